Source: an optimization exercise on an open RTL-to-GDS flow (aim: small area, a short achievable clock period and few clock cycles per item). Production flows keep margins and buffers that such runs may drop. Where RTL was checked, it was by simulation tests only, not by an equivalence proof against the original. Runs are listed by start time; runs that overlapped did not see each other's results, and the first one shown may already differ from the original design. The series may have gaps, and a smaller design here may also do less where the tests do not look. Function not checked in runs 1 and 3 to 7: the RTL went through the layout flow alone.

==> flow/config.mk <==
export PLATFORM = sky130hd
export DESIGN_NAME = sample_fifo_pwm_feeder_top
export DESIGN_NICKNAME = sample_fifo_pwm_feeder_top
export VERILOG_FILES = /design/flow/design.v
export SDC_FILE = /design/flow/constraint.sdc
export NUM_CORES = 4
export LEC_CHECK = 0
export CAP_MARGIN = 20
export CORE_MARGIN = 2
export CORE_UTILIZATION = 50
export PLACE_DENSITY = 0.6
export SLEW_MARGIN = 20
export SYNTH_HIERARCHICAL = 1
export SYNTH_MINIMUM_KEEP_SIZE = 0
==> flow/constraint.sdc <==
create_clock -name core_clock -period 6.0 [get_ports {clk}]
set_input_delay 1.2000 -clock core_clock [delete_from_list [all_inputs] [get_ports {clk}]]
set_output_delay 1.2000 -clock core_clock [all_outputs]
set_load 0.01 [all_outputs]
==> flow/design.v <==
package sfpf_pkg;
  localparam int DATA_W = 8;
  localparam int CNT_W  = 9;
  localparam int DEPTH  = 256;
  localparam int AW     = 8;
  localparam logic [DATA_W-1:0] DUTY_RESET  = 8'd240;
  localparam logic [CNT_W-1:0]  LIMIT_RESET = 9'd128;
  localparam logic FUNC_SAMPLE = 1'b0;
  localparam logic FUNC_PERIOD = 1'b1;
endpackage
module sfpf_ram #(
  parameter int WIDTH = 8,
  parameter int DEPTH = 256
) (
  input  logic                     clk,
  input  logic                     rst,
  input  logic                     we,
  input  logic [$clog2(DEPTH)-1:0] waddr,
  input  logic [WIDTH-1:0]         wdata,
  input  logic [$clog2(DEPTH)-1:0] raddr,
  output logic [WIDTH-1:0]         rdata
);
  localparam int AW   = $clog2(DEPTH);
  localparam int LOW  = AW / 2;
  localparam int COLS = 1 << LOW;
  localparam int ROWS = DEPTH / COLS;
  logic                         parity;
  logic [DEPTH-1:0][WIDTH-1:0]  cells;
  logic [WIDTH-1:0]             wenc;
  logic [ROWS-1:0]              w_row, r_row;
  logic [COLS-1:0]              w_col, r_col;
  logic [ROWS-1:0][WIDTH-1:0]   row_data;
  logic [WIDTH-1:0]             rraw;
  always_ff @(posedge clk) begin
    if (rst) parity <= 1'b0;
    else     parity <= ~parity;
  end
  assign wenc = wdata ^ {WIDTH{~parity}};
  always_comb begin
    for (int r = 0; r < ROWS; r++) begin
      w_row[r] = we && (waddr[AW-1:LOW] == r[AW-LOW-1:0]);
      r_row[r] = (raddr[AW-1:LOW] == r[AW-LOW-1:0]);
    end
    for (int c = 0; c < COLS; c++) begin
      w_col[c] = (waddr[LOW-1:0] == c[LOW-1:0]);
      r_col[c] = (raddr[LOW-1:0] == c[LOW-1:0]);
    end
  end
  logic [WIDTH-1:0] wdn;
  assign wdn = ~wenc;
  for (genvar i = 0; i < DEPTH; i++) begin : g_word
    logic wsel, nsel;
    assign wsel = w_row[i / COLS] && w_col[i % COLS];
    assign nsel = !wsel;
    for (genvar b = 0; b < WIDTH; b++) begin : g_bit
      sfpf_bit u_bit (
        .clk  (clk),
        .sel  (wsel),
        .nsel (nsel),
        .wdn  (wdn[b]),
        .q    (cells[i][b])
      );
    end
  end
  always_comb begin
    for (int r = 0; r < ROWS; r++) begin
      row_data[r] = '0;
      for (int c = 0; c < COLS; c++) begin
        row_data[r] = row_data[r] | (cells[r * COLS + c] & {WIDTH{r_col[c]}});
      end
    end
    rraw = '0;
    for (int r = 0; r < ROWS; r++) begin
      rraw = rraw | (row_data[r] & {WIDTH{r_row[r]}});
    end
  end
  assign rdata = rraw ^ {WIDTH{parity}};
endmodule
module sfpf_bit (
  input  logic clk,
  input  logic sel,
  input  logic nsel,
  input  logic wdn,
  output logic q
);
  always_ff @(posedge clk) begin
    q <= ~((q | sel) & (wdn | nsel));
  end
endmodule
module sfpf_ctrl (
  input  logic                        clk,
  input  logic                        rst,
  input  logic                        req_valid,
  output logic                        req_stall,
  input  logic                        func,
  input  logic [sfpf_pkg::DATA_W-1:0] sample,
  output logic                        rsp_valid,
  input  logic                        rsp_stall,
  output logic                        proc,
  output logic                        proc_func,
  output logic [sfpf_pkg::DATA_W-1:0] proc_sample
);
  logic                        pend_valid;
  logic                        pend_func;
  logic [sfpf_pkg::DATA_W-1:0] pend_sample;
  logic                        out_free;
  logic                        take;
  assign req_stall   = pend_valid;
  assign out_free    = !rsp_valid || !rsp_stall;
  assign take        = req_valid && !pend_valid;
  assign proc        = out_free && (pend_valid || req_valid);
  assign proc_func   = pend_valid ? pend_func   : func;
  assign proc_sample = pend_valid ? pend_sample : sample;
  always_ff @(posedge clk) begin
    if (rst) begin
      rsp_valid  <= 1'b0;
      pend_valid <= 1'b0;
    end else begin
      rsp_valid <= proc || (rsp_valid && rsp_stall);
      if (out_free) begin
        pend_valid <= 1'b0;
      end else if (take) begin
        pend_valid <= 1'b1;
      end
    end
  end
  always_ff @(posedge clk) begin
    if (take && !out_free) begin
      pend_func   <= func;
      pend_sample <= sample;
    end
  end
endmodule
module sfpf_datapath (
  input  logic                        clk,
  input  logic                        rst,
  input  logic                        proc,
  input  logic                        proc_func,
  input  logic [sfpf_pkg::DATA_W-1:0] proc_sample,
  input  logic                        cfg_wr_en,
  input  logic [sfpf_pkg::CNT_W-1:0]  cfg_wr_data,
  output logic                        accepted,
  output logic [sfpf_pkg::DATA_W-1:0] duty,
  output logic                        duty_updated,
  output logic                        underflow,
  output logic [sfpf_pkg::CNT_W-1:0]  fill_level
);
  localparam int AW = sfpf_pkg::AW;
  logic [AW-1:0]               wr_ptr;
  logic [AW-1:0]               rd_ptr;
  logic [sfpf_pkg::CNT_W-1:0]  count;
  logic [sfpf_pkg::CNT_W-1:0]  limit;
  logic                        phase;
  logic [sfpf_pkg::DATA_W-1:0] head;
  logic                        reload;
  logic                        wb_valid;
  logic [sfpf_pkg::DATA_W-1:0] wb_data;
  logic [sfpf_pkg::DATA_W-1:0] rdata;
  logic empty, store_ok, store, pop, set_uf, is_period;
  sfpf_ram #(.WIDTH(sfpf_pkg::DATA_W), .DEPTH(sfpf_pkg::DEPTH)) u_ram (
    .clk   (clk),
    .rst   (rst),
    .we    (wb_valid),
    .waddr (wr_ptr),
    .wdata (wb_data),
    .raddr (rd_ptr),
    .rdata (rdata)
  );
  assign empty     = (count == '0);
  assign store_ok  = !count[sfpf_pkg::CNT_W-1] && (count < limit);
  assign is_period = proc && (proc_func == sfpf_pkg::FUNC_PERIOD);
  assign store     = proc && (proc_func == sfpf_pkg::FUNC_SAMPLE) && store_ok;
  assign pop       = is_period && !phase && !empty;
  assign set_uf    = is_period && !phase && empty;
  assign fill_level = count;
  always_ff @(posedge clk) begin
    if (rst) begin
      wr_ptr    <= '0;
      rd_ptr    <= '0;
      count     <= '0;
      limit     <= sfpf_pkg::LIMIT_RESET;
      phase     <= 1'b0;
      duty      <= sfpf_pkg::DUTY_RESET;
      underflow <= 1'b0;
      reload    <= 1'b0;
      wb_valid  <= 1'b0;
    end else begin
      if (cfg_wr_en) begin
        limit <= cfg_wr_data;
      end
      if (is_period) begin
        phase <= !phase;
      end
      if (pop) begin
        duty      <= head;
        underflow <= 1'b0;
        rd_ptr    <= rd_ptr + 1'b1;
        count     <= count - 1'b1;
      end else if (set_uf) begin
        underflow <= 1'b1;
      end else if (store) begin
        count <= count + 1'b1;
      end
      if (wb_valid) begin
        wr_ptr <= wr_ptr + 1'b1;
      end
      wb_valid <= store;
      reload   <= pop;
    end
  end
  always_ff @(posedge clk) begin
    if (proc) begin
      accepted     <= store;
      duty_updated <= pop;
    end
    if (store) begin
      wb_data <= proc_sample;
    end
    if (store && empty) begin
      head <= proc_sample;
    end else if (reload) begin
      head <= rdata;
    end
  end
endmodule
module sample_fifo_pwm_feeder_top (
  input  logic              clk,
  input  logic              rst,
  input  logic              req_valid,
  output logic              req_stall,
  input  logic              func,
  input  logic [sfpf_pkg::DATA_W-1:0] sample,
  output logic              rsp_valid,
  input  logic              rsp_stall,
  output logic              accepted,
  output logic [sfpf_pkg::DATA_W-1:0] duty,
  output logic              duty_updated,
  output logic              underflow,
  output logic [sfpf_pkg::CNT_W-1:0]  fill_level,
  input  logic              cfg_wr_en,
  input  logic [sfpf_pkg::CNT_W-1:0]  cfg_wr_data
);
  logic                        proc;
  logic                        proc_func;
  logic [sfpf_pkg::DATA_W-1:0] proc_sample;
  sfpf_ctrl u_ctrl (
    .clk         (clk),
    .rst         (rst),
    .req_valid   (req_valid),
    .req_stall   (req_stall),
    .func        (func),
    .sample      (sample),
    .rsp_valid   (rsp_valid),
    .rsp_stall   (rsp_stall),
    .proc        (proc),
    .proc_func   (proc_func),
    .proc_sample (proc_sample)
  );
  sfpf_datapath u_datapath (
    .clk          (clk),
    .rst          (rst),
    .proc         (proc),
    .proc_func    (proc_func),
    .proc_sample  (proc_sample),
    .cfg_wr_en    (cfg_wr_en),
    .cfg_wr_data  (cfg_wr_data),
    .accepted     (accepted),
    .duty         (duty),
    .duty_updated (duty_updated),
    .underflow    (underflow),
    .fill_level   (fill_level)
  );
endmodule
==> flow/run.sh <==
#!/bin/bash
# synth_recipe.tcl (not shown) runs the flow's synth.tcl, then flattens the netlist and writes it again
# the make line also repeats each setting of config.mk as NAME=value (left out here)
make -C /OpenROAD-flow-scripts/flow DESIGN_CONFIG=/design/flow/config.mk WORK_HOME=/design/flow/orfs CLKGATE_MAP_FILE= SYNTH_SCRIPT=/design/flow/synth_recipe.tcl finish
==> flow_metrics.py, run 1 <==
metrics = {
    "outcome": {
        "status": "timing/DRC/antenna clean",
    },
    "timing": {
        "fin_skew_ns": 0.0310,
        "period_needed_ns": 5.71,
        "grt_setup_unrepaired": "no",
        "fin_crit_sh": 0.951,
        "hold_viol_final": 0,
        "maxSlewViolCount": 0,
        "setup-violations-final": 0,
        "tightest_slew_ns": 1.24,
        "relSlewSlack": 0.172,
        "max_freq_ghz": 0.175,
    },
    "global_route": {
        "grt_use_total": 0.353,
        "grt_pass1_wl_mm": 406,
        "grt_max_degree": 147,
        "overflow": 0,
        "antenna_found_initial": 6,
        "grt_pass1_vias": 60285,
    },
    "cts": {
        "cts.clk_slew.worst_paths_ns": 0.07,
        "ctsHoldBuffers": 0,
        "cts-resized-gates": 0,
        "root_buffer": "clkbuf_16",
        "h-tree-depth": 4,
        "clkLatencyLatePin_ns": 0.85,
        "clk_path_buf_depth": 3,
        "cts.sinks": 2124,
        "cts-buffers-inserted": 210,
        "cts_tree": "built",
        "cts_setup_buffers": 0,
    },
    "cells_and_area": {
        "n_fill_cell": 12558,
        "fin_util": 0.579,
        "drive_above_1_share": 0.0928,
        "multi_input_area_sq_mm": 0.0291,
        "final_common_cell": "dfxtp_1",
        "seqCellArea_sq_mm": 0.0428,
        "final_area_sq_mm": 0.0844,
        "area_delta_synth_final_pct": 14.6,
        "layout_common_cells": "2092 x dfxtp_1, 2078 x o22ai_1, 587 x a22oi_1",
        "layout.nets": 7136,
    },
    "synthesis": {
        "synth.ff_latch_count": 2124,
        "synth_comb_area_leader": "compound AO/OA/AOI/OAI gates",
        "synth_ff_type": "dfxtp_1",
        "synthCells": 7016,
        "synth.yosys.seq_area_share": 0.581,
        "synthAdderAreaFrac": 0.00316,
        "synth_compound_area_frac": 0.308,
        "yosys_warnings": 10,
        "synthSimpleGateAreaFrac": 0.0486,
        "synthMuxAreaShare": 0.0244,
        "postSynthAreaPerCell_sq_um": 10.5,
        "syn_nets": 7057,
        "synth_xor_area_frac": 0.00357,
        "synth_cell_type_count": 68,
        "syn-cell-area_sq_mm": 0.0737,
        "async_flop_share": 0,
        "synth_edf_count": 27,
    },
    "floorplan": {
        "pin_count": 45,
        "fp.coreArea_sq_mm": 0.146,
        "initial_core_util": 0.505,
        "dieHeight_um": 388,
        "dieArea_sq_mm": 0.150,
        "die_x_um": 388,
        "fp-row-count": 140,
    },
    "placed_design": {
        "gp_congestion": 0.922,
        "place_area_sq_mm": 0.0770,
        "hpwl_mm": 177,
        "port_buffers": 44,
    },
    "setup_path": {
        "r2r_end": "u_datapath.head[7]",
        "r2r_setup_slack_ns": 0.29,
        "cp_max_fo": 62,
        "critPathLaunchType": "register",
        "rr_worst_depth": 11,
        "end_kind": "register",
        "worstPathRequired_ns": 6.60,
        "arrival_ns": 6.30,
        "worstSetupPathType": "register to register",
        "r2r-start": "u_datapath.rd_ptr[3]",
    },
    "drt": {
        "detail-route-antenna-nets": 0,
        "drc": 0,
        "vias": 65059,
        "wire_per_inst_um": 30.2,
        "totalWireLength_mm": 277,
        "firstDrtPassIters": 9,
        "drtIter0Drc": 7996,
        "vias_per_cell": 7.08,
    },
    "min_path": {
        "min_to": "u_datapath.u_ram.g_word[155].g_bit[2].u_bit.q",
        "holdPathStages": 1,
        "worstHoldStart": "u_datapath.u_ram.g_word[155].g_bit[2].u_bit.q",
        "hold_path.class": "register to register",
    },
    "run": {
        "cap_violations": 0,
    },
}
[Yosys stat by module (local to each module, per instance), a selection]
| module | area, sq um | cells | copies in the design |
|---|---|---|---|
| sfpf_bit | 26.3 | 2 | 2048 |
| sfpf_ctrl | 490 | 27 | 1 |
| sfpf_datapath | 2940 | 295 | 1 |
[critical path, cell delays in order, from the launching register on]
cell	delay (ns)
dfxtp_4	0.95
buf_4	0.42
nor4b_2	0.12
buf_4	0.40
a22oi_1	0.34
o211ai_1	0.13
o31ai_1	0.69
o2111ai_1	0.71
nor4_1	0.89
o2111ai_1	0.24
xor2_1	0.19
mux2_2	0.30
[metrics by stage]
step                      setup slack (ns)  setup TNS (ns)  hold WS (ns)  cells
after detailed placement             0.589               0         0.429   8799
final                                0.292               0         0.438   9192
after floorplan                     -0.973        -1612.34         0.414   7016
after CTS                            0.573               0         0.437   9188
after global placement               0.542               0         0.421   8796
after global routing                 0.279               0         0.449   9189
[cells in the mapped netlist, types with 20 or more instances]
cell type     n  area share
o221ai_1     20      0.0024
o22ai_1    2078        0.18
a222oi_1     52      0.0071
edfxtp_1     27       0.011
o211ai_1     67      0.0068
buf_2        71      0.0048
o2111ai_1    55      0.0065
a21oi_1      42      0.0029
nor3_1       28      0.0019
nand3_1      42      0.0029
a32oi_1      22      0.0026
clkbuf_1    194      0.0099
xor2_1       25      0.0030
o21ai_0      80      0.0054
a22o_1      117       0.014
inv_1       271       0.014
a22oi_1     587       0.060
nand4_1      56      0.0048
dfxtp_1    2097        0.57
nand2_1     388       0.020
mux2_2       84       0.013
nor2_1      124      0.0063
o31ai_1      61      0.0062
a221oi_1     90       0.011
mux2i_1      73      0.0099
buf_1        39      0.0020
[layout make-up]
type / instances / area share
diodes: 3 / 0.0000889
clock buffers: 307 / 0.0753
clock inverters: 82 / 0.0120
inverters: 272 / 0.0121
multi-input cells: 4304 / 0.344
flip-flops and latches: 2124 / 0.507
well taps: 1917 / 0.0284
repair buffers: 183 / 0.0210
[per-layer routing]
metal	track usage	routed length, um	share of wire
met1	0.494	117000	0.42
met2	0.527	121000	0.44
met3	0.0668	26000	0.094
met4	0.160	13100	0.047
met5	0	0	0
[how the worst max path moves through the flow]
stage	start	end	slack (ns)	depth (start not counted)
after floorplan	u_datapath.u_ram.parity	u_datapath.u_ram.g_word[0].g_bit[6].u_bit.q	-0.97	4
after global placement	u_datapath.rd_ptr[3]	u_datapath.head[7]	0.54	11
after detailed placement	u_datapath.rd_ptr[3]	u_datapath.head[5]	0.59	11
after CTS	u_datapath.rd_ptr[3]	u_datapath.head[5]	0.57	11
after global routing	u_datapath.rd_ptr[3]	u_datapath.head[0]	0.28	11
final	u_datapath.rd_ptr[3]	u_datapath.head[7]	0.29	11
[state kept, by name, indices dropped and copies added, names as in the netlist, 8 cells and up]
register and flops:
u_datapath.u_ram.g_word.g_bit.u_bit.q 2048, u_datapath.count 9, u_datapath.limit 9, u_ctrl.pend_sample 8, u_datapath.duty 8, u_datapath.head 8
u_datapath.rd_ptr 8, u_datapath.wb_data 8, u_datapath.wr_ptr 8
[cells by family after synthesis]
kind of cell | after synthesis
simple gates | 763
mux | 165
buf+inv | 588
xor+xnor | 30
compound gates | 3328
flops | 2124
fa+ha+maj | 18
Power of run 1 is not shown: the default activity estimate is doubtful for this run.
==> run 2: changes to the inputs <==
--- a/flow/design.v
+++ b/flow/design.v
@@ -10,44 +10,42 @@
 endpackage
 module sfpf_ram #(
   parameter int WIDTH = 8,
-  parameter int DEPTH = 256
+  parameter int ROWS  = 16,
+  parameter int COLS  = 16
 ) (
-  input  logic                     clk,
-  input  logic                     rst,
-  input  logic                     we,
-  input  logic [$clog2(DEPTH)-1:0] waddr,
-  input  logic [WIDTH-1:0]         wdata,
-  input  logic [$clog2(DEPTH)-1:0] raddr,
-  output logic [WIDTH-1:0]         rdata
-);
-  localparam int AW   = $clog2(DEPTH);
-  localparam int LOW  = AW / 2;
-  localparam int COLS = 1 << LOW;
-  localparam int ROWS = DEPTH / COLS;
-  logic                         parity;
+  input  logic                              clk,
+  input  logic                              rst,
+  input  logic                              we,
+  input  logic [$clog2(ROWS*COLS)-1:0]      waddr,
+  input  logic [WIDTH-1:0]                  wdata,
+  input  logic                              ren,
+  input  logic [ROWS-1:0]                   rrow,
+  input  logic [COLS-1:0]                   rcol,
+  output logic [WIDTH-1:0]                  rdata_enc,
+  output logic                              parity
+);
+  localparam int DEPTH = ROWS * COLS;
+  localparam int AW    = $clog2(DEPTH);
+  localparam int LOW   = $clog2(COLS);
   logic [DEPTH-1:0][WIDTH-1:0]  cells;
-  logic [WIDTH-1:0]             wenc;
+  logic [WIDTH-1:0]             wdn;
   logic [ROWS-1:0]              w_row, r_row;
-  logic [COLS-1:0]              w_col, r_col;
+  logic [COLS-1:0]              w_col;
   logic [ROWS-1:0][WIDTH-1:0]   row_data;
-  logic [WIDTH-1:0]             rraw;
   always_ff @(posedge clk) begin
     if (rst) parity <= 1'b0;
     else     parity <= ~parity;
   end
-  assign wenc = wdata ^ {WIDTH{~parity}};
+  assign wdn = wdata ^ {WIDTH{parity}};
   always_comb begin
     for (int r = 0; r < ROWS; r++) begin
       w_row[r] = we && (waddr[AW-1:LOW] == r[AW-LOW-1:0]);
-      r_row[r] = (raddr[AW-1:LOW] == r[AW-LOW-1:0]);
     end
     for (int c = 0; c < COLS; c++) begin
       w_col[c] = (waddr[LOW-1:0] == c[LOW-1:0]);
-      r_col[c] = (raddr[LOW-1:0] == c[LOW-1:0]);
-    end
-  end
-  logic [WIDTH-1:0] wdn;
-  assign wdn = ~wenc;
+    end
+  end
+  assign r_row = rrow & {ROWS{ren}};
   for (genvar i = 0; i < DEPTH; i++) begin : g_word
     logic wsel, nsel;
     assign wsel = w_row[i / COLS] && w_col[i % COLS];
@@ -66,15 +64,14 @@
     for (int r = 0; r < ROWS; r++) begin
       row_data[r] = '0;
       for (int c = 0; c < COLS; c++) begin
-        row_data[r] = row_data[r] | (cells[r * COLS + c] & {WIDTH{r_col[c]}});
-      end
-    end
-    rraw = '0;
+        row_data[r] = row_data[r] | (cells[r * COLS + c] & {WIDTH{rcol[c]}});
+      end
+    end
+    rdata_enc = '0;
     for (int r = 0; r < ROWS; r++) begin
-      rraw = rraw | (row_data[r] & {WIDTH{r_row[r]}});
-    end
-  end
-  assign rdata = rraw ^ {WIDTH{parity}};
+      rdata_enc = rdata_enc | (row_data[r] & {WIDTH{r_row[r]}});
+    end
+  end
 endmodule
 module sfpf_bit (
   input  logic clk,
@@ -145,26 +142,34 @@
   output logic                        underflow,
   output logic [sfpf_pkg::CNT_W-1:0]  fill_level
 );
-  localparam int AW = sfpf_pkg::AW;
+  localparam int AW   = sfpf_pkg::AW;
+  localparam int COLS = 16;
+  localparam int ROWS = sfpf_pkg::DEPTH / COLS;
+  localparam int DW   = sfpf_pkg::DATA_W;
   logic [AW-1:0]               wr_ptr;
-  logic [AW-1:0]               rd_ptr;
+  logic [ROWS-1:0]             rd_row;
+  logic [COLS-1:0]             rd_col;
   logic [sfpf_pkg::CNT_W-1:0]  count;
   logic [sfpf_pkg::CNT_W-1:0]  limit;
   logic                        phase;
-  logic [sfpf_pkg::DATA_W-1:0] head;
-  logic                        reload;
   logic                        wb_valid;
-  logic [sfpf_pkg::DATA_W-1:0] wb_data;
-  logic [sfpf_pkg::DATA_W-1:0] rdata;
-  logic empty, store_ok, store, pop, set_uf, is_period;
-  sfpf_ram #(.WIDTH(sfpf_pkg::DATA_W), .DEPTH(sfpf_pkg::DEPTH)) u_ram (
-    .clk   (clk),
-    .rst   (rst),
-    .we    (wb_valid),
-    .waddr (wr_ptr),
-    .wdata (wb_data),
-    .raddr (rd_ptr),
-    .rdata (rdata)
+  logic [DW-1:0]               wb_data;
+  logic                        pinned;
+  logic [DW-1:0]               head_enc;
+  logic [DW-1:0]               rdata_enc;
+  logic                        parity;
+  logic empty, store_ok, store, pop, set_uf, is_period, byp;
+  sfpf_ram #(.WIDTH(DW), .ROWS(ROWS), .COLS(COLS)) u_ram (
+    .clk       (clk),
+    .rst       (rst),
+    .we        (wb_valid),
+    .waddr     (wr_ptr),
+    .wdata     (wb_data),
+    .ren       (!empty && !pinned),
+    .rrow      (rd_row),
+    .rcol      (rd_col),
+    .rdata_enc (rdata_enc),
+    .parity    (parity)
   );
   assign empty     = (count == '0);
   assign store_ok  = !count[sfpf_pkg::CNT_W-1] && (count < limit);
@@ -172,18 +177,20 @@
   assign store     = proc && (proc_func == sfpf_pkg::FUNC_SAMPLE) && store_ok;
   assign pop       = is_period && !phase && !empty;
   assign set_uf    = is_period && !phase && empty;
+  assign byp       = store && empty;
   assign fill_level = count;
   always_ff @(posedge clk) begin
     if (rst) begin
       wr_ptr    <= '0;
-      rd_ptr    <= '0;
+      rd_row    <= ROWS'(1);
+      rd_col    <= COLS'(1);
       count     <= '0;
       limit     <= sfpf_pkg::LIMIT_RESET;
       phase     <= 1'b0;
       duty      <= sfpf_pkg::DUTY_RESET;
       underflow <= 1'b0;
-      reload    <= 1'b0;
       wb_valid  <= 1'b0;
+      pinned    <= 1'b0;
     end else begin
       if (cfg_wr_en) begin
         limit <= cfg_wr_data;
@@ -192,9 +199,12 @@
         phase <= !phase;
       end
       if (pop) begin
-        duty      <= head;
+        duty      <= head_enc ^ {DW{~parity}};
         underflow <= 1'b0;
-        rd_ptr    <= rd_ptr + 1'b1;
+        rd_col    <= {rd_col[COLS-2:0], rd_col[COLS-1]};
+        if (rd_col[COLS-1]) begin
+          rd_row <= {rd_row[ROWS-2:0], rd_row[ROWS-1]};
+        end
         count     <= count - 1'b1;
       end else if (set_uf) begin
         underflow <= 1'b1;
@@ -205,7 +215,7 @@
         wr_ptr <= wr_ptr + 1'b1;
       end
       wb_valid <= store;
-      reload   <= pop;
+      pinned   <= byp;
     end
   end
   always_ff @(posedge clk) begin
@@ -216,11 +226,9 @@
     if (store) begin
       wb_data <= proc_sample;
     end
-    if (store && empty) begin
-      head <= proc_sample;
-    end else if (reload) begin
-      head <= rdata;
-    end
+    head_enc <= rdata_enc
+              | (~head_enc & {DW{pinned}})
+              | ((proc_sample ^ {DW{parity}}) & {DW{byp}});
   end
 endmodule
 module sample_fifo_pwm_feeder_top (
==> flow/flow/run.sh (new file) <==
#!/bin/bash
set -e
cp standard.sh standard.sh.txt
export BUFFER_PORTS_ARGS="-buffer_cell sky130_fd_sc_hd__buf_4"
bash standard.sh > standard.log 2>&1
==> flow/standard.sh (new file) <==
#!/bin/bash
# synth_recipe.tcl (not shown) runs the flow's synth.tcl, then flattens the netlist and writes it again
# the make line also repeats each setting of config.mk as NAME=value (left out here)
make -C /OpenROAD-flow-scripts/flow DESIGN_CONFIG=/design/flow/config.mk WORK_HOME=/design/flow/orfs CLKGATE_MAP_FILE= SYNTH_SCRIPT=/design/flow/synth_recipe.tcl "${@:-finish}"
--- a/flow/config.mk
+++ b/flow/config.mk
@@ -9,6 +9,8 @@
 export CORE_MARGIN = 2
 export CORE_UTILIZATION = 50
 export PLACE_DENSITY = 0.6
+export SETUP_SLACK_MARGIN = 3.2
 export SLEW_MARGIN = 20
 export SYNTH_HIERARCHICAL = 1
 export SYNTH_MINIMUM_KEEP_SIZE = 0
+export TNS_END_PERCENT = 5
removed: flow/run.sh
==> flow_metrics.py, run 2 <==
metrics = {
    "cts": {
        "cts_tree": "built",
        "root_buffer": "clkbuf_16",
        "clkLatencyLatePin_ns": 0.83,
        "cts.sinks": 2148,
        "cts.clk_slew.worst_paths_ns": 0.06,
        "clk_path_buf_depth": 3,
        "h-tree-depth": 4,
        "cts-buffers-inserted": 211,
    },
    "synthesis": {
        "synthMostInstantiatedCell": "dfxtp_1",
        "yosys_warnings": 10,
        "yosysTopAreaCell": "dfxtp_1",
        "synth_cell_type_count": 60,
        "synth_ff_type": "dfxtp_1",
        "synth_edf_count": 19,
        "synth.ff_latch_count": 2148,
        "async_flop_share": 0,
        "syn-cell-area_sq_mm": 0.0725,
        "synth_top_area_frac": 0.588,
        "postSynthAreaPerCell_sq_um": 10.4,
        "syn_nets": 7007,
        "netlist_top_cells_count": "2129 x dfxtp_1, 2048 x o22ai_1, 1023 x a22oi_1, 574 x nand2_1, 277 x inv_1",
        "synth.yosys.seq_area_share": 0.596,
        "yosys-top-cells-area": "dfxtp_1 59%, o22ai_1 18%, a22oi_1 11%",
        "synthCells": 6967,
    },
    "floorplan": {
        "pin_count": 45,
        "initial_core_util": 0.504,
        "dieHeight_um": 385,
        "fp-row-count": 139,
        "dieArea_sq_mm": 0.148,
        "fp.coreArea_sq_mm": 0.144,
        "die_x_um": 385,
    },
    "drt": {
        "drtIter0Drc": 7072,
        "drc": 0,
        "totalWireLength_mm": 270,
        "vias": 63934,
        "firstDrtPassIters": 7,
        "detail-route-antenna-nets": 0,
        "vias_per_cell": 6.95,
        "wire_per_inst_um": 29.4,
    },
    "setup_path": {
        "crit_path_cell_trace": "buf_12, buf_8, bufbuf_16, a22oi_1, nand4_1, o31ai_1, nand4_1, or4_1, a21oi_1, o21ai_0",
        "slowest_stage": "or4_1",
        "cp_max_fo": 6,
        "end_kind": "register",
        "worstSetupPathType": "register to register",
        "worstPathRequired_ns": 6.70,
        "path_common_cell": "nand4_1",
        "crit_family": "simple AND/OR/NAND/NOR gates",
        "worst-path-buf-inv": 3,
        "cpPeakStageDelay_ns": 0.50,
        "critPathLaunchType": "register",
        "arrival_ns": 3.86,
    },
    "global_route": {
        "grt_max_degree": 169,
        "overflow": 0,
        "grt_pass1_wl_mm": 395,
        "antenna_found_initial": 5,
        "grt_pass1_vias": 60033,
        "grt_use_total": 0.352,
    },
    "timing": {
        "hold_viol_final": 0,
        "fin_setup_tns_ns": 0,
        "setup-violations-final": 0,
        "relSlewSlack": 0.222,
        "maxSlewViolCount": 0,
        "grt_setup_unrepaired": "yes",
        "tightest_slew_ns": 1.17,
        "fin_crit_sh": 0.527,
        "period_needed_ns": 3.16,
        "fin_skew_ns": 0.0293,
        "max_freq_ghz": 0.316,
    },
    "cells_and_area": {
        "n_fill_cell": 12319,
        "drive_above_1_share": 0.107,
        "largestRegisters": "u_datapath.u_ram.g_word.g_bit.u_bit.q (2048), u_datapath.rd_col (16), u_datapath.rd_row (16)",
        "final_common_cell": "dfxtp_1",
        "layout_common_cells": "2103 x dfxtp_1, 2048 x o22ai_1, 1000 x a22oi_1",
        "layout.nets": 7167,
        "regMostFlops": "u_datapath.u_ram.g_word.g_bit.u_bit.q",
        "largest_reg_flops": 2048,
        "area_delta_synth_final_pct": 17.3,
    },
    "placed_design": {
        "hpwl_mm": 153,
        "gp_congestion": 0.893,
        "port_buffers": 44,
    },
    "outcome": {
        "status": "timing/DRC/antenna clean",
    },
    "run": {
        "cap_violations": 0,
    },
    "min_path": {
        "hold_path.class": "register to register",
    },
}
run 2: kinds of logic (layout without fill, tap and decap cells):
group                    count (synthesis)  count (layout)  share of synthesized area
AO/OA/AOI/OAI                         3286            3286                      0.304
flip-flops                            2148            2148                      0.596
AND/OR/NAND/NOR                        875             875                     0.0537
buffers and inverters                  576             900                     0.0347
multiplexers                            34              34                    0.00527
XOR/XNOR                                31              32                    0.00375
adder cells (fa/ha/maj)                 17              17                    0.00304
other                                    0               2                          0
run 2: path summary, 6_finish.rpt:
| check | startpoint | to | slack (ns) | depth (start not counted) |
|---|---|---|---|---|
| worst max-delay path | u_datapath.rd_col[2] | u_datapath.head_enc[7] | 2.84 | 10 |
| worst max register to register | u_datapath.rd_col[2] | u_datapath.head_enc[7] | 2.84 | 10 |
| worst min register to register | u_datapath.u_ram.g_word[78].g_bit[7].u_bit.q | u_datapath.u_ram.g_word[78].g_bit[7].u_bit.q | 0.44 | 1 |
| worst min-delay path | u_datapath.u_ram.g_word[78].g_bit[7].u_bit.q | u_datapath.u_ram.g_word[78].g_bit[7].u_bit.q | 0.44 | 1 |
run 2: cell type report:
class / instances / area [sq um] / area share
sequential: 2148 / 43300 / 0.509
multi-input combinational: 4244 / 28100 / 0.330
clock buffer: 320 / 6350 / 0.0747
timing repair buffer: 243 / 3430 / 0.0403
tap: 1903 / 2380 / 0.0280
inverter: 279 / 1060 / 0.0125
clock inverter: 58 / 464 / 0.00546
antenna: 2 / 5.00 / 0.0000589
run 2: metrics by stage:
step	utilization	instances	hold slack, ns	setup slack (ns)	instance area (sq um)
floorplan	-	6967	0.422	1.98	72600
global placement	0.522	8714	0.429	1.69	75000
detailed placement	0.522	8714	0.438	1.71	75000
CTS	0.591	9187	0.446	2.92	84900
global route	0.592	9195	0.454	2.87	85000
finish	0.592	9197	0.444	2.84	85000
run 2: modules after synthesis, one instance, submodules excluded, a selection:
module,flip-flops and latches,cells inside,copies in the design
sfpf_datapath,88,410,1
sfpf_ctrl,11,27,1
sfpf_bit,1,2,2048
run 2: worst reg2reg max path, stage by stage (launching register included):
cell	delay, ns
dfxtp_4	0.38
buf_12	0.16
buf_8	0.14
bufbuf_16	0.29
a22oi_1	0.30
nand4_1	0.24
o31ai_1	0.47
nand4_1	0.35
or4_1	0.51
a21oi_1	0.13
o21ai_0	0.09
run 2: metal layers:
layer,share of wire,track usage,routed length (um),vias to the layer above
met1,0.42,0.483,113000,31819
met2,0.44,0.537,120000,3275
li1,-,-,-,28228
met5,0.00017,0,47,-
met4,0.048,0.160,13000,6
met3,0.089,0.0668,24200,606
run 2: what timing repair did:
action                                  4_1_cts  5_1_grt
endpoints found under the hold margin         0        0
pin swaps                                    68        5
hold buffers                                  0        0
gates resized for setup                     319        4
gates cloned                                 17        2
endpoints found under the setup margin     1355      955
setup buffers                                78        6
Testbench counts for the RTL of run 2, summed over its fixed seeds: cycles 24,008, items 24,000.
Power of run 2 is not shown: the default activity estimate is doubtful for this run.
==> run 3: changes to the inputs <==
--- a/flow/design.v
+++ b/flow/design.v
@@ -15,9 +15,9 @@
 ) (
   input  logic                              clk,
   input  logic                              rst,
-  input  logic                              we,
-  input  logic [$clog2(ROWS*COLS)-1:0]      waddr,
-  input  logic [WIDTH-1:0]                  wdata,
+  input  logic [ROWS-1:0]                   wrow,
+  input  logic [COLS-1:0]                   wcol,
+  input  logic [WIDTH-1:0]                  wenc,
   input  logic                              ren,
   input  logic [ROWS-1:0]                   rrow,
   input  logic [COLS-1:0]                   rcol,
@@ -25,53 +25,60 @@
   output logic                              parity
 );
   localparam int DEPTH = ROWS * COLS;
-  localparam int AW    = $clog2(DEPTH);
-  localparam int LOW   = $clog2(COLS);
   logic [DEPTH-1:0][WIDTH-1:0]  cells;
-  logic [WIDTH-1:0]             wdn;
-  logic [ROWS-1:0]              w_row, r_row;
+  logic [ROWS-1:0]              w_row, w_nrow, r_row;
   logic [COLS-1:0]              w_col;
-  logic [ROWS-1:0][WIDTH-1:0]   row_data;
+  logic [COLS-1:0][WIDTH-1:0]   wdn;
   always_ff @(posedge clk) begin
     if (rst) parity <= 1'b0;
     else     parity <= ~parity;
   end
-  assign wdn = wdata ^ {WIDTH{parity}};
+  assign w_row  = wrow;
+  assign w_nrow = ~wrow;
+  assign w_col  = wcol;
   always_comb begin
-    for (int r = 0; r < ROWS; r++) begin
-      w_row[r] = we && (waddr[AW-1:LOW] == r[AW-LOW-1:0]);
-    end
     for (int c = 0; c < COLS; c++) begin
-      w_col[c] = (waddr[LOW-1:0] == c[LOW-1:0]);
+      wdn[c] = ~(wenc & {WIDTH{w_col[c]}});
     end
   end
   assign r_row = rrow & {ROWS{ren}};
   for (genvar i = 0; i < DEPTH; i++) begin : g_word
-    logic wsel, nsel;
+    logic wsel;
     assign wsel = w_row[i / COLS] && w_col[i % COLS];
-    assign nsel = !wsel;
     for (genvar b = 0; b < WIDTH; b++) begin : g_bit
       sfpf_bit u_bit (
         .clk  (clk),
         .sel  (wsel),
-        .nsel (nsel),
-        .wdn  (wdn[b]),
+        .nsel (w_nrow[i / COLS]),
+        .wdn  (wdn[i % COLS][b]),
         .q    (cells[i][b])
       );
     end
   end
-  always_comb begin
-    for (int r = 0; r < ROWS; r++) begin
-      row_data[r] = '0;
-      for (int c = 0; c < COLS; c++) begin
-        row_data[r] = row_data[r] | (cells[r * COLS + c] & {WIDTH{rcol[c]}});
-      end
-    end
-    rdata_enc = '0;
-    for (int r = 0; r < ROWS; r++) begin
-      rdata_enc = rdata_enc | (row_data[r] & {WIDTH{r_row[r]}});
-    end
-  end
+  logic [WIDTH-1:0][ROWS-1:0] rn;
+  logic [WIDTH-1:0]           rdata_n;
+  for (genvar b = 0; b < WIDTH; b++) begin : g_rd
+    for (genvar r = 0; r < ROWS; r++) begin : g_row
+      logic [COLS-1:0] d;
+      for (genvar c = 0; c < COLS; c++) begin : g_col
+        assign d[c] = cells[r * COLS + c][b];
+      end
+      logic [1:0] h;
+      for (genvar k = 0; k < 2; k++) begin : g_half
+        sfpf_sel8 u_h (
+          .d (d[8 * k +: 8]),
+          .s (rcol[8 * k +: 8]),
+          .y (h[k])
+        );
+      end
+      assign rn[b][r] = ~((h[0] | h[1]) & r_row[r]);
+    end
+    sfpf_or16n #(.N(ROWS)) u_or (
+      .a_n (rn[b]),
+      .y_n (rdata_n[b])
+    );
+  end
+  assign rdata_enc = ~rdata_n;
 endmodule
 module sfpf_bit (
   input  logic clk,
@@ -83,6 +90,21 @@
   always_ff @(posedge clk) begin
     q <= ~((q | sel) & (wdn | nsel));
   end
+endmodule
+module sfpf_sel8 (
+  input  logic [7:0] d,
+  input  logic [7:0] s,
+  output logic       y
+);
+  assign y = |(d & s);
+endmodule
+module sfpf_or16n #(
+  parameter int N = 16
+) (
+  input  logic [N-1:0] a_n,
+  output logic         y_n
+);
+  assign y_n = &a_n;
 endmodule
 module sfpf_ctrl (
   input  logic                        clk,
@@ -152,8 +174,9 @@
   logic [sfpf_pkg::CNT_W-1:0]  count;
   logic [sfpf_pkg::CNT_W-1:0]  limit;
   logic                        phase;
-  logic                        wb_valid;
-  logic [DW-1:0]               wb_data;
+  logic [ROWS-1:0]             wb_row;
+  logic [COLS-1:0]             wb_col;
+  logic [DW-1:0]               wb_enc;
   logic                        pinned;
   logic [DW-1:0]               head_enc;
   logic [DW-1:0]               rdata_enc;
@@ -162,9 +185,9 @@
   sfpf_ram #(.WIDTH(DW), .ROWS(ROWS), .COLS(COLS)) u_ram (
     .clk       (clk),
     .rst       (rst),
-    .we        (wb_valid),
-    .waddr     (wr_ptr),
-    .wdata     (wb_data),
+    .wrow      (wb_row),
+    .wcol      (wb_col),
+    .wenc      (wb_enc),
     .ren       (!empty && !pinned),
     .rrow      (rd_row),
     .rcol      (rd_col),
@@ -189,7 +212,7 @@
       phase     <= 1'b0;
       duty      <= sfpf_pkg::DUTY_RESET;
       underflow <= 1'b0;
-      wb_valid  <= 1'b0;
+      wb_row    <= '0;
       pinned    <= 1'b0;
     end else begin
       if (cfg_wr_en) begin
@@ -209,12 +232,12 @@
       end else if (set_uf) begin
         underflow <= 1'b1;
       end else if (store) begin
-        count <= count + 1'b1;
-      end
-      if (wb_valid) begin
+        count  <= count + 1'b1;
         wr_ptr <= wr_ptr + 1'b1;
       end
-      wb_valid <= store;
+      for (int r = 0; r < ROWS; r++) begin
+        wb_row[r] <= store && (wr_ptr[AW-1:AW-4] == r[3:0]);
+      end
       pinned   <= byp;
     end
   end
@@ -223,8 +246,9 @@
       accepted     <= store;
       duty_updated <= pop;
     end
-    if (store) begin
-      wb_data <= proc_sample;
+    wb_enc <= proc_sample ^ {DW{parity}};
+    for (int c = 0; c < COLS; c++) begin
+      wb_col[c] <= (wr_ptr[3:0] == c[3:0]);
     end
     head_enc <= rdata_enc
               | (~head_enc & {DW{pinned}})
==> flow_metrics.py, run 3 <==
metrics = {
    "outcome": {
        "status": "timing/DRC/antenna clean",
    },
    "floorplan": {
        "dieHeight_um": 384,
        "dieArea_sq_mm": 0.147,
        "initial_core_util": 0.503,
        "fp.coreArea_sq_mm": 0.143,
        "pin_count": 45,
        "die_x_um": 384,
        "fp-row-count": 139,
    },
    "synthesis": {
        "synthCells": 6576,
        "synth_ff_type": "dfxtp_1",
        "synthMostInstantiatedCell": "dfxtp_1",
        "netlist_top_cells_count": "2168 x dfxtp_1, 2048 x o22ai_1, 1024 x a22oi_1, 290 x nand4_1, 270 x and2_1",
        "yosysTopAreaCell": "dfxtp_1",
        "synth.yosys.seq_area_share": 0.606,
        "syn_nets": 6619,
        "yosys_warnings": 10,
        "syn-cell-area_sq_mm": 0.0722,
        "synth_edf_count": 11,
        "synth_top_area_frac": 0.602,
        "async_flop_share": 0,
        "yosys-top-cells-area": "dfxtp_1 60%, o22ai_1 18%, a22oi_1 11%",
        "synth.ff_latch_count": 2179,
        "synth_cell_type_count": 50,
        "postSynthAreaPerCell_sq_um": 11.0,
    },
    "setup_path": {
        "end_kind": "register",
        "critPathLaunchType": "register",
        "worstSetupPathType": "register to register",
        "cp_max_fo": 13,
        "arrival_ns": 3.87,
        "worstPathRequired_ns": 6.73,
    },
    "cts": {
        "clkLatencyLatePin_ns": 0.86,
        "cts.clk_slew.worst_paths_ns": 0.06,
        "cts.sinks": 2179,
        "root_buffer": "clkbuf_16",
        "cts-buffers-inserted": 215,
        "clk_path_buf_depth": 3,
        "h-tree-depth": 4,
        "cts_tree": "built",
    },
    "timing": {
        "fin_crit_sh": 0.523,
        "grt_setup_unrepaired": "yes",
        "fin_skew_ns": 0.0291,
        "maxSlewViolCount": 0,
        "setup-violations-final": 0,
        "tightest_slew_ns": 1.27,
        "relSlewSlack": 0.152,
        "hold_viol_final": 0,
        "max_freq_ghz": 0.318,
        "fin_setup_tns_ns": 0,
        "period_needed_ns": 3.14,
    },
    "drt": {
        "drtIter0Drc": 11350,
        "vias_per_cell": 7.62,
        "vias": 69695,
        "firstDrtPassIters": 7,
        "totalWireLength_mm": 351,
        "detail-route-antenna-nets": 0,
        "drc": 0,
        "wire_per_inst_um": 38.4,
    },
    "placed_design": {
        "hpwl_mm": 210,
        "gp_congestion": 0.964,
        "port_buffers": 44,
        "place_inst": 8616,
    },
    "min_path": {
        "hold_path.class": "register to register",
    },
    "cells_and_area": {
        "largest_reg_flops": 2048,
        "final_common_cell": "dfxtp_1",
        "regMostFlops": "u_datapath.u_ram.g_word.g_bit.u_bit.q",
        "finalNonFillerCells": 9147,
        "area_delta_synth_final_pct": 19.3,
        "n_fill_cell": 12031,
        "drive_above_1_share": 0.124,
        "layout_common_cells": "2144 x dfxtp_1, 2048 x o22ai_1, 947 x a22oi_1",
        "layout.nets": 7108,
    },
    "global_route": {
        "grt_pass1_wl_mm": 478,
        "grt_use_total": 0.457,
        "grt_pass1_vias": 62418,
        "grt_max_degree": 105,
        "antenna_found_initial": 13,
        "overflow": 0,
    },
    "run": {
        "cap_violations": 0,
    },
}
## run 3: changes by cell type after synthesis, sizes merged, moves of 26 or more
cell / change
and2: +253
buf: -126
clkbuf: -49
dfxtp: +39
inv: -231
nand2: -353
nand4: +123
nor2: -26
o211ai: +129
o31ai: -125
## run 3: stage by stage
step	worst slack, ns	instance area (sq um)	utilization	hold WS, ns
final	2.86	86100	0.600	0.443
after global routing	2.94	86100	0.600	0.453
after CTS	3.05	85700	0.597	0.446
after detailed placement	1.85	76100	0.530	0.438
after global placement	1.82	76100	0.530	0.430
after floorplan	2.53	72200	-	0.387
## run 3: logic make-up after synthesis
kind of cell    count (synthesis)  share of synthesized area
compound gates               3301                      0.306
xor+xnor                       23                    0.00279
fa+ha+maj                      20                    0.00357
buf+inv                       171                     0.0117
flops                        2179                      0.606
mux                            17                    0.00293
simple gates                  865                     0.0669
## run 3: metal layers
layer | vias up | global-route usage | part of all wire
li1 | 28419 | - | -
met1 | 34520 | 0.614 | 0.38
met2 | 5602 | 0.593 | 0.39
met3 | 1154 | 0.170 | 0.15
met4 | 0 | 0.332 | 0.085
met5 | - | 0 | 0
## run 3: worst paths after layout
kind,endpoint,cells past startpoint,slack (ns),start
min reg2reg,u_datapath.u_ram.g_word[223].g_bit[0].u_bit.q,1,0.44,u_datapath.u_ram.g_word[223].g_bit[0].u_bit.q
max,u_datapath.head_enc[1],8,2.86,u_datapath.rd_col[5]
max reg2reg,u_datapath.head_enc[1],8,2.86,u_datapath.rd_col[5]
min,u_datapath.u_ram.g_word[223].g_bit[0].u_bit.q,1,0.44,u_datapath.u_ram.g_word[223].g_bit[0].u_bit.q
## run 3: worst max-delay path, stage by stage (launching register included)
cell,delay [ns]
dfxtp_4,0.44
buf_12,0.19
a22oi_2,0.26
nand4_1,0.40
o211ai_1,0.42
nand4_1,0.42
nor4_2,0.40
inv_1,0.18
a221o_1,0.29
## run 3: layout make-up
type / instances / area [sq um] / share of cell area
Antenna cell: 13 / 32.5 / 0.000378
Clock buffer: 323 / 6480 / 0.0753
Clock inverter: 60 / 603 / 0.00700
Inverter: 49 / 225 / 0.00262
Multi-Input combinational cell: 4226 / 28100 / 0.326
Sequential cell: 2179 / 43800 / 0.509
Tap cell: 1903 / 2380 / 0.0277
Timing Repair Buffer: 393 / 4470 / 0.0519
Timing Repair inverter: 1 / 8.76 / 0.000102
## run 3: repair_timing
item,in CTS,in global routing
endpoints found under the hold margin,0,0
cloned,25,4
resized for setup,174,40
setup buffers,88,16
hold buffers,0,0
setup endpoints to repair,310,269
pin swaps,117,28
## run 3: modules after synthesis (local to each module, per instance), a selection
module	cells	cell area, sq um	copies in the design
sfpf_datapath	501	4570	1
sfpf_ctrl	27	490	1
sfpf_bit	2	26.3	2048
sfpf_sel8	5	36.3	256
Power of run 3 is not shown: the default activity estimate is doubtful for this run.
==> run 4: changes to the inputs <==
--- a/flow/design.v
+++ b/flow/design.v
@@ -26,7 +26,8 @@
 );
   localparam int DEPTH = ROWS * COLS;
   logic [DEPTH-1:0][WIDTH-1:0]  cells;
-  logic [ROWS-1:0]              w_row, w_nrow, r_row;
+  logic [ROWS-1:0]              w_row, r_row;
+  logic [ROWS-1:0][3:0]         w_nrow;
   logic [COLS-1:0]              w_col;
   logic [COLS-1:0][WIDTH-1:0]   wdn;
   always_ff @(posedge clk) begin
@@ -34,8 +35,15 @@
     else     parity <= ~parity;
   end
   assign w_row  = wrow;
-  assign w_nrow = ~wrow;
   assign w_col  = wcol;
+  for (genvar r = 0; r < ROWS; r++) begin : g_nrow
+    for (genvar k = 0; k < 4; k++) begin : g_copy
+      sfpf_inv u_inv (
+        .a (wrow[r]),
+        .y (w_nrow[r][k])
+      );
+    end
+  end
   always_comb begin
     for (int c = 0; c < COLS; c++) begin
       wdn[c] = ~(wenc & {WIDTH{w_col[c]}});
@@ -49,7 +57,7 @@
       sfpf_bit u_bit (
         .clk  (clk),
         .sel  (wsel),
-        .nsel (w_nrow[i / COLS]),
+        .nsel (w_nrow[i / COLS][(i % COLS) / (COLS / 4)]),
         .wdn  (wdn[i % COLS][b]),
         .q    (cells[i][b])
       );
@@ -106,6 +114,12 @@
 );
   assign y_n = &a_n;
 endmodule
+module sfpf_inv (
+  input  logic a,
+  output logic y
+);
+  assign y = ~a;
+endmodule
 module sfpf_ctrl (
   input  logic                        clk,
   input  logic                        rst,
@@ -182,6 +196,8 @@
   logic [DW-1:0]               rdata_enc;
   logic                        parity;
   logic empty, store_ok, store, pop, set_uf, is_period, byp;
+  logic [sfpf_pkg::CNT_W-1:0] count_inc, count_dec, limit_next;
+  logic                       ok_inc, ok_dec, ok_same, is_one;
   sfpf_ram #(.WIDTH(DW), .ROWS(ROWS), .COLS(COLS)) u_ram (
     .clk       (clk),
     .rst       (rst),
@@ -194,8 +210,13 @@
     .rdata_enc (rdata_enc),
     .parity    (parity)
   );
-  assign empty     = (count == '0);
-  assign store_ok  = !count[sfpf_pkg::CNT_W-1] && (count < limit);
+  assign count_inc  = count + 1'b1;
+  assign count_dec  = count - 1'b1;
+  assign limit_next = cfg_wr_en ? cfg_wr_data : limit;
+  assign ok_inc     = !count_inc[sfpf_pkg::CNT_W-1] && (count_inc < limit_next);
+  assign ok_dec     = !count_dec[sfpf_pkg::CNT_W-1] && (count_dec < limit_next);
+  assign ok_same    = !count[sfpf_pkg::CNT_W-1]     && (count     < limit_next);
+  assign is_one     = (count == sfpf_pkg::CNT_W'(1));
   assign is_period = proc && (proc_func == sfpf_pkg::FUNC_PERIOD);
   assign store     = proc && (proc_func == sfpf_pkg::FUNC_SAMPLE) && store_ok;
   assign pop       = is_period && !phase && !empty;
@@ -208,6 +229,8 @@
       rd_row    <= ROWS'(1);
       rd_col    <= COLS'(1);
       count     <= '0;
+      empty     <= 1'b1;
+      store_ok  <= 1'b1;
       limit     <= sfpf_pkg::LIMIT_RESET;
       phase     <= 1'b0;
       duty      <= sfpf_pkg::DUTY_RESET;
@@ -228,12 +251,19 @@
         if (rd_col[COLS-1]) begin
           rd_row <= {rd_row[ROWS-2:0], rd_row[ROWS-1]};
         end
-        count     <= count - 1'b1;
+        count     <= count_dec;
+        empty     <= is_one;
+        store_ok  <= ok_dec;
       end else if (set_uf) begin
         underflow <= 1'b1;
+        store_ok  <= ok_same;
       end else if (store) begin
-        count  <= count + 1'b1;
-        wr_ptr <= wr_ptr + 1'b1;
+        count    <= count_inc;
+        empty    <= 1'b0;
+        store_ok <= ok_inc;
+        wr_ptr   <= wr_ptr + 1'b1;
+      end else begin
+        store_ok <= ok_same;
       end
       for (int r = 0; r < ROWS; r++) begin
         wb_row[r] <= store && (wr_ptr[AW-1:AW-4] == r[3:0]);
--- a/flow/config.mk
+++ b/flow/config.mk
@@ -8,6 +8,8 @@
 export CAP_MARGIN = 20
 export CORE_MARGIN = 2
 export CORE_UTILIZATION = 50
+export CTS_CLUSTER_DIAMETER = 100
+export CTS_CLUSTER_SIZE = 30
 export PLACE_DENSITY = 0.6
 export SETUP_SLACK_MARGIN = 3.2
 export SLEW_MARGIN = 20
==> flow_metrics.py, run 4 <==
metrics = {
    "cells_and_area": {
        "final_area_sq_mm": 0.0808,
        "layout_common_cells": "2147 x dfxtp_1, 2049 x o22ai_1, 1006 x a22oi_1",
        "final_common_cell": "dfxtp_1",
        "area_delta_synth_final_pct": 10.8,
        "regMostFlops": "u_datapath.u_ram.g_word.g_bit.u_bit.q",
        "layout.nets": 7020,
        "largest_reg_flops": 2048,
        "drive_above_1_share": 0.0891,
    },
    "timing": {
        "tightest_slew_ns": 1.34,
        "hold_viol_final": 0,
        "grt_setup_unrepaired": "yes",
        "setup-violations-final": 0,
        "fin_setup_tns_ns": 0,
        "fin_skew_ns": 0.0290,
        "fin_crit_sh": 0.539,
        "period_needed_ns": 3.24,
        "max_freq_ghz": 0.309,
        "maxSlewViolCount": 0,
        "relSlewSlack": 0.104,
    },
    "floorplan": {
        "initial_core_util": 0.502,
        "pin_count": 45,
        "fp.coreArea_sq_mm": 0.145,
        "dieArea_sq_mm": 0.149,
        "fp-row-count": 140,
        "dieHeight_um": 386,
        "die_x_um": 386,
    },
    "cts": {
        "clkLatencyLatePin_ns": 0.77,
        "ctsHoldBuffers": 0,
        "cts_tree": "built",
        "cts.clk_slew.worst_paths_ns": 0.12,
        "h-tree-depth": 3,
        "clk_path_buf_depth": 3,
        "cts.sinks": 2181,
        "cts-buffers-inserted": 82,
        "root_buffer": "clkbuf_16",
    },
    "setup_path": {
        "slowest_stage": "nand4_1",
        "crit_start": "u_datapath.rd_col[0]",
        "arrival_ns": 3.91,
        "r2r-start": "u_datapath.rd_col[0]",
        "cpPeakStageDelay_ns": 0.64,
        "end_kind": "register",
        "path_common_cell": "nand4_1",
        "rr_worst_depth": 8,
        "r2r_setup_slack_ns": 2.76,
        "cp_max_fo": 77,
        "worstSetupPathType": "register to register",
        "crit_path_cell_trace": "buf_12, a22oi_1, nand4_1, o211ai_1, nand4_1, nor4_2, inv_1, a311o_1",
        "r2r_end": "u_datapath.head_enc[5]",
        "endpoint": "u_datapath.head_enc[5]",
        "critPathLaunchType": "register",
        "worstPathRequired_ns": 6.67,
    },
    "placed_design": {
        "port_buffers": 44,
        "place_area_sq_mm": 0.0766,
        "hpwl_mm": 214,
        "gp_congestion": 0.960,
    },
    "synthesis": {
        "syn_nets": 6725,
        "synthMuxAreaShare": 0.00319,
        "synth_edf_count": 11,
        "synthAdderAreaFrac": 0.00549,
        "synth.yosys.seq_area_share": 0.600,
        "synth_ff_type": "dfxtp_1",
        "synthSimpleGateAreaFrac": 0.0709,
        "async_flop_share": 0,
        "yosys-top-cells-area": "dfxtp_1 60%, o22ai_1 18%, a22oi_1 11%",
        "syn-cell-area_sq_mm": 0.0729,
        "netlist_top_cells_count": "2170 x dfxtp_1, 2049 x o22ai_1, 1029 x a22oi_1, 292 x nand4_1, 212 x nand2_1",
        "synth_xor_area_frac": 0.00443,
        "synth_compound_area_frac": 0.302,
        "synth.ff_latch_count": 2181,
        "yosys_warnings": 10,
        "synthCells": 6670,
        "yosysTopAreaCell": "dfxtp_1",
        "synthMostInstantiatedCell": "dfxtp_1",
        "synth_cell_type_count": 56,
        "synth_comb_area_leader": "compound AO/OA/AOI/OAI gates",
        "postSynthAreaPerCell_sq_um": 10.9,
        "synth_top_area_frac": 0.596,
    },
    "drt": {
        "vias_per_cell": 7.73,
        "drtIter0Drc": 10749,
        "wire_per_inst_um": 39.4,
        "drc": 0,
        "vias": 68887,
        "detail-route-antenna-nets": 0,
        "totalWireLength_mm": 351,
        "firstDrtPassIters": 6,
    },
    "min_path": {
        "hold_path.class": "register to register",
        "worstHoldStart": "u_datapath.u_ram.g_word[126].g_bit[0].u_bit.q",
    },
    "run": {
        "cap_violations": 0,
    },
    "global_route": {
        "grt_pass1_vias": 63255,
        "grt_pass1_wl_mm": 478,
        "overflow": 0,
        "grt_max_degree": 101,
        "antenna_found_initial": 18,
        "grt_use_total": 0.451,
    },
    "outcome": {
        "status": "timing/DRC/antenna clean",
    },
}
==> run 4: cell count changes after synthesis, moves of 11 or more <==
cell | before | now
ha_1 | 19 | 32
and2_1 | 270 | 157
xor2_1 | 13 | 27
inv_1 | 48 | 83
and2_2 | 0 | 112
nor2_1 | 35 | 60
nor2b_1 | 2 | 13
==> run 4: layout make-up <==
| type | instances | area, sq um |
|---|---|---|
| Fill cell | 12748 | 64400 |
| Sequential cell | 2181 | 43800 |
| Multi-Input combinational cell | 4278 | 28300 |
| Timing Repair Buffer | 338 | 3650 |
| Tap cell | 1917 | 2400 |
| Clock buffer | 95 | 2210 |
| Inverter | 84 | 319 |
| Clock inverter | 3 | 46.3 |
| Antenna cell | 10 | 25.0 |
==> run 4: kinds of logic (layout without fill, tap and decap cells) <==
group                      count (synthesis)  in the layout
other                                      0             10
muxes                                     19             19
adders and majority gates                 32             32
AOI/OAI and AO/OA                       3295           3295
DFF                                     2181           2181
and+or+nand+nor                          896            896
buffers and inverters                    211            520
xor gates and xnor gates                  36             36
==> run 4: metal layers <==
metal / GRT usage / up-vias / wire (um)
li1: - / 28066 / -
met1: 0.606 / 34283 / 134000
met2: 0.594 / 5310 / 136000
met3: 0.149 / 1218 / 48700
met4: 0.337 / 10 / 32100
met5: 0.000650 / - / 95
==> run 4: timing repair <==
item                                    in CTS  in global routing
endpoints found under the setup margin      53                113
setup buffers                               57                 13
pin swaps                                   13                 43
cloned                                       6                  6
resized for setup                           48                 34
==> run 4: critical path: cells and delay by family (launching register included) <==
family / cells / cell delay [ns]
AND/OR/NAND/NOR: 3 / 1.52
flip-flops: 1 / 0.38
buffers and inverters: 2 / 0.28
AO/OA/AOI/OAI: 3 / 0.83
==> run 4: metrics by stage <==
step	utilization	setup WS (ns)	hold WS, ns	instances
global route	0.556	2.90	0.459	8896
detailed placement	0.528	1.78	0.438	8700
global placement	0.528	1.81	0.430	8700
finish	0.556	2.76	0.450	8906
CTS	0.551	2.99	0.453	8861
floorplan	-	2.73	0.383	6670
==> run 4: worst min path at each step <==
stage	endpoint	depth (start not counted)
after floorplan	u_datapath.u_ram.parity	1
after global placement	u_datapath.u_ram.g_word[220].g_bit[7].u_bit.q	1
after detailed placement	u_datapath.u_ram.g_word[193].g_bit[2].u_bit.q	1
after CTS	u_datapath.u_ram.g_word[97].g_bit[1].u_bit.q	1
after global routing	u_datapath.u_ram.g_word[175].g_bit[7].u_bit.q	1
final	u_datapath.u_ram.g_word[126].g_bit[0].u_bit.q	1
==> run 4: per-module statistics from Yosys (local to each module, per instance), a selection <==
module         cells  copies in the design  flip-flops and latches  area (sq um)
sfpf_inv           1                    64                       0          3.75
sfpf_sel8          5                   256                       0          36.3
sfpf_ctrl         27                     1                      11           490
sfpf_bit           2                  2048                       1          26.3
sfpf_datapath    547                     1                     121          5050
Power of run 4 is not shown: the default activity estimate is doubtful for this run.
==> run 5: changes to the inputs <==
--- a/flow/design.v
+++ b/flow/design.v
@@ -20,8 +20,8 @@
   input  logic [WIDTH-1:0]                  wenc,
   input  logic                              ren,
   input  logic [ROWS-1:0]                   rrow,
-  input  logic [COLS-1:0]                   rcol,
-  output logic [WIDTH-1:0]                  rdata_enc,
+  input  logic [1:0][COLS-1:0]              rcol,
+  output logic [WIDTH-1:0]                  rdata_enc_n,
   output logic                              parity
 );
   localparam int DEPTH = ROWS * COLS;
@@ -64,7 +64,6 @@
     end
   end
   logic [WIDTH-1:0][ROWS-1:0] rn;
-  logic [WIDTH-1:0]           rdata_n;
   for (genvar b = 0; b < WIDTH; b++) begin : g_rd
     for (genvar r = 0; r < ROWS; r++) begin : g_row
       logic [COLS-1:0] d;
@@ -75,7 +74,7 @@
       for (genvar k = 0; k < 2; k++) begin : g_half
         sfpf_sel8 u_h (
           .d (d[8 * k +: 8]),
-          .s (rcol[8 * k +: 8]),
+          .s (rcol[b / (WIDTH / 2)][8 * k +: 8]),
           .y (h[k])
         );
       end
@@ -83,10 +82,9 @@
     end
     sfpf_or16n #(.N(ROWS)) u_or (
       .a_n (rn[b]),
-      .y_n (rdata_n[b])
+      .y_n (rdata_enc_n[b])
     );
   end
-  assign rdata_enc = ~rdata_n;
 endmodule
 module sfpf_bit (
   input  logic clk,
@@ -133,30 +131,28 @@
   output logic                        proc_func,
   output logic [sfpf_pkg::DATA_W-1:0] proc_sample
 );
-  logic                        pend_valid;
+  logic                        pend_valid, pend_valid_d;
+  logic                        rsp_valid_q, rsp_valid_d;
   logic                        pend_func;
   logic [sfpf_pkg::DATA_W-1:0] pend_sample;
   logic                        out_free;
   logic                        take;
-  assign req_stall   = pend_valid;
-  assign out_free    = !rsp_valid || !rsp_stall;
+  assign out_free    = !rsp_valid_q || !rsp_stall;
   assign take        = req_valid && !pend_valid;
   assign proc        = out_free && (pend_valid || req_valid);
   assign proc_func   = pend_valid ? pend_func   : func;
   assign proc_sample = pend_valid ? pend_sample : sample;
+  assign rsp_valid_d  = !rst && (proc || (rsp_valid_q && rsp_stall));
+  assign pend_valid_d = !rst && !out_free && (pend_valid || take);
   always_ff @(posedge clk) begin
-    if (rst) begin
-      rsp_valid  <= 1'b0;
-      pend_valid <= 1'b0;
-    end else begin
-      rsp_valid <= proc || (rsp_valid && rsp_stall);
-      if (out_free) begin
-        pend_valid <= 1'b0;
-      end else if (take) begin
-        pend_valid <= 1'b1;
-      end
-    end
+    rsp_valid_q <= rsp_valid_d;
+    pend_valid  <= pend_valid_d;
   end
+  sfpf_oreg #(.W(2)) u_out (
+    .clk (clk),
+    .d   ({rsp_valid_d, pend_valid_d}),
+    .q   ({rsp_valid, req_stall})
+  );
   always_ff @(posedge clk) begin
     if (take && !out_free) begin
       pend_func   <= func;
@@ -184,7 +180,8 @@
   localparam int DW   = sfpf_pkg::DATA_W;
   logic [AW-1:0]               wr_ptr;
   logic [ROWS-1:0]             rd_row;
-  logic [COLS-1:0]             rd_col;
+  logic [COLS-1:0]             rd_col, rd_col_d, rd_col_b;
+  logic [sfpf_pkg::CNT_W-1:0]  count_d;
   logic [sfpf_pkg::CNT_W-1:0]  count;
   logic [sfpf_pkg::CNT_W-1:0]  limit;
   logic                        phase;
@@ -193,7 +190,7 @@
   logic [DW-1:0]               wb_enc;
   logic                        pinned;
   logic [DW-1:0]               head_enc;
-  logic [DW-1:0]               rdata_enc;
+  logic [DW-1:0]               rdata_enc_n;
   logic                        parity;
   logic empty, store_ok, store, pop, set_uf, is_period, byp;
   logic [sfpf_pkg::CNT_W-1:0] count_inc, count_dec, limit_next;
@@ -206,8 +203,8 @@
     .wenc      (wb_enc),
     .ren       (!empty && !pinned),
     .rrow      (rd_row),
-    .rcol      (rd_col),
-    .rdata_enc (rdata_enc),
+    .rcol      ({rd_col_b, rd_col}),
+    .rdata_enc_n (rdata_enc_n),
     .parity    (parity)
   );
   assign count_inc  = count + 1'b1;
@@ -222,13 +219,33 @@
   assign pop       = is_period && !phase && !empty;
   assign set_uf    = is_period && !phase && empty;
   assign byp       = store && empty;
-  assign fill_level = count;
+  always_comb begin
+    count_d  = count;
+    rd_col_d = rd_col;
+    if (rst) begin
+      count_d  = '0;
+      rd_col_d = COLS'(1);
+    end else if (pop) begin
+      count_d  = count_dec;
+      rd_col_d = {rd_col[COLS-2:0], rd_col[COLS-1]};
+    end else if (store) begin
+      count_d  = count_inc;
+    end
+  end
+  sfpf_oreg #(.W(sfpf_pkg::CNT_W)) u_fill (
+    .clk (clk),
+    .d   (count_d),
+    .q   (fill_level)
+  );
+  sfpf_oreg #(.W(COLS)) u_rcol_b (
+    .clk (clk),
+    .d   (rd_col_d),
+    .q   (rd_col_b)
+  );
   always_ff @(posedge clk) begin
     if (rst) begin
       wr_ptr    <= '0;
       rd_row    <= ROWS'(1);
-      rd_col    <= COLS'(1);
-      count     <= '0;
       empty     <= 1'b1;
       store_ok  <= 1'b1;
       limit     <= sfpf_pkg::LIMIT_RESET;
@@ -247,18 +264,15 @@
       if (pop) begin
         duty      <= head_enc ^ {DW{~parity}};
         underflow <= 1'b0;
-        rd_col    <= {rd_col[COLS-2:0], rd_col[COLS-1]};
         if (rd_col[COLS-1]) begin
           rd_row <= {rd_row[ROWS-2:0], rd_row[ROWS-1]};
         end
-        count     <= count_dec;
         empty     <= is_one;
         store_ok  <= ok_dec;
       end else if (set_uf) begin
         underflow <= 1'b1;
         store_ok  <= ok_same;
       end else if (store) begin
-        count    <= count_inc;
         empty    <= 1'b0;
         store_ok <= ok_inc;
         wr_ptr   <= wr_ptr + 1'b1;
@@ -272,6 +286,10 @@
     end
   end
   always_ff @(posedge clk) begin
+    count  <= count_d;
+    rd_col <= rd_col_d;
+  end
+  always_ff @(posedge clk) begin
     if (proc) begin
       accepted     <= store;
       duty_updated <= pop;
@@ -280,11 +298,22 @@
     for (int c = 0; c < COLS; c++) begin
       wb_col[c] <= (wr_ptr[3:0] == c[3:0]);
     end
-    head_enc <= rdata_enc
+    head_enc <= ~rdata_enc_n
               | (~head_enc & {DW{pinned}})
               | ((proc_sample ^ {DW{parity}}) & {DW{byp}});
   end
 endmodule
+module sfpf_oreg #(
+  parameter int W = 1
+) (
+  input  logic         clk,
+  input  logic [W-1:0] d,
+  output logic [W-1:0] q
+);
+  always_ff @(posedge clk) begin
+    q <= d;
+  end
+endmodule
 module sample_fifo_pwm_feeder_top (
   input  logic              clk,
   input  logic              rst,
==> flow_metrics.py, run 5 <==
metrics = {
    "setup_path": {
        "cp_max_fo": 63,
        "crit_family": "simple AND/OR/NAND/NOR gates",
        "critPathLaunchType": "register",
        "arrival_ns": 3.75,
        "worst-path-buf-inv": 1,
        "crit_path_cell_trace": "buf_12, a22oi_1, nand4_1, o211ai_1, nand4_1, nor4_4, o211ai_1",
        "end_kind": "register",
        "worstSetupPathType": "register to register",
        "cpPeakStageDelay_ns": 0.62,
        "worstPathRequired_ns": 6.62,
        "slowest_stage": "nor4_4",
        "r2r_setup_slack_ns": 2.87,
    },
    "timing": {
        "tightest_slew_ns": 1.36,
        "fin_skew_ns": 0.0454,
        "relSlewSlack": 0.0921,
        "max_freq_ghz": 0.319,
        "period_needed_ns": 3.13,
        "fin_setup_tns_ns": 0,
        "grt_setup_unrepaired": "yes",
        "fin_crit_sh": 0.522,
        "setup-violations-final": 0,
        "hold_viol_final": 0,
        "maxSlewViolCount": 0,
    },
    "synthesis": {
        "synth_comb_area_leader": "compound AO/OA/AOI/OAI gates",
        "yosys_warnings": 13,
        "synthSimpleGateAreaFrac": 0.0705,
        "synth_edf_count": 11,
        "synth.ff_latch_count": 2208,
        "synthMuxAreaShare": 0.00331,
        "synthCells": 6687,
        "synth_compound_area_frac": 0.300,
        "synth_xor_area_frac": 0.00452,
        "synth.yosys.seq_area_share": 0.604,
        "postSynthAreaPerCell_sq_um": 11.0,
        "yosysTopAreaCell": "dfxtp_1",
        "synth_cell_type_count": 60,
        "yosys-top-cells-area": "dfxtp_1 60%, o22ai_1 17%, a22oi_1 10%",
        "syn-cell-area_sq_mm": 0.0734,
        "synthMostInstantiatedCell": "dfxtp_1",
        "synth_top_area_frac": 0.599,
        "synthAdderAreaFrac": 0.00528,
        "syn_nets": 6741,
        "async_flop_share": 0,
        "synth_ff_type": "dfxtp_1",
        "netlist_top_cells_count": "2197 x dfxtp_1, 2049 x o22ai_1, 1024 x a22oi_1, 291 x nand4_1, 208 x nand2_1",
    },
    "drt": {
        "vias": 69955,
        "drtIter0Drc": 11734,
        "wire_per_inst_um": 41.4,
        "firstDrtPassIters": 7,
        "totalWireLength_mm": 369,
        "detail-route-antenna-nets": 0,
        "drc": 0,
        "vias_per_cell": 7.85,
    },
    "cts": {
        "cts.clk_slew.worst_paths_ns": 0.11,
        "clkLatencyLatePin_ns": 0.78,
        "cts.sinks": 2208,
        "clk_path_buf_depth": 3,
        "cts-buffers-inserted": 83,
        "cts_tree": "built",
        "h-tree-depth": 3,
        "ctsHoldBuffers": 0,
        "root_buffer": "clkbuf_16",
    },
    "floorplan": {
        "pin_count": 45,
        "dieArea_sq_mm": 0.150,
        "dieHeight_um": 387,
        "fp-row-count": 140,
        "fp.coreArea_sq_mm": 0.146,
        "initial_core_util": 0.504,
        "die_x_um": 387,
    },
    "cells_and_area": {
        "area_delta_synth_final_pct": 10.8,
        "finalNonFillerCells": 8915,
        "largest_reg_flops": 2048,
        "regMostFlops": "u_datapath.u_ram.g_word.g_bit.u_bit.q",
        "fin_util": 0.558,
        "layout_common_cells": "2159 x dfxtp_1, 2049 x o22ai_1, 1000 x a22oi_1",
        "drive_above_1_share": 0.0922,
        "final_common_cell": "dfxtp_1",
        "layout.nets": 7033,
    },
    "global_route": {
        "grt_pass1_wl_mm": 487,
        "grt_use_total": 0.454,
        "antenna_found_initial": 17,
        "grt_pass1_vias": 63608,
        "grt_max_degree": 118,
        "overflow": 0,
    },
    "placed_design": {
        "port_buffers": 44,
        "hpwl_mm": 215,
        "gp_congestion": 0.957,
        "place_inst": 8721,
    },
    "outcome": {
        "status": "timing/DRC/antenna clean",
    },
    "run": {
        "cap_violations": 0,
    },
    "min_path": {
        "hold_path.class": "register to register",
    },
}
==> run 5: path summary, 6_finish.rpt <==
path                                                                    from                                      endpoint  cells past startpoint
worst max-delay path                               u_datapath.u_rcol_b.q[10]                        u_datapath.head_enc[4]                      7
worst min register to register  u_datapath.u_ram.g_word[33].g_bit[2].u_bit.q  u_datapath.u_ram.g_word[33].g_bit[2].u_bit.q                      1
worst max register to register                     u_datapath.u_rcol_b.q[10]                        u_datapath.head_enc[4]                      7
worst min-delay path            u_datapath.u_ram.g_word[33].g_bit[2].u_bit.q  u_datapath.u_ram.g_word[33].g_bit[2].u_bit.q                      1
==> run 5: worst register-to-register path: stages (launching register included) <==
cell,delay (ns)
dfxtp_2,0.38
buf_12,0.21
a22oi_1,0.43
nand4_1,0.38
o211ai_1,0.32
nand4_1,0.49
nor4_4,0.62
o211ai_1,0.18
==> run 5: repair_timing <==
| item | CTS | global route |
|---|---|---|
| pin swaps | 19 | 40 |
| cloned | 0 | 17 |
| endpoints found under the setup margin | 34 | 70 |
| gates resized for setup | 113 | 52 |
| setup buffers | 19 | 41 |
| endpoints found under the hold margin | 0 | 0 |
==> run 5: metal layers <==
metal,track usage,vias to the layer above,part of all wire
li1,-,28106,-
met1,0.591,34556,0.36
met2,0.609,5845,0.39
met3,0.162,1423,0.15
met4,0.347,25,0.093
met5,0.00638,-,0.0016
==> run 5: cells by family (layout without fill, tap and decap cells) <==
family	count (synthesis)	after routing
AND/OR/NAND/NOR	900	900
adder cells (fa/ha/maj)	31	31
buffers and inverters	202	499
AO/OA/AOI/OAI	3289	3289
multiplexers	20	20
other	0	14
flip-flops	2208	2208
XOR/XNOR	37	37
==> run 5: area by class of cell <==
type	instances	area [sq um]
Antenna cell	14	35.0
Clock buffer	86	2130
Clock inverter	4	33.8
Fill cell	12873	64400
Inverter	77	292
Multi-Input combinational cell	4277	28400
Sequential cell	2208	44400
Tap cell	1917	2400
Timing Repair Buffer	332	3650
==> run 5: per-stage QoR <==
stage | instance area, sq um | setup slack [ns] | hold WS, ns
floorplan | 73400 | 3.21 | 0.383
global placement | 77000 | 2.26 | 0.430
detailed placement | 77100 | 2.27 | 0.438
CTS | 80000 | 3.16 | 0.453
global route | 81300 | 2.98 | 0.460
finish | 81300 | 2.87 | 0.449
==> run 5: per-module statistics from Yosys (local to each module, per instance), a selection <==
module         cell area, sq um  cells  flops+latches
sfpf_inv                   3.75      1              0
sfpf_datapath              5010    545            121
sfpf_bit                   26.3      2              1
sfpf_sel8                  36.3      5              0
sfpf_ctrl                   490     27             11
Power of run 5 is not shown: the default activity estimate is doubtful for this run.
==> run 6: changes to the inputs <==
--- a/flow/design.v
+++ b/flow/design.v
@@ -16,18 +16,19 @@
   input  logic                              clk,
   input  logic                              rst,
   input  logic [ROWS-1:0]                   wrow,
+  input  logic [ROWS-1:0]                   wrow_b,
   input  logic [COLS-1:0]                   wcol,
   input  logic [WIDTH-1:0]                  wenc,
   input  logic                              ren,
   input  logic [ROWS-1:0]                   rrow,
   input  logic [1:0][COLS-1:0]              rcol,
-  output logic [WIDTH-1:0]                  rdata_enc_n,
+  output logic [1:0][WIDTH-1:0]             rdata_enc_n,
   output logic                              parity
 );
   localparam int DEPTH = ROWS * COLS;
   logic [DEPTH-1:0][WIDTH-1:0]  cells;
   logic [ROWS-1:0]              w_row, r_row;
-  logic [ROWS-1:0][3:0]         w_nrow;
+  logic [ROWS-1:0][7:0]         w_nrow;
   logic [COLS-1:0]              w_col;
   logic [COLS-1:0][WIDTH-1:0]   wdn;
   always_ff @(posedge clk) begin
@@ -37,9 +38,9 @@
   assign w_row  = wrow;
   assign w_col  = wcol;
   for (genvar r = 0; r < ROWS; r++) begin : g_nrow
-    for (genvar k = 0; k < 4; k++) begin : g_copy
+    for (genvar k = 0; k < 8; k++) begin : g_copy
       sfpf_inv u_inv (
-        .a (wrow[r]),
+        .a (wrow_b[r]),
         .y (w_nrow[r][k])
       );
     end
@@ -57,7 +58,7 @@
       sfpf_bit u_bit (
         .clk  (clk),
         .sel  (wsel),
-        .nsel (w_nrow[i / COLS][(i % COLS) / (COLS / 4)]),
+        .nsel (w_nrow[i / COLS][(i % COLS) / (COLS / 8)]),
         .wdn  (wdn[i % COLS][b]),
         .q    (cells[i][b])
       );
@@ -82,7 +83,7 @@
     end
     sfpf_or16n #(.N(ROWS)) u_or (
       .a_n (rn[b]),
-      .y_n (rdata_enc_n[b])
+      .y_n ({rdata_enc_n[1][b], rdata_enc_n[0][b]})
     );
   end
 endmodule
@@ -108,9 +109,10 @@
   parameter int N = 16
 ) (
   input  logic [N-1:0] a_n,
-  output logic         y_n
+  output logic [1:0]   y_n
 );
-  assign y_n = &a_n;
+  assign y_n[0] = &a_n[N/2-1:0];
+  assign y_n[1] = &a_n[N-1:N/2];
 endmodule
 module sfpf_inv (
   input  logic a,
@@ -185,20 +187,22 @@
   logic [sfpf_pkg::CNT_W-1:0]  count;
   logic [sfpf_pkg::CNT_W-1:0]  limit;
   logic                        phase;
-  logic [ROWS-1:0]             wb_row;
+  logic [ROWS-1:0]             wb_row, wb_row_b, wb_row_d;
   logic [COLS-1:0]             wb_col;
   logic [DW-1:0]               wb_enc;
   logic                        pinned;
   logic [DW-1:0]               head_enc;
-  logic [DW-1:0]               rdata_enc_n;
+  logic [1:0][DW-1:0]          rdata_enc_n;
   logic                        parity;
   logic empty, store_ok, store, pop, set_uf, is_period, byp;
+  logic pop_ok;   
   logic [sfpf_pkg::CNT_W-1:0] count_inc, count_dec, limit_next;
   logic                       ok_inc, ok_dec, ok_same, is_one;
   sfpf_ram #(.WIDTH(DW), .ROWS(ROWS), .COLS(COLS)) u_ram (
     .clk       (clk),
     .rst       (rst),
     .wrow      (wb_row),
+    .wrow_b    (wb_row_b),
     .wcol      (wb_col),
     .wenc      (wb_enc),
     .ren       (!empty && !pinned),
@@ -216,7 +220,7 @@
   assign is_one     = (count == sfpf_pkg::CNT_W'(1));
   assign is_period = proc && (proc_func == sfpf_pkg::FUNC_PERIOD);
   assign store     = proc && (proc_func == sfpf_pkg::FUNC_SAMPLE) && store_ok;
-  assign pop       = is_period && !phase && !empty;
+  assign pop       = is_period && pop_ok;
   assign set_uf    = is_period && !phase && empty;
   assign byp       = store && empty;
   always_comb begin
@@ -250,16 +254,19 @@
       store_ok  <= 1'b1;
       limit     <= sfpf_pkg::LIMIT_RESET;
       phase     <= 1'b0;
+      pop_ok    <= 1'b0;
       duty      <= sfpf_pkg::DUTY_RESET;
       underflow <= 1'b0;
-      wb_row    <= '0;
       pinned    <= 1'b0;
     end else begin
       if (cfg_wr_en) begin
         limit <= cfg_wr_data;
       end
       if (is_period) begin
-        phase <= !phase;
+        phase  <= !phase;
+        pop_ok <= phase && !empty;
+      end else if (store) begin
+        pop_ok <= !phase;
       end
       if (pop) begin
         duty      <= head_enc ^ {DW{~parity}};
@@ -279,16 +286,24 @@
       end else begin
         store_ok <= ok_same;
       end
-      for (int r = 0; r < ROWS; r++) begin
-        wb_row[r] <= store && (wr_ptr[AW-1:AW-4] == r[3:0]);
-      end
       pinned   <= byp;
     end
   end
+  always_comb begin
+    for (int r = 0; r < ROWS; r++) begin
+      wb_row_d[r] = !rst && store && (wr_ptr[AW-1:AW-4] == r[3:0]);
+    end
+  end
   always_ff @(posedge clk) begin
     count  <= count_d;
     rd_col <= rd_col_d;
+    wb_row <= wb_row_d;
   end
+  sfpf_oreg #(.W(ROWS)) u_wrow_b (
+    .clk (clk),
+    .d   (wb_row_d),
+    .q   (wb_row_b)
+  );
   always_ff @(posedge clk) begin
     if (proc) begin
       accepted     <= store;
@@ -298,7 +313,7 @@
     for (int c = 0; c < COLS; c++) begin
       wb_col[c] <= (wr_ptr[3:0] == c[3:0]);
     end
-    head_enc <= ~rdata_enc_n
+    head_enc <= ~rdata_enc_n[0] | ~rdata_enc_n[1]
               | (~head_enc & {DW{pinned}})
               | ((proc_sample ^ {DW{parity}}) & {DW{byp}});
   end
--- a/flow/config.mk
+++ b/flow/config.mk
@@ -8,8 +8,8 @@
 export CAP_MARGIN = 20
 export CORE_MARGIN = 2
 export CORE_UTILIZATION = 50
-export CTS_CLUSTER_DIAMETER = 100
-export CTS_CLUSTER_SIZE = 30
+export CTS_CLUSTER_DIAMETER = 80
+export CTS_CLUSTER_SIZE = 25
 export PLACE_DENSITY = 0.6
 export SETUP_SLACK_MARGIN = 3.2
 export SLEW_MARGIN = 20
==> flow_metrics.py, run 6 <==
metrics = {
    "outcome": {
        "status": "timing/DRC/antenna clean",
    },
    "drt": {
        "vias": 68934,
        "drc": 0,
        "wire_per_inst_um": 39.1,
        "detail-route-antenna-nets": 0,
        "drtIter0Drc": 10862,
        "firstDrtPassIters": 12,
        "vias_per_cell": 7.68,
        "totalWireLength_mm": 351,
    },
    "synthesis": {
        "synthMostInstantiatedCell": "dfxtp_1",
        "synth_cell_type_count": 66,
        "yosysTopAreaCell": "dfxtp_1",
        "syn_nets": 6830,
        "yosys_warnings": 13,
        "synth_top_area_frac": 0.599,
        "synth_edf_count": 11,
        "synthCells": 6776,
        "netlist_top_cells_count": "2214 x dfxtp_1, 2050 x o22ai_1, 1027 x a22oi_1, 293 x nand4_1, 220 x nand2_1",
        "synth.yosys.seq_area_share": 0.603,
        "yosys-top-cells-area": "dfxtp_1 60%, o22ai_1 17%, a22oi_1 10%",
        "synth.ff_latch_count": 2225,
        "syn-cell-area_sq_mm": 0.0740,
        "synth_ff_type": "dfxtp_1",
        "postSynthAreaPerCell_sq_um": 10.9,
        "async_flop_share": 0,
    },
    "setup_path": {
        "path_common_cell": "nand4_1",
        "slowest_stage": "nand4_1",
        "worstPathRequired_ns": 6.68,
        "critPathLaunchType": "register",
        "rr_worst_depth": 7,
        "cp_max_fo": 36,
        "cpPeakStageDelay_ns": 0.54,
        "end_kind": "register",
        "r2r-start": "u_datapath.u_rcol_b.q[8]",
        "arrival_ns": 3.79,
        "crit_family": "simple AND/OR/NAND/NOR gates",
        "worst-path-buf-inv": 1,
        "crit_path_cell_trace": "buf_4, a22oi_1, nand4_1, o211ai_1, nand4_1, nor2_2, o2111ai_1",
        "r2r_end": "u_datapath.head_enc[6]",
        "r2r_setup_slack_ns": 2.89,
        "worstSetupPathType": "register to register",
    },
    "min_path": {
        "worstHoldStart": "u_datapath.u_ram.g_word[142].g_bit[0].u_bit.q",
        "holdPathStages": 1,
        "hold_path.class": "register to register",
        "min_to": "u_datapath.u_ram.g_word[142].g_bit[0].u_bit.q",
    },
    "floorplan": {
        "dieHeight_um": 389,
        "dieArea_sq_mm": 0.151,
        "die_x_um": 389,
        "initial_core_util": 0.503,
        "fp-row-count": 141,
        "fp.coreArea_sq_mm": 0.147,
        "pin_count": 45,
    },
    "placed_design": {
        "gp_congestion": 0.989,
        "place_inst": 8806,
        "port_buffers": 44,
        "hpwl_mm": 222,
        "dp_slack_ns": 2.19,
    },
    "run": {
        "cap_violations": 0,
    },
    "timing": {
        "max_freq_ghz": 0.322,
        "hold_viol_final": 0,
        "setup_slack_ns": 2.89,
        "period_needed_ns": 3.11,
        "fin_setup_tns_ns": 0,
        "grt_setup_unrepaired": "yes",
        "setup-violations-final": 0,
        "fin_skew_ns": 0.0504,
        "maxSlewViolCount": 0,
        "tightest_slew_ns": 1.19,
        "fin_crit_sh": 0.518,
        "relSlewSlack": 0.208,
    },
    "cts": {
        "root_buffer": "clkbuf_16",
        "cts_tree": "built",
        "clkLatencyLatePin_ns": 0.81,
        "ctsHoldBuffers": 0,
        "cts.clk_slew.worst_paths_ns": 0.10,
        "cts.sinks": 2225,
        "clk_path_buf_depth": 3,
        "cts-buffers-inserted": 108,
        "h-tree-depth": 3,
    },
    "global_route": {
        "antenna_found_initial": 17,
        "grt_max_degree": 90,
        "grt_pass1_wl_mm": 482,
        "grt_pass1_vias": 63645,
        "overflow": 0,
        "grt_use_total": 0.446,
    },
    "cells_and_area": {
        "drive_above_1_share": 0.0820,
        "regMostFlops": "u_datapath.u_ram.g_word.g_bit.u_bit.q",
        "layout_common_cells": "2180 x dfxtp_1, 2050 x o22ai_1, 1026 x a22oi_1",
        "final_common_cell": "dfxtp_1",
        "finalNonFillerCells": 8978,
        "fin_util": 0.550,
        "area_delta_synth_final_pct": 9.50,
        "largest_reg_flops": 2048,
        "layout.nets": 7044,
    },
}
[run 6: cell types whose count changed in the layout (fill, tap and decap cells not counted), sizes merged, moves of 10 or more]
cell    before   now
nand2      208   221
inv         70   149
clkbuf     103   124
nor4        13     3
buf        315   232
dfxtp     2197  2214
[run 6: Yosys stat by module (local to each module, per instance), excerpt]
module / flops+latches / copies in the design / cells inside / cell area (sq um)
sfpf_datapath: 122 / 1 / 546 / 5110
sfpf_ctrl: 11 / 1 / 27 / 490
sfpf_sel8: 0 / 256 / 5 / 36.3
sfpf_bit: 1 / 2048 / 2 / 26.3
sfpf_inv: 0 / 128 / 1 / 3.75
[run 6: stage by stage]
step / hold slack (ns) / area (sq um)
finish: 0.447 / 81100
global route: 0.458 / 81100
CTS: 0.450 / 81000
detailed placement: 0.438 / 77600
global placement: 0.430 / 77600
floorplan: 0.383 / 74000
[run 6: cell type report]
cell class | instances | area (sq um)
Fill cell | 12940 | 66200
Sequential cell | 2225 | 44700
Multi-Input combinational cell | 4286 | 28300
Clock buffer | 124 | 2910
Tap cell | 1930 | 2410
Timing Repair Buffer | 232 | 1820
Inverter | 137 | 517
Clock inverter | 34 | 430
Antenna cell | 10 | 25.0
[run 6: timing repair]
| item | 4_1_cts | 5_1_grt |
|---|---|---|
| gates resized for setup | 8 | 26 |
| cloned | 0 | 0 |
| pin swaps | 1 | 10 |
| setup buffers | 4 | 0 |
| setup endpoints to repair | 94 | 35 |
[run 6: worst max-delay path by stage]
stage | startpoint | endpoint | slack, ns | depth (start not counted)
finish | u_datapath.u_rcol_b.q[8] | u_datapath.head_enc[6] | 2.89 | 7
global route | u_datapath.rd_col[2] | u_datapath.head_enc[1] | 2.99 | 7
CTS | u_datapath.u_rcol_b.q[11] | u_datapath.head_enc[4] | 3.03 | 7
detailed placement | req_valid | u_datapath.u_fill.q[1] | 2.19 | 7
global placement | req_valid | u_datapath.rd_row[6] | 2.30 | 9
floorplan | cfg_wr_en | u_datapath.store_ok | 3.20 | 7
[run 6: cells by family after synthesis]
group | count (synthesis) | share of synthesized area
mux | 18 | 0.00301
flops | 2225 | 0.603
xor+xnor | 38 | 0.00480
compound gates | 3298 | 0.298
fa+ha+maj | 31 | 0.00524
simple gates | 901 | 0.0693
buf+inv | 265 | 0.0163
[run 6: per-layer routing]
layer	vias up	wire (um)	GRT usage
li1	28248	-	-
met1	33921	131000	0.582
met2	5478	138000	0.602
met3	1279	50200	0.155
met4	8	31800	0.335
met5	-	79	0
Power of run 6 is not shown: the default activity estimate is doubtful for this run.
==> run 7: changes to the inputs <==
--- a/flow/design.v
+++ b/flow/design.v
@@ -16,31 +16,30 @@
   input  logic                              clk,
   input  logic                              rst,
   input  logic [ROWS-1:0]                   wrow,
-  input  logic [ROWS-1:0]                   wrow_b,
   input  logic [COLS-1:0]                   wcol,
   input  logic [WIDTH-1:0]                  wenc,
   input  logic                              ren,
   input  logic [ROWS-1:0]                   rrow,
-  input  logic [1:0][COLS-1:0]              rcol,
+  input  logic [3:0][COLS-1:0]              rcol,
   output logic [1:0][WIDTH-1:0]             rdata_enc_n,
   output logic                              parity
 );
   localparam int DEPTH = ROWS * COLS;
   logic [DEPTH-1:0][WIDTH-1:0]  cells;
-  logic [ROWS-1:0]              w_row, r_row;
+  logic [ROWS-1:0]              r_row;
   logic [ROWS-1:0][7:0]         w_nrow;
+  logic [COLS-1:0]              w_ncol;
   logic [COLS-1:0]              w_col;
   logic [COLS-1:0][WIDTH-1:0]   wdn;
   always_ff @(posedge clk) begin
     if (rst) parity <= 1'b0;
     else     parity <= ~parity;
   end
-  assign w_row  = wrow;
   assign w_col  = wcol;
   for (genvar r = 0; r < ROWS; r++) begin : g_nrow
     for (genvar k = 0; k < 8; k++) begin : g_copy
       sfpf_inv u_inv (
-        .a (wrow_b[r]),
+        .a (wrow[r]),
         .y (w_nrow[r][k])
       );
     end
@@ -51,9 +50,15 @@
     end
   end
   assign r_row = rrow & {ROWS{ren}};
+  for (genvar c = 0; c < COLS; c++) begin : g_ncol
+    sfpf_inv u_inv (
+      .a (wcol[c]),
+      .y (w_ncol[c])
+    );
+  end
   for (genvar i = 0; i < DEPTH; i++) begin : g_word
     logic wsel;
-    assign wsel = w_row[i / COLS] && w_col[i % COLS];
+    assign wsel = !(w_nrow[i / COLS][(i % COLS) / (COLS / 8)] || w_ncol[i % COLS]);
     for (genvar b = 0; b < WIDTH; b++) begin : g_bit
       sfpf_bit u_bit (
         .clk  (clk),
@@ -75,7 +80,7 @@
       for (genvar k = 0; k < 2; k++) begin : g_half
         sfpf_sel8 u_h (
           .d (d[8 * k +: 8]),
-          .s (rcol[b / (WIDTH / 2)][8 * k +: 8]),
+          .s (rcol[b / (WIDTH / 4)][8 * k +: 8]),
           .y (h[k])
         );
       end
@@ -182,12 +187,13 @@
   localparam int DW   = sfpf_pkg::DATA_W;
   logic [AW-1:0]               wr_ptr;
   logic [ROWS-1:0]             rd_row;
-  logic [COLS-1:0]             rd_col, rd_col_d, rd_col_b;
+  logic [COLS-1:0]             rd_col, rd_col_d;
+  logic [2:0][COLS-1:0]        rd_col_b;
   logic [sfpf_pkg::CNT_W-1:0]  count_d;
   logic [sfpf_pkg::CNT_W-1:0]  count;
   logic [sfpf_pkg::CNT_W-1:0]  limit;
   logic                        phase;
-  logic [ROWS-1:0]             wb_row, wb_row_b, wb_row_d;
+  logic [ROWS-1:0]             wb_row, wb_row_d;
   logic [COLS-1:0]             wb_col;
   logic [DW-1:0]               wb_enc;
   logic                        pinned;
@@ -202,7 +208,6 @@
     .clk       (clk),
     .rst       (rst),
     .wrow      (wb_row),
-    .wrow_b    (wb_row_b),
     .wcol      (wb_col),
     .wenc      (wb_enc),
     .ren       (!empty && !pinned),
@@ -241,11 +246,13 @@
     .d   (count_d),
     .q   (fill_level)
   );
-  sfpf_oreg #(.W(COLS)) u_rcol_b (
-    .clk (clk),
-    .d   (rd_col_d),
-    .q   (rd_col_b)
-  );
+  for (genvar k = 0; k < 3; k++) begin : g_rcol
+    sfpf_oreg #(.W(COLS)) u_rcol_b (
+      .clk (clk),
+      .d   (rd_col_d),
+      .q   (rd_col_b[k])
+    );
+  end
   always_ff @(posedge clk) begin
     if (rst) begin
       wr_ptr    <= '0;
@@ -299,11 +306,6 @@
     rd_col <= rd_col_d;
     wb_row <= wb_row_d;
   end
-  sfpf_oreg #(.W(ROWS)) u_wrow_b (
-    .clk (clk),
-    .d   (wb_row_d),
-    .q   (wb_row_b)
-  );
   always_ff @(posedge clk) begin
     if (proc) begin
       accepted     <= store;
==> flow_metrics.py, run 7 <==
metrics = {
    "drt": {
        "vias_per_cell": 7.92,
        "drc": 0,
        "drtIter0Drc": 13588,
        "firstDrtPassIters": 10,
        "detail-route-antenna-nets": 0,
        "wire_per_inst_um": 43.6,
        "vias": 71204,
        "totalWireLength_mm": 392,
    },
    "setup_path": {
        "crit_path_cell_trace": "buf_4, a22oi_1, nand4_1, o211ai_1, nand4_1, nor2_4, o2111ai_1",
        "critPathLaunchType": "register",
        "worst-path-buf-inv": 1,
        "crit_start": "u_datapath.rd_col[6]",
        "cp_max_fo": 34,
        "slowest_stage": "a22oi_1",
        "cpPeakStageDelay_ns": 0.90,
        "worstSetupPathType": "register to register",
        "crit_family": "compound AO/OA/AOI/OAI gates",
        "worstPathRequired_ns": 6.65,
        "arrival_ns": 3.83,
        "r2r-start": "u_datapath.rd_col[6]",
        "path_common_cell": "nand4_1",
        "end_kind": "register",
    },
    "synthesis": {
        "synthMuxAreaShare": 0.00302,
        "syn-cell-area_sq_mm": 0.0736,
        "yosys_warnings": 13,
        "synth_ff_type": "dfxtp_1",
        "synth_compound_area_frac": 0.300,
        "synthCells": 6808,
        "synth_top_area_frac": 0.606,
        "synthSimpleGateAreaFrac": 0.0591,
        "netlist_top_cells_count": "2230 x dfxtp_1, 2050 x o22ai_1, 1027 x a22oi_1, 315 x nor2_1, 293 x nand4_1",
        "yosys-top-cells-area": "dfxtp_1 61%, o22ai_1 17%, a22oi_1 10%",
        "async_flop_share": 0,
        "synth.ff_latch_count": 2241,
        "synth_xor_area_frac": 0.00483,
        "synth_edf_count": 11,
        "synth_comb_area_leader": "compound AO/OA/AOI/OAI gates",
        "synth.yosys.seq_area_share": 0.611,
        "syn_nets": 6862,
        "synth_cell_type_count": 65,
        "synthMostInstantiatedCell": "dfxtp_1",
        "synthAdderAreaFrac": 0.00527,
        "postSynthAreaPerCell_sq_um": 10.8,
        "yosysTopAreaCell": "dfxtp_1",
    },
    "timing": {
        "fin_skew_ns": 0.0324,
        "hold_viol_final": 0,
        "grt_setup_unrepaired": "yes",
        "period_needed_ns": 3.17,
        "maxSlewViolCount": 0,
        "relSlewSlack": 0.0941,
        "fin_crit_sh": 0.529,
        "max_freq_ghz": 0.315,
        "setup_slack_ns": 2.83,
        "fin_setup_tns_ns": 0,
        "setup-violations-final": 0,
        "tightest_slew_ns": 1.36,
    },
    "cts": {
        "cts.clk_slew.worst_paths_ns": 0.10,
        "cts_tree": "built",
        "root_buffer": "clkbuf_16",
        "clk_path_buf_depth": 3,
        "clkLatencyLatePin_ns": 0.80,
        "h-tree-depth": 3,
        "ctsHoldBuffers": 0,
        "cts-buffers-inserted": 110,
        "cts.sinks": 2241,
    },
    "placed_design": {
        "gp_congestion": 1.13,
        "dp_slack_ns": 1.88,
        "port_buffers": 44,
        "place_area_sq_mm": 0.0770,
        "place_inst": 8811,
        "hpwl_mm": 262,
    },
    "cells_and_area": {
        "largestRegisters": "u_datapath.u_ram.g_word.g_bit.u_bit.q (2048), u_datapath.g_rcol.u_rcol_b.q (48)",
        "area_delta_synth_final_pct": 10.3,
        "finalNonFillerCells": 8994,
        "largest_reg_flops": 2048,
        "seqCellArea_sq_mm": 0.0450,
        "final_common_cell": "dfxtp_1",
        "layout.nets": 7065,
        "layout_common_cells": "2209 x dfxtp_1, 2050 x o22ai_1, 889 x a22oi_1",
        "drive_above_1_share": 0.0823,
        "final_area_sq_mm": 0.0812,
        "multi_input_area_sq_mm": 0.0282,
        "regMostFlops": "u_datapath.u_ram.g_word.g_bit.u_bit.q",
        "n_fill_cell": 12944,
    },
    "floorplan": {
        "initial_core_util": 0.505,
        "pin_count": 45,
        "dieHeight_um": 388,
        "dieArea_sq_mm": 0.150,
        "fp.coreArea_sq_mm": 0.146,
        "die_x_um": 388,
        "fp-row-count": 140,
    },
    "global_route": {
        "antenna_found_initial": 16,
        "overflow": 0,
        "grt_max_degree": 93,
        "grt_pass1_wl_mm": 517,
        "grt_use_total": 0.496,
        "grt_pass1_vias": 61115,
    },
    "outcome": {
        "status": "timing/DRC/antenna clean",
    },
    "run": {
        "cap_violations": 0,
    },
    "min_path": {
        "hold_path.class": "register to register",
        "worstHoldStart": "u_datapath.u_ram.g_word[199].g_bit[6].u_bit.q",
    },
}
-- run 7: cell count changes after synthesis --
cell / delta
and2_1: -144
and2_2: -112
buf_1: +5
buf_2: -13
clkbuf_1: +4
clkbuf_2: +4
dfxtp_1: +16
inv_1: +16
nor2_1: +256
-- run 7: cell type report --
class	count	share of cell area
repair buffers	218	0.0207
repair inverters	1	0.0000616
clock inverters	34	0.00487
flip-flops and latches	2241	0.554
well taps	1917	0.0295
multi-input cells	4286	0.347
clock buffers	130	0.0366
inverters	153	0.00715
diodes	14	0.000431
-- run 7: final timing paths --
check	end	slack [ns]	cells past startpoint
worst max-delay path	u_datapath.head_enc[1]	2.83	7
worst max register to register	u_datapath.head_enc[1]	2.83	7
worst min register to register	u_datapath.u_ram.g_word[199].g_bit[6].u_bit.q	0.45	1
worst min-delay path	u_datapath.u_ram.g_word[199].g_bit[6].u_bit.q	0.45	1
-- run 7: stage by stage --
step                      hold slack (ns)   util
after global placement              0.430  0.527
after CTS                           0.450  0.551
after floorplan                     0.383      -
final                               0.448  0.557
after detailed placement            0.438  0.528
after global routing                0.458  0.557
-- run 7: worst reg2reg max path: cells and delay by family, from the launching register on --
kind | cells | cell delay (ns)
AOI/OAI and AO/OA | 3 | 1.44
buffers and inverters | 1 | 0.31
and+or+nand+nor | 3 | 0.98
DFF | 1 | 0.32
-- run 7: timing repair --
item | CTS | global route
setup endpoints to repair | 76 | 230
setup buffers | 3 | 1
pin swaps | 1 | 40
gates resized for setup | 3 | 162
hold endpoints to repair | 0 | 0
gates cloned | 1 | 0
-- run 7: kinds of logic (layout without fill, tap and decap cells) --
group / after synthesis / count (layout)
mux: 18 / 18
xor+xnor: 38 / 38
simple gates: 901 / 901
buf+inv: 281 / 536
flops: 2241 / 2241
fa+ha+maj: 31 / 31
compound gates: 3298 / 3298
other cells: 0 / 14
-- run 7: Yosys stat by module (local to each module, per instance), a selection --
module,cells inside,copies in the design,flip-flops and latches
sfpf_bit,2,2048,1
sfpf_ctrl,27,1,11
sfpf_datapath,546,1,122
sfpf_inv,1,144,0
sfpf_sel8,5,256,0
-- run 7: routing by layer --
metal	share of wire	wire (um)	global-route usage
met5	0.0046	1800	0.0577
met4	0.060	23500	0.212
met3	0.21	81800	0.357
met2	0.35	138000	0.598
met1	0.38	147000	0.648
Power of run 7 is not shown: the default activity estimate is doubtful for this run.
==> run 8: changes to the inputs <==
--- a/flow/design.v
+++ b/flow/design.v
@@ -20,7 +20,7 @@
   input  logic [WIDTH-1:0]                  wenc,
   input  logic                              ren,
   input  logic [ROWS-1:0]                   rrow,
-  input  logic [3:0][COLS-1:0]              rcol,
+  input  logic [1:0][COLS-1:0]              rcol,
   output logic [1:0][WIDTH-1:0]             rdata_enc_n,
   output logic                              parity
 );
@@ -80,7 +80,7 @@
       for (genvar k = 0; k < 2; k++) begin : g_half
         sfpf_sel8 u_h (
           .d (d[8 * k +: 8]),
-          .s (rcol[b / (WIDTH / 4)][8 * k +: 8]),
+          .s (rcol[b / (WIDTH / 2)][8 * k +: 8]),
           .y (h[k])
         );
       end
@@ -187,8 +187,7 @@
   localparam int DW   = sfpf_pkg::DATA_W;
   logic [AW-1:0]               wr_ptr;
   logic [ROWS-1:0]             rd_row;
-  logic [COLS-1:0]             rd_col, rd_col_d;
-  logic [2:0][COLS-1:0]        rd_col_b;
+  logic [COLS-1:0]             rd_col, rd_col_d, rd_col_b;
   logic [sfpf_pkg::CNT_W-1:0]  count_d;
   logic [sfpf_pkg::CNT_W-1:0]  count;
   logic [sfpf_pkg::CNT_W-1:0]  limit;
@@ -246,13 +245,11 @@
     .d   (count_d),
     .q   (fill_level)
   );
-  for (genvar k = 0; k < 3; k++) begin : g_rcol
-    sfpf_oreg #(.W(COLS)) u_rcol_b (
-      .clk (clk),
-      .d   (rd_col_d),
-      .q   (rd_col_b[k])
-    );
-  end
+  sfpf_oreg #(.W(COLS)) u_rcol_b (
+    .clk (clk),
+    .d   (rd_col_d),
+    .q   (rd_col_b)
+  );
   always_ff @(posedge clk) begin
     if (rst) begin
       wr_ptr    <= '0;
==> flow_metrics.py, run 8 <==
metrics = {
    "outcome": {
        "status": "timing/DRC/antenna clean",
    },
    "floorplan": {
        "initial_core_util": 0.503,
        "pin_count": 45,
        "dieHeight_um": 386,
        "fp.coreArea_sq_mm": 0.145,
        "die_x_um": 386,
        "fp-row-count": 140,
        "dieArea_sq_mm": 0.149,
    },
    "cells_and_area": {
        "regMostFlops": "u_datapath.u_ram.g_word.g_bit.u_bit.q",
        "area_delta_synth_final_pct": 9.82,
        "final_area_sq_mm": 0.0802,
        "drive_above_1_share": 0.0668,
        "final_common_cell": "dfxtp_1",
        "n_fill_cell": 12740,
        "largest_reg_flops": 2048,
        "finalNonFillerCells": 8968,
        "layout.nets": 7045,
        "layout_common_cells": "2165 x dfxtp_1, 2050 x o22ai_1, 1021 x a22oi_1",
    },
    "cts": {
        "cts.sinks": 2209,
        "ctsHoldBuffers": 0,
        "cts_tree": "built",
        "cts-buffers-inserted": 108,
        "clk_path_buf_depth": 3,
        "cts.clk_slew.worst_paths_ns": 0.09,
        "root_buffer": "clkbuf_16",
        "h-tree-depth": 3,
        "clkLatencyLatePin_ns": 0.83,
    },
    "timing": {
        "relSlewSlack": 0.136,
        "setup-violations-final": 0,
        "maxSlewViolCount": 0,
        "max_freq_ghz": 0.330,
        "period_needed_ns": 3.03,
        "fin_setup_tns_ns": 0,
        "grt_setup_unrepaired": "yes",
        "fin_skew_ns": 0.0405,
        "hold_viol_final": 0,
        "tightest_slew_ns": 1.29,
        "fin_crit_sh": 0.505,
    },
    "drt": {
        "totalWireLength_mm": 339,
        "drtIter0Drc": 10784,
        "wire_per_inst_um": 37.8,
        "detail-route-antenna-nets": 0,
        "firstDrtPassIters": 7,
        "drc": 0,
        "vias_per_cell": 7.57,
        "vias": 67895,
    },
    "synthesis": {
        "netlist_top_cells_count": "2198 x dfxtp_1, 2050 x o22ai_1, 1027 x a22oi_1, 315 x nor2_1, 293 x nand4_1",
        "syn_nets": 6830,
        "synth.ff_latch_count": 2209,
        "synth_edf_count": 11,
        "syn-cell-area_sq_mm": 0.0730,
        "postSynthAreaPerCell_sq_um": 10.8,
        "synthCells": 6776,
        "yosys_warnings": 13,
        "synth.yosys.seq_area_share": 0.607,
        "synth_top_area_frac": 0.603,
        "synth_cell_type_count": 65,
        "async_flop_share": 0,
        "yosysTopAreaCell": "dfxtp_1",
        "synthMostInstantiatedCell": "dfxtp_1",
        "yosys-top-cells-area": "dfxtp_1 60%, o22ai_1 18%, a22oi_1 11%",
        "synth_ff_type": "dfxtp_1",
    },
    "placed_design": {
        "port_buffers": 44,
        "place_inst": 8798,
        "gp_congestion": 0.972,
        "place_area_sq_mm": 0.0765,
        "hpwl_mm": 219,
    },
    "run": {
        "cap_violations": 0,
    },
    "setup_path": {
        "cp_max_fo": 36,
        "worstPathRequired_ns": 6.67,
        "arrival_ns": 3.70,
        "end_kind": "register",
        "critPathLaunchType": "register",
        "worstSetupPathType": "register to register",
    },
    "min_path": {
        "hold_path.class": "register to register",
    },
    "global_route": {
        "grt_pass1_wl_mm": 464,
        "grt_max_degree": 97,
        "grt_use_total": 0.438,
        "overflow": 0,
        "antenna_found_initial": 7,
        "grt_pass1_vias": 61679,
    },
}
-- run 8: through the flow --
step | setup slack, ns | hold WS [ns] | utilization
floorplan | 3.20 | 0.383 | -
global placement | 2.25 | 0.430 | 0.527
detailed placement | 2.23 | 0.438 | 0.527
CTS | 3.19 | 0.450 | 0.551
global route | 3.08 | 0.457 | 0.552
finish | 2.97 | 0.446 | 0.552
-- run 8: final timing paths --
check	from	endpoint	slack [ns]	depth (start not counted)
setup / recovery	u_datapath.rd_col[10]	u_datapath.head_enc[2]	2.97	7
hold reg to reg	u_datapath.u_ram.g_word[164].g_bit[0].u_bit.q	u_datapath.u_ram.g_word[164].g_bit[0].u_bit.q	0.45	1
hold / removal	u_datapath.u_ram.g_word[164].g_bit[0].u_bit.q	u_datapath.u_ram.g_word[164].g_bit[0].u_bit.q	0.45	1
setup reg to reg	u_datapath.rd_col[10]	u_datapath.head_enc[2]	2.97	7
-- run 8: kinds of logic after synthesis --
| family | after synthesis | synth area share |
|---|---|---|
| buf+inv | 281 | 0.0172 |
| fa+ha+maj | 31 | 0.00531 |
| mux | 18 | 0.00305 |
| flops | 2209 | 0.607 |
| compound gates | 3298 | 0.303 |
| simple gates | 901 | 0.0596 |
| xor+xnor | 38 | 0.00487 |
-- run 8: critical path: stages, from the launching register on --
cell and delay (ns):
dfxtp_4 0.51, buf_6 0.28, a22oi_1 0.36, nand4_1 0.45
o211ai_1 0.35, nand4_1 0.39, nor2_1 0.36, o2111ai_1 0.15
-- run 8: Yosys stat by module (local to each module, per instance), excerpt --
| module | cells inside | area (sq um) | copies in the design | flip-flops and latches |
|---|---|---|---|---|
| sfpf_inv | 1 | 3.75 | 144 | 0 |
| sfpf_ctrl | 27 | 490 | 1 | 11 |
| sfpf_datapath | 546 | 5110 | 1 | 122 |
| sfpf_sel8 | 5 | 36.3 | 256 | 0 |
| sfpf_bit | 2 | 26.3 | 2048 | 1 |
-- run 8: what timing repair did --
action,CTS,global route
pin swaps,16,28
setup buffers,0,0
gates resized for setup,25,43
setup endpoints to repair,45,15
-- run 8: area by class of cell --
cell class | count | area [sq um] | area share
Clock inverter | 46 | 609 | 0.00760
Clock buffer | 119 | 2800 | 0.0349
Timing Repair Buffer | 233 | 1880 | 0.0234
Inverter | 153 | 581 | 0.00724
Sequential cell | 2209 | 44400 | 0.554
Tap cell | 1917 | 2400 | 0.0299
Antenna cell | 5 | 12.5 | 0.000156
Multi-Input combinational cell | 4286 | 27500 | 0.343
-- run 8: layer usage --
metal | GRT usage | share of wire | up-vias
li1 | - | - | 28218
met1 | 0.582 | 0.38 | 33477
met2 | 0.589 | 0.39 | 5089
met3 | 0.146 | 0.14 | 1097
met4 | 0.318 | 0.088 | 14
met5 | 0.00812 | 0.00050 | -
Testbench counts for the RTL of run 8, summed over its fixed seeds: cycles 24,008, items 24,000.
Power of run 8 is not shown: the default activity estimate is doubtful for this run.
==> run 9: changes to the inputs <==
--- a/flow/config.mk
+++ b/flow/config.mk
@@ -11,7 +11,7 @@
 export CTS_CLUSTER_DIAMETER = 80
 export CTS_CLUSTER_SIZE = 25
 export PLACE_DENSITY = 0.6
-export SETUP_SLACK_MARGIN = 3.2
+export SETUP_SLACK_MARGIN = 3.4
 export SLEW_MARGIN = 20
 export SYNTH_HIERARCHICAL = 1
 export SYNTH_MINIMUM_KEEP_SIZE = 0
==> flow_metrics.py, run 9 <==
metrics = {
    "outcome": {
        "status": "timing/DRC/antenna clean",
    },
    "global_route": {
        "grt_pass1_wl_mm": 467,
        "antenna_found_initial": 10,
        "grt_use_total": 0.440,
        "grt_pass1_vias": 62068,
        "overflow": 0,
        "grt_max_degree": 97,
    },
    "drt": {
        "firstDrtPassIters": 10,
        "totalWireLength_mm": 351,
        "detail-route-antenna-nets": 0,
        "drtIter0Drc": 11695,
        "wire_per_inst_um": 38.7,
        "drc": 0,
        "vias_per_cell": 7.65,
        "vias": 69328,
    },
    "synthesis": {
        "async_flop_share": 0,
        "synth_xor_area_frac": 0.00487,
        "netlist_top_cells_count": "2198 x dfxtp_1, 2050 x o22ai_1, 1027 x a22oi_1, 315 x nor2_1, 293 x nand4_1",
        "synth_top_area_frac": 0.603,
        "syn_nets": 6830,
        "synth_edf_count": 11,
        "synth_cell_type_count": 65,
        "postSynthAreaPerCell_sq_um": 10.8,
        "synth.yosys.seq_area_share": 0.607,
        "synth_compound_area_frac": 0.303,
        "synthMostInstantiatedCell": "dfxtp_1",
        "synthCells": 6776,
        "yosys-top-cells-area": "dfxtp_1 60%, o22ai_1 18%, a22oi_1 11%",
        "yosysTopAreaCell": "dfxtp_1",
        "synthAdderAreaFrac": 0.00531,
        "synth_comb_area_leader": "compound AO/OA/AOI/OAI gates",
        "yosys_warnings": 13,
        "synthMuxAreaShare": 0.00305,
        "synth_ff_type": "dfxtp_1",
        "synth.ff_latch_count": 2209,
        "syn-cell-area_sq_mm": 0.0730,
        "synthSimpleGateAreaFrac": 0.0596,
    },
    "cells_and_area": {
        "seqCellArea_sq_mm": 0.0444,
        "final_common_cell": "dfxtp_1",
        "layout.nets": 7144,
        "n_fill_cell": 12714,
        "multi_input_area_sq_mm": 0.0278,
        "area_delta_synth_final_pct": 12.4,
        "layout_common_cells": "2162 x dfxtp_1, 2050 x o22ai_1, 979 x a22oi_1",
        "drive_above_1_share": 0.0893,
        "fin_util": 0.565,
        "largest_reg_flops": 2048,
        "regMostFlops": "u_datapath.u_ram.g_word.g_bit.u_bit.q",
    },
    "setup_path": {
        "critPathLaunchType": "register",
        "rr_worst_depth": 7,
        "arrival_ns": 3.55,
        "slowest_stage": "o211ai_1",
        "cp_max_fo": 48,
        "cpPeakStageDelay_ns": 0.81,
        "path_common_cell": "nand4_1",
        "end_kind": "register",
        "r2r-start": "u_datapath.rd_col[0]",
        "worstPathRequired_ns": 6.68,
        "r2r_end": "u_datapath.head_enc[1]",
        "worstSetupPathType": "register to register",
        "crit_path_cell_trace": "buf_12, a22oi_2, nand4_1, o211ai_1, nand4_1, nor2_1, o2111ai_1",
        "r2r_setup_slack_ns": 3.13,
    },
    "timing": {
        "grt_setup_unrepaired": "yes",
        "max_freq_ghz": 0.349,
        "setup-violations-final": 0,
        "period_needed_ns": 2.87,
        "fin_setup_tns_ns": 0,
        "hold_viol_final": 0,
        "maxSlewViolCount": 0,
        "fin_skew_ns": 0.0504,
        "tightest_slew_ns": 1.25,
        "relSlewSlack": 0.168,
        "fin_crit_sh": 0.478,
    },
    "floorplan": {
        "pin_count": 45,
        "fp-row-count": 140,
        "initial_core_util": 0.503,
        "die_x_um": 386,
        "dieHeight_um": 386,
        "dieArea_sq_mm": 0.149,
        "fp.coreArea_sq_mm": 0.145,
    },
    "min_path": {
        "worstHoldStart": "u_datapath.u_ram.g_word[145].g_bit[1].u_bit.q",
        "holdPathStages": 1,
        "min_to": "u_datapath.u_ram.g_word[145].g_bit[1].u_bit.q",
        "hold_path.class": "register to register",
    },
    "cts": {
        "cts.sinks": 2209,
        "clk_path_buf_depth": 3,
        "cts_tree": "built",
        "cts-buffers-inserted": 108,
        "clkLatencyLatePin_ns": 0.79,
        "root_buffer": "clkbuf_16",
        "cts.clk_slew.worst_paths_ns": 0.11,
        "h-tree-depth": 3,
    },
    "placed_design": {
        "port_buffers": 44,
        "hpwl_mm": 216,
        "gp_congestion": 0.997,
    },
    "run": {
        "cap_violations": 0,
    },
}
## run 9: how the worst max path moves through the flow
| stage | from | end | slack [ns] | cells past startpoint |
|---|---|---|---|---|
| 2_1_floorplan | cfg_wr_en | u_datapath.store_ok | 3.38 | 7 |
| 5_1_grt | u_datapath.count[1] | u_datapath.store_ok | 3.20 | 9 |
| 4_1_cts | u_datapath.u_rcol_b.q[6] | u_datapath.head_enc[4] | 3.28 | 8 |
| 6_report | u_datapath.rd_col[0] | u_datapath.head_enc[1] | 3.13 | 7 |
| 3_5_place_dp | req_valid | u_datapath.rd_row[10] | 1.87 | 8 |
| 3_3_place_gp | req_valid | u_datapath.rd_row[3] | 1.91 | 8 |
## run 9: metal layers
metal  vias up  GRT usage  share of wire
met5         -    0.00780        0.00089
met4        26      0.308          0.087
met3      1306      0.160           0.15
met2      5550      0.584           0.38
met1     34061      0.588           0.38
li1      28385          -              -
## run 9: critical path: cells and delay by family, from the launching register on
kind,cells,cell delay (ns)
AO/OA/AOI/OAI,3,1.16
buffers and inverters,1,0.20
flip-flops,1,0.41
AND/OR/NAND/NOR,3,0.95
## run 9: metrics by stage
step / worst slack (ns) / instance area, sq um / std cells / hold WS [ns]
2_1_floorplan: 3.38 / 73000 / 6776 / 0.383
3_3_place_gp: 1.91 / 76500 / 8787 / 0.430
5_1_grt: 3.20 / 82000 / 9060 / 0.455
6_report: 3.13 / 82000 / 9065 / 0.447
3_5_place_dp: 1.87 / 76500 / 8788 / 0.438
4_1_cts: 3.28 / 80200 / 8955 / 0.450
## run 9: modules after synthesis, one instance, submodules excluded, excerpt
module | area (sq um) | times used
sfpf_datapath | 5110 | 1
sfpf_ctrl | 490 | 1
sfpf_sel8 | 36.3 | 256
sfpf_bit | 26.3 | 2048
sfpf_inv | 3.75 | 144
## run 9: logic make-up (layout without fill, tap and decap cells)
family,after synthesis,in the layout
muxes,18,18
and+or+nand+nor,901,903
xor gates and xnor gates,38,38
DFF,2209,2209
buffers and inverters,281,645
AOI/OAI and AO/OA,3298,3298
adders and majority gates,31,31
other,0,6
## run 9: layout make-up
type	instances	area share
clock inverter	40	0.00526
antenna	6	0.000183
inverter	153	0.00715
clock buffer	122	0.0352
timing repair buffer	329	0.0420
sequential	2209	0.542
tap	1917	0.0292
timing repair inverter	1	0.0000610
multi-input combinational	4288	0.339
## run 9: repair_timing
action,in CTS,in global routing
gates cloned,3,23
pin swaps,35,85
hold buffers,0,0
resized for setup,62,156
setup endpoints to repair,112,157
hold endpoints to repair,0,0
setup buffers,2,81
Power of run 9 is not shown: the default activity estimate is doubtful for this run.

## static timing again, ports no longer ideal
Ports are ideal in the flow. The routed layouts listed here were re-timed in OpenROAD. Step 1, drivers: a clkbuf_16 drives clk and a buf_2 each remaining input, both assumed. Step 2 times the ports against the registers' clock, not the clock port: input delays grow and output delays shrink by t, the midpoint of the rising clock arrivals with the driver on. a / b / c = no drivers / after step 1 / after step 2; a / b = the first two.
run | shift t [ns] | setup WS [ns] | hold slack, ns | latest minus earliest clock arrival (ns)
run 1 | 0.918 | 0.292 / 0.292 / 0.292 | 0.438 / 0.438 / 0.438 | 0.036 / 0.036
run 2 | 0.891 | 2.838 / 2.838 / 2.307 | 0.444 / 0.444 / 0.444 | 0.030 / 0.031
run 3 | 0.921 | 2.859 / 2.859 / 2.432 | 0.443 / 0.443 / 0.443 | 0.043 / 0.043
run 4 | 0.833 | 2.763 / 2.763 / 2.663 | 0.450 / 0.450 / 0.450 | 0.032 / 0.033
run 5 | 0.845 | 2.866 / 2.866 / 2.568 | 0.449 / 0.449 / 0.449 | 0.047 / 0.047
run 6 | 0.874 | 2.890 / 2.890 / 2.657 | 0.447 / 0.447 / 0.447 | 0.054 / 0.054
run 7 | 0.862 | 2.828 / 2.828 / 2.762 | 0.448 / 0.448 / 0.448 | 0.053 / 0.052
run 8 | 0.887 | 2.969 / 2.969 / 2.646 | 0.446 / 0.446 / 0.446 | 0.056 / 0.056
run 9 | 0.856 | 3.132 / 3.132 / 2.800 | 0.447 / 0.447 / 0.447 | 0.052 / 0.052
After both steps setup and hold are still met in every run listed. The setup slack of run 2, which loses most, moves by 0.000 ns with the drivers and by -0.531 ns with both steps.
